From an optimization exercise on the open Yosys and OpenROAD flow, aimed at small area and a short achievable clock period; shortcuts taken in it are not production practice. The RTL was checked by simulation tests, not by an equivalence proof against the original design. Order is by start time. A run may have started before the one above it ended, and the first run may already hold edits. Some runs may be left out. An edit can pass the tests and still lose a function that they never use.

<file path="flow/constraint.sdc">
create_clock -name core_clock -period 5.5 [get_ports {aclk}]
set_input_delay 1.1000 -clock core_clock [delete_from_list [all_inputs] [get_ports {aclk}]]
set_output_delay 1.1000 -clock core_clock [all_outputs]
set_load 0.01 [all_outputs]
</file>
<file path="flow/design.v">
package seg_pkg;
    localparam int SEG_DW      = 32;                    
    localparam int SEGS_PER_CH = 2;                     
    localparam int ING_DW      = SEGS_PER_CH * SEG_DW;  
    localparam int SEG_KW      = SEG_DW / 8;            
    localparam int MTY_W       = $clog2(SEG_KW);        
    localparam int XFER_ID_W   = 2;
    localparam int SEG_TID_W   = 3;
    localparam int ING_BEAT_W  = ING_DW + ING_DW/8 + 6 + 7;                   
    localparam int SEG_BEAT_W  = SEG_DW + 4 + MTY_W;                          
    localparam int CH_SEG_W    = SEGS_PER_CH * SEG_BEAT_W;                    
    localparam int CONV_BEAT_W = ING_DW + SEGS_PER_CH*(MTY_W+1) + 6 + 7;      
    typedef logic [ING_DW-1:0]       ing_data_t;
    typedef logic [ING_DW/8-1:0]     ing_keep_t;
    typedef logic [5:0]              ing_tid_t;         
    typedef logic [6:0]              ing_tdest_t;       
    typedef logic [SEG_DW-1:0]       seg_data_t;
    typedef logic [XFER_ID_W-1:0]    xfer_id_t;
    typedef logic [SEG_TID_W-1:0]    seg_tid_t;
    typedef logic [MTY_W-1:0]        seg_mty_t;
    typedef struct packed {
        ing_data_t  data;
        ing_keep_t  keep;
        ing_tid_t   tid;
        ing_tdest_t tdest;
    } ing_beat_t;
    typedef struct packed {
        ing_data_t                   data;
        seg_mty_t [SEGS_PER_CH-1:0]  mty;
        logic [SEGS_PER_CH-1:0]      ena;
        ing_tid_t                    tid;
        ing_tdest_t                  tdest;
    } conv_beat_t;
    typedef struct packed {
        seg_data_t data;
        logic      ena;
        logic      sop;
        logic      eop;
        logic      err;
        seg_mty_t  mty;
    } seg_beat_t;
    typedef seg_beat_t [SEGS_PER_CH-1:0] ch_seg_t;
    function automatic seg_mty_t keep_to_mty(input logic [SEG_KW-1:0] keep);
        seg_mty_t mty;
        mty = '0;
        for (int i = 0; i < SEG_KW; i++) begin
            if (keep[i]) mty = MTY_W'(SEG_KW - 1 - i);  
        end
        keep_to_mty = mty;
    endfunction
endpackage
module seg_fifo #(
    parameter int WIDTH    = 8,
    parameter int DEPTH    = 16,
    parameter int AF_LEVEL = DEPTH - 4
) (
    input  logic                       aclk,
    input  logic                       local_rstn,
    input  logic                       wr_en,
    input  logic [WIDTH-1:0]           wr_data,
    output logic                       full,
    input  logic                       rd_en,
    output logic [WIDTH-1:0]           rd_data,
    output logic                       rd_valid,
    output logic [$clog2(DEPTH+1)-1:0] fill,
    output logic                       almost_full
);
    localparam int PTR_W = $clog2(DEPTH);
    localparam int CNT_W = $clog2(DEPTH + 1);
    logic [WIDTH-1:0] mem [DEPTH];
    logic [PTR_W-1:0] wr_ptr;
    logic [PTR_W-1:0] rd_ptr;
    logic [CNT_W-1:0] count;
    logic             do_wr;
    logic             do_rd;
    assign do_wr    = wr_en & ~full;
    assign do_rd    = rd_en & rd_valid;
    assign full     = (count == CNT_W'(DEPTH));
    assign rd_valid = (count != '0);
    assign rd_data  = rd_valid ? mem[rd_ptr] : '0;  
    assign fill     = count;
    always_ff @(posedge aclk) begin
        if (do_wr) mem[wr_ptr] <= wr_data;
    end
    always_ff @(posedge aclk) begin
        if (!local_rstn) begin
            wr_ptr      <= '0;
            rd_ptr      <= '0;
            count       <= '0;
            almost_full <= 1'b0;
        end else begin
            if (do_wr) begin
                wr_ptr <= (wr_ptr == PTR_W'(DEPTH - 1)) ? '0 : wr_ptr + 1'b1;
            end
            if (do_rd) begin
                rd_ptr <= (rd_ptr == PTR_W'(DEPTH - 1)) ? '0 : rd_ptr + 1'b1;
            end
            case ({do_wr, do_rd})
                2'b10:   count <= count + 1'b1;
                2'b01:   count <= count - 1'b1;
                default: count <= count;     
            endcase
            almost_full <= (count >= CNT_W'(AF_LEVEL));  
        end
    end
endmodule
module seg_channel #(
    parameter int ING_DEPTH = 16,
    parameter int EGR_DEPTH = 16,
    parameter int MIN_FILL  = 4
) (
    input  logic                aclk,
    input  logic                local_rstn,
    input  logic                ing_valid,
    output logic                ing_ready,
    input  seg_pkg::ing_beat_t  ing_beat,
    input  logic                pop,
    output logic                ing_head_valid,
    output logic                ing_level_ok,
    output logic                egr_almost_full,
    output logic                seg_valid,
    input  logic                seg_ready,
    output logic [seg_pkg::CH_SEG_W-1:0] seg_out,    
    output seg_pkg::xfer_id_t   head_xfer_id,
    output seg_pkg::xfer_id_t   head_alt_id,
    output seg_pkg::seg_tid_t   head_seg_tid
);
    localparam int ING_FILL_W = $clog2(ING_DEPTH + 1);
    localparam int EGR_AF     = EGR_DEPTH - 4;    
    logic                    ing_full;
    seg_pkg::ing_beat_t      ing_head;
    logic [ING_FILL_W-1:0]   ing_fill;
    seg_pkg::conv_beat_t     conv_next;
    seg_pkg::conv_beat_t     conv_beat;
    logic                    conv_vld;
    seg_pkg::conv_beat_t     egr_head;
    logic [seg_pkg::SEGS_PER_CH-1:0] egr_sop;
    logic [seg_pkg::SEGS_PER_CH-1:0] egr_eop;
    logic [seg_pkg::SEGS_PER_CH-1:0] egr_err;
    assign ing_ready = ~ing_full;
    seg_fifo #(
        .WIDTH    (seg_pkg::ING_BEAT_W),
        .DEPTH    (ING_DEPTH),
        .AF_LEVEL (ING_DEPTH)
    ) ing_fifo (
        .aclk        (aclk),
        .local_rstn  (local_rstn),
        .wr_en       (ing_valid & ing_ready),
        .wr_data     (ing_beat),
        .full        (ing_full),
        .rd_en       (pop),
        .rd_data     (ing_head),
        .rd_valid    (ing_head_valid),
        .fill        (ing_fill),
        .almost_full ()
    );
    always_ff @(posedge aclk) begin
        if (!local_rstn) begin
            ing_level_ok <= 1'b0;
        end else begin
            ing_level_ok <= (ing_fill >= ING_FILL_W'(MIN_FILL));
        end
    end
    always_comb begin
        conv_next.data  = ing_head.data;
        conv_next.tid   = ing_head.tid;
        conv_next.tdest = ing_head.tdest;
        for (int seg = 0; seg < seg_pkg::SEGS_PER_CH; seg++) begin
            conv_next.mty[seg] = seg_pkg::keep_to_mty(
                ing_head.keep[seg*seg_pkg::SEG_KW +: seg_pkg::SEG_KW]);
            conv_next.ena[seg] = ing_head.keep[seg*seg_pkg::SEG_KW];  
        end
    end
    always_ff @(posedge aclk) begin
        conv_beat <= conv_next;
    end
    always_ff @(posedge aclk) begin
        if (!local_rstn) begin
            conv_vld <= 1'b0;
        end else begin
            conv_vld <= pop;
        end
    end
    seg_fifo #(
        .WIDTH    (seg_pkg::CONV_BEAT_W),
        .DEPTH    (EGR_DEPTH),
        .AF_LEVEL (EGR_AF)
    ) egr_fifo (
        .aclk        (aclk),
        .local_rstn  (local_rstn),
        .wr_en       (conv_vld),
        .wr_data     (conv_beat),
        .full        (),
        .rd_en       (seg_ready),
        .rd_data     (egr_head),
        .rd_valid    (seg_valid),
        .fill        (),
        .almost_full (egr_almost_full)
    );
    assign {head_xfer_id, egr_sop, egr_eop}     = egr_head.tid;    
    assign {head_alt_id, head_seg_tid, egr_err} = egr_head.tdest;
    always_comb begin
        for (int seg = 0; seg < seg_pkg::SEGS_PER_CH; seg++) begin
            seg_out[seg*seg_pkg::SEG_BEAT_W + seg_pkg::MTY_W + 4 +: seg_pkg::SEG_DW] =
                egr_head.data[seg*seg_pkg::SEG_DW +: seg_pkg::SEG_DW];
            seg_out[seg*seg_pkg::SEG_BEAT_W + seg_pkg::MTY_W + 3] = egr_head.ena[seg] & seg_valid;   
            seg_out[seg*seg_pkg::SEG_BEAT_W + seg_pkg::MTY_W + 2] = egr_sop[seg];
            seg_out[seg*seg_pkg::SEG_BEAT_W + seg_pkg::MTY_W + 1] = egr_eop[seg];
            seg_out[seg*seg_pkg::SEG_BEAT_W + seg_pkg::MTY_W]     = egr_err[seg];
            seg_out[seg*seg_pkg::SEG_BEAT_W +: seg_pkg::MTY_W]    = egr_head.mty[seg];
        end
    end
endmodule
module drain_ctrl #(
    parameter int NUM_CH   = 2,
    parameter int MIN_FILL = 4
) (
    input  logic              aclk,
    input  logic              local_rstn,
    input  logic [NUM_CH-1:0] head_valid,
    input  logic [NUM_CH-1:0] level_ok,
    input  logic [NUM_CH-1:0] almost_full,
    output logic              pop
);
    logic start_ok;
    logic align_rdy;    
    logic drain_en;     
    logic egr_room;
    assign start_ok = (MIN_FILL == 0) ? (&head_valid) : (&level_ok);
    always_ff @(posedge aclk) begin
        if (!local_rstn || head_valid == '0) begin
            align_rdy <= 1'b0;
            drain_en  <= 1'b0;
        end else begin
            if (start_ok) align_rdy <= 1'b1;  
            drain_en <= align_rdy;
        end
    end
    always_ff @(posedge aclk) begin
        if (!local_rstn) begin
            egr_room <= 1'b0;
        end else begin
            egr_room <= ~(|almost_full);
        end
    end
    assign pop = drain_en & (&head_valid) & egr_room;
endmodule
module align_checker #(
    parameter int NUM_CH = 2
) (
    input  logic              aclk,
    input  logic              local_rstn,
    input  logic [NUM_CH*seg_pkg::XFER_ID_W-1:0] xfer_id,   
    input  logic [NUM_CH*seg_pkg::XFER_ID_W-1:0] alt_id,
    input  logic [NUM_CH*seg_pkg::SEG_TID_W-1:0] seg_tid,   
    output logic              err_alignment
);
    logic [NUM_CH-2:0] id_ne;      
    logic [NUM_CH-2:0] tid_ne;     
    logic              alt_ne;
    logic              alt_any;
    always_comb begin
        alt_any = 1'b0;
        for (int ch = 0; ch < NUM_CH; ch++) begin
            alt_any = alt_any | (xfer_id[ch*seg_pkg::XFER_ID_W +: seg_pkg::XFER_ID_W] !=
                                 alt_id[ch*seg_pkg::XFER_ID_W +: seg_pkg::XFER_ID_W]);
        end
    end
    always_ff @(posedge aclk) begin
        if (!local_rstn) begin
            id_ne         <= '0;
            tid_ne        <= '0;
            alt_ne        <= 1'b0;
            err_alignment <= 1'b0;
        end else begin
            for (int ch = 0; ch < NUM_CH - 1; ch++) begin
                id_ne[ch]  <= (xfer_id[ch*seg_pkg::XFER_ID_W +: seg_pkg::XFER_ID_W] !=
                               xfer_id[(ch+1)*seg_pkg::XFER_ID_W +: seg_pkg::XFER_ID_W]);
                tid_ne[ch] <= (seg_tid[ch*seg_pkg::SEG_TID_W +: seg_pkg::SEG_TID_W] !=
                               seg_tid[(ch+1)*seg_pkg::SEG_TID_W +: seg_pkg::SEG_TID_W]);
            end
            alt_ne        <= alt_any;
            err_alignment <= (|id_ne) | (|tid_ne) | alt_ne;
        end
    end
endmodule
module axis_to_seg_top #(
    parameter int NUM_CH    = 2,
    parameter int ING_DEPTH = 16,
    parameter int EGR_DEPTH = 16
) (
    input  logic               aclk,
    input  logic               local_rstn,
    input  logic [NUM_CH-1:0]  ing_valid,
    output logic [NUM_CH-1:0]  ing_ready,
    input  logic [NUM_CH*seg_pkg::ING_BEAT_W-1:0] ing_beat,   
    output logic [NUM_CH-1:0]  seg_valid,
    input  logic [NUM_CH-1:0]  seg_ready,
    output logic [NUM_CH*seg_pkg::CH_SEG_W-1:0]   seg_out,    
    output seg_pkg::seg_tid_t  seg_tid,
    output logic               err_alignment
);
    localparam int MIN_FILL = ING_DEPTH / 4;
    logic [NUM_CH-1:0] head_valid;
    logic [NUM_CH-1:0] level_ok;
    logic [NUM_CH-1:0] almost_full;
    logic              pop;           
    logic [NUM_CH*seg_pkg::XFER_ID_W-1:0] head_xfer_id;
    logic [NUM_CH*seg_pkg::XFER_ID_W-1:0] head_alt_id;
    logic [NUM_CH*seg_pkg::SEG_TID_W-1:0] head_seg_tid;
    for (genvar ch = 0; ch < NUM_CH; ch++) begin : gen_ch
        seg_channel #(
            .ING_DEPTH (ING_DEPTH),
            .EGR_DEPTH (EGR_DEPTH),
            .MIN_FILL  (MIN_FILL)
        ) u_channel (
            .aclk            (aclk),
            .local_rstn      (local_rstn),
            .ing_valid       (ing_valid[ch]),
            .ing_ready       (ing_ready[ch]),
            .ing_beat        (ing_beat[ch*seg_pkg::ING_BEAT_W +: seg_pkg::ING_BEAT_W]),
            .pop             (pop),
            .ing_head_valid  (head_valid[ch]),
            .ing_level_ok    (level_ok[ch]),
            .egr_almost_full (almost_full[ch]),
            .seg_valid       (seg_valid[ch]),
            .seg_ready       (seg_ready[ch]),
            .seg_out         (seg_out[ch*seg_pkg::CH_SEG_W +: seg_pkg::CH_SEG_W]),
            .head_xfer_id    (head_xfer_id[ch*seg_pkg::XFER_ID_W +: seg_pkg::XFER_ID_W]),
            .head_alt_id     (head_alt_id[ch*seg_pkg::XFER_ID_W +: seg_pkg::XFER_ID_W]),
            .head_seg_tid    (head_seg_tid[ch*seg_pkg::SEG_TID_W +: seg_pkg::SEG_TID_W])
        );
    end
    drain_ctrl #(
        .NUM_CH   (NUM_CH),
        .MIN_FILL (MIN_FILL)
    ) u_drain (
        .aclk        (aclk),
        .local_rstn  (local_rstn),
        .head_valid  (head_valid),
        .level_ok    (level_ok),
        .almost_full (almost_full),
        .pop         (pop)
    );
    align_checker #(
        .NUM_CH (NUM_CH)
    ) u_align (
        .aclk          (aclk),
        .local_rstn    (local_rstn),
        .xfer_id       (head_xfer_id),
        .alt_id        (head_alt_id),
        .seg_tid       (head_seg_tid),
        .err_alignment (err_alignment)
    );
    assign seg_tid = head_seg_tid[seg_pkg::SEG_TID_W-1:0];   
endmodule
</file>
<file path="flow/run.sh">
#!/bin/bash
# synth_recipe.tcl (not shown) runs the flow's synth.tcl, then flattens the netlist and writes it again
# the make line also repeats each setting of config.mk as NAME=value (left out here)
make -C /OpenROAD-flow-scripts/flow DESIGN_CONFIG=/design/flow/config.mk WORK_HOME=/design/flow/orfs CLKGATE_MAP_FILE= SYNTH_SCRIPT=/design/flow/synth_recipe.tcl finish
</file>
<file path="flow/config.mk">
export PLATFORM = sky130hd
export DESIGN_NAME = axis_to_seg_top
export DESIGN_NICKNAME = axis_to_seg_top
export VERILOG_FILES = /design/flow/design.v
export SDC_FILE = /design/flow/constraint.sdc
export NUM_CORES = 4
export LEC_CHECK = 0
export CAP_MARGIN = 20
export CORE_MARGIN = 2
export CORE_UTILIZATION = 40
export SLEW_MARGIN = 20
</file>
==> results of run 1 <==
[layout make-up]
class | instances | area share, %
Multi-Input combinational cell | 2477 | 17.67
Inverter | 29 | 0.04783
Sequential cell | 5622 | 68.41
Tap cell | 6968 | 3.584
Antenna cell | 40 | 0.04115
Timing Repair Buffer | 594 | 2.792
Clock inverter | 269 | 1.093
Clock buffer | 760 | 6.364
[cell families (layout without fill, tap and decap cells)]
logic type	after synthesis	in the layout	share of synthesized area, %
multiplexers	1688	1688	17.85
AO/OA/AOI/OAI	114	114	0.3275
flip-flops	5622	5622	78.88
XOR/XNOR	37	37	0.1537
AND/OR/NAND/NOR	600	600	1.546
other	0	40	0
buffers and inverters	474	1652	1.005
adder cells (fa/ha/maj)	38	38	0.2326
[state kept, by name, summed over array words and instances (netlist names), 2 cells and up, named ones only]
register	cells
gen_ch.u_channel.ing_fifo.wr_ptr	8
gen_ch.u_channel.egr_fifo.almost_full	2
gen_ch.u_channel.egr_fifo.count	10
gen_ch.u_channel.egr_fifo.mem	2656
gen_ch.u_channel.ing_fifo.count	10
gen_ch.u_channel.egr_fifo.rd_ptr	8
gen_ch.u_channel.ing_level_ok	2
gen_ch.u_channel.conv_beat	166
gen_ch.u_channel.ing_fifo.mem	2720
gen_ch.u_channel.egr_fifo.wr_ptr	8
gen_ch.u_channel.ing_fifo.rd_ptr	8
[per-layer routing]
layer  part of all wire, %  track usage [%]
met1                    43            27.97
met2                    47            30.46
met3                   7.2            3.329
met4                   2.3            4.701
met5                 0.068                0
[per-stage QoR]
step / utilization (%) / setup TNS, ns / setup WS [ns] / std cells
floorplan: - / -300.50 / -0.1779 / 8573
global placement: 42.86 / 0 / 1.148 / 15690
detailed placement: 42.87 / 0 / 1.125 / 15690
CTS: 46.33 / 0 / 0.03073 / 16720
global route: 46.34 / 0 / 0.07186 / 16730
finish: 46.35 / 0 / 0.2043 / 16760
[path summary, 6_finish.rpt]
check | end | slack (ns) | startpoint
hold / removal | u_drain.align_rdy | 0.48 | gen_ch[1].u_channel.ing_level_ok
setup / recovery | seg_tid[1] | 0.20 | register
setup reg to reg | gen_ch[1].u_channel.egr_fifo.count[4] | 1.84 | gen_ch[1].u_channel.egr_fifo.count[0]
hold reg to reg | u_drain.align_rdy | 0.48 | gen_ch[1].u_channel.ing_level_ok
[layout by cell type, fill, tap and decap left out, drive strengths merged, types with 6 or more instances in the layout]
master	count
nor3	30
nand3	28
ha	36
or3	11
xor2	29
nor2b	172
a31oi	6
nor4	8
diode	40
nand2	59
clkinv	194
xnor2	8
and2	155
o21ai	17
a21oi	50
clkinvlp	9
a21o	8
clkdlybuf4s50	335
clkbuf	760
a22oi	10
edfxtp	5376
mux2i	24
mux2	6
bufinv	37
dfxtp	246
inv	58
buf	259
nand2b	11
nor2	114
mux4	1658
[worst max-delay path, stage by stage (launching register included)]
cell and delay (ns):
dfxtp_4 0.93, inv_1 0.31, nand3_1 0.14, nand4_1 0.10
o31ai_1 0.74, clkdlybuf4s50_1 0.89
[timing repair]
action | CTS | global route
setup buffers | 1 | 0
setup endpoints to repair | 6 | 0
hold buffers | 0 | 0
==> flow_metrics.env, run 1 <==
export IMPL_dr_pass1_iters=6
export IMPL_synth_edff_count=5376
export IMPL_synth_async_sr_flop_share_pct=0
export IMPL_grt_overflow_total=0
export IMPL_maxCapViolCount=0
export IMPL_die_w_um=730.1
export IMPL_yosysMostFrequentCell="edfxtp_1"
export IMPL_min_period_over_period_pct=96.28
export IMPL_antenna_found_initial=148
export IMPL_netlist_area_um2=210900
export IMPL_postCtsResizedCells=0
export IMPL_yosysUniqueCellTypes=46
export IMPL_reg2reg_depth=14
export IMPL_critPathMaxFanout=39
export IMPL_grt_pass1_vias=97380
export IMPL_grt_pass1_wl_um=733000
export IMPL_core_area_um2=524900
export IMPL_min_period_ns=5.296
export IMPL_setup_viol=0
export IMPL_timing_fmax_mhz=188.8
export IMPL_rsz0062_at_grt="false"
export IMPL_yosysWarningCount=5
export IMPL_die_area_um2=533100
export IMPL_hp_class="register to register"
export IMPL_finalMaxSlewViolations=0
export IMPL_routed_via_density=5.634
export IMPL_status="timing/DRC/antenna clean"
export IMPL_worst_pin_slew_ns=1.197
export IMPL_required_ns=4.40
export IMPL_cts_buffer_depth=4
export IMPL_grt_max_degree=143
export IMPL_whs_path_depth=2
export IMPL_initial_core_util_pct=40.18
export IMPL_antenna_left=0
export IMPL_tritoncts="done"
export IMPL_path_clk_slew_ns=0.06
export IMPL_arrival_ns=4.20
export IMPL_multiInputGateArea_um2=42980
export IMPL_drc=0
export IMPL_dr_first_iter_drc_count=10700
export IMPL_clock_sinks=5622
export IMPL_cts_root_buf="clkbuf_16"
export IMPL_synthTopCellsByArea="edfxtp_1 (77%), mux4_2 (18%), dfxtp_1 (2.3%), nor2b_1 (0.51%), and2_1 (0.46%)"
export IMPL_nets=9507
export IMPL_fill_cells=42070
export IMPL_synthCells=8573
export IMPL_synth_commonest_cells="edfxtp_1 (5376), mux4_2 (1658), dfxtp_1 (246)"
export IMPL_layout_drive_gt1_share_pct=28.68
export IMPL_syn_to_final_growth_pct=15.35
export IMPL_io_pins=336
export IMPL_synth_nets=8787
export IMPL_synth_top_cell_by_area="edfxtp_1"
export IMPL_synth_avg_cell_area_um2=24.60
export IMPL_rows=266
export IMPL_finalInstanceArea_um2=243300
export IMPL_place_area_um2=225000
export IMPL_htree_levels=6
export IMPL_crit_path_start_kind="register"
export IMPL_track_usage_pct=19.23
export IMPL_die_h_um=730.1
export IMPL_drt_wl_total_um=519800
export IMPL_routabilityCongestion=0.7554
export IMPL_hold_violations=0
export IMPL_crit_type="register to output pin"
export IMPL_ys_flop_type="edfxtp_1"
export IMPL_final_seq_area_um2=166400
export IMPL_drt_wirelength_per_cell_um=31.02
export IMPL_critPathCaptureType="output pin"
export IMPL_port_buffer_count=335
export IMPL_slew_headroom_pct=20.01
export IMPL_ys_ff_latch=5622
export IMPL_vias=94420
export IMPL_yosysSeqAreaShare_pct=78.88
export IMPL_cts_buffers=569
export IMPL_hold_ws_ns=0.4756
export IMPL_fin_skew_ns=0.04343
export IMPL_synthDominantCellAreaShare_pct=76.55
export IMPL_worstSkewPairLatency_ns=1.06
export IMPL_dpl_hpwl_um=281000
Power of run 1 is not shown: the default activity estimate is doubtful for this run.
==> inputs of run 2 (changes only) <==
==> flow/design.v (replaced) <==
package seg_pkg;
    localparam int ING_BEAT_W = 85;    
    localparam int CH_SEG_W   = 76;    
    localparam int ENT_W      = 82;    
    localparam int NSLOT      = 29;    
    function automatic logic [1:0] keep_to_mty(input logic [3:0] k);
        keep_to_mty = {~k[3] & ~k[2] & (k[1] | k[0]), ~k[3] & (k[2] | (~k[1] & k[0]))};
    endfunction
    function automatic logic [ENT_W-1:0] beat_to_ent(input logic [ING_BEAT_W-1:0] b);
        logic [63:0] data;
        logic [7:0]  keep;
        logic [1:0]  xid, sop, eop, alt, err;
        logic [2:0]  stid;
        {data, keep, xid, sop, eop, alt, stid, err} = b;
        beat_to_ent = {data[63:32], keep[4], sop[1], eop[1], err[1], keep_to_mty(keep[7:4]),
                       data[31:0],  keep[0], sop[0], eop[0], err[0], keep_to_mty(keep[3:0]),
                       xid, stid, (xid != alt)};
    endfunction
endpackage
module seg_fifo #(
    parameter int WIDTH = 82,
    parameter int NS    = 29
) (
    input  logic             aclk,
    input  logic [NS-1:0]    we,        
    input  logic [NS-1:0]    hold,      
    input  logic [WIDTH-1:0] wr_data,
    input  logic [NS-1:0]    rd_sel,    
    output logic [WIDTH-1:0] rd_data
);
    logic [NS-1:0][WIDTH-1:0] rd_part;
    for (genvar i = 0; i < NS; i++) begin : g_slot
        logic [WIDTH-1:0] q;
        always_ff @(posedge aclk) begin
            q <= ({WIDTH{we[i]}} & wr_data) | ({WIDTH{hold[i]}} & q);
        end
        assign rd_part[i] = {WIDTH{rd_sel[i]}} & q;
    end
    always_comb begin
        rd_data = '0;
        for (int i = 0; i < NS; i++) rd_data = rd_data | rd_part[i];
    end
endmodule
module seg_channel #(
    parameter int NS = seg_pkg::NSLOT
) (
    input  logic                          aclk,
    input  logic                          local_rstn,
    input  logic                          ing_valid,
    output logic                          ing_ready,
    input  logic [seg_pkg::ING_BEAT_W-1:0] ing_beat,
    input  logic                          pop,
    output logic                          ing_head_valid,
    output logic                          ing_level_ok,
    output logic                          egr_almost_full,
    output logic                          seg_valid,
    input  logic                          seg_ready,
    output logic [seg_pkg::CH_SEG_W-1:0]  seg_out,
    output logic [1:0]                    head_xfer_id,
    output logic                          head_alt_ne,
    output logic [2:0]                    head_seg_tid
);
    localparam int            W     = seg_pkg::ENT_W;
    localparam logic [NS-1:0] SLOT0 = {{(NS-1){1'b0}}, 1'b1};
    logic [4:0]    ing_cnt;       
    logic [NS-1:0] wsel;          
    logic [NS-1:0] we, hold;      
    logic          acc;
    logic [4:0]    ing_cnt_nx;
    logic [NS-1:0] wsel_nx;
    logic          ready_nx;
    logic          conv_vld;      
    logic [3:0]    egr_cnt;       
    logic [NS-1:0] fsel;          
    logic [W-1:0]  hq, nq;        
    logic [W-1:0]  rd;
    logic          c_ge1, c_ge2, c_ge3;
    logic          rdy_take, idle_take, take;
    logic [W-1:0]  h_rd, h_idle;
    assign acc        = ing_valid & ing_ready;
    assign ing_cnt_nx = ing_cnt + {4'd0, acc} - {4'd0, pop};
    assign wsel_nx    = acc ? {wsel[NS-2:0], wsel[NS-1]} : wsel;
    assign ready_nx   = (ing_cnt_nx != 5'd16);
    always_ff @(posedge aclk) begin
        if (!local_rstn) begin
            ing_cnt        <= '0;
            ing_ready      <= 1'b1;
            ing_head_valid <= 1'b0;
            ing_level_ok   <= 1'b0;
            wsel           <= SLOT0;
            we             <= SLOT0;
            hold           <= ~SLOT0;
        end else begin
            ing_cnt        <= ing_cnt_nx;
            ing_ready      <= ready_nx;
            ing_head_valid <= (ing_cnt_nx != 5'd0);
            ing_level_ok   <= (ing_cnt >= 5'd4);
            wsel           <= wsel_nx;
            we             <= ready_nx ? wsel_nx : '0;
            hold           <= ready_nx ? ~wsel_nx : '1;
        end
    end
    seg_fifo #(
        .WIDTH (W),
        .NS    (NS)
    ) u_slots (
        .aclk    (aclk),
        .we      (we),
        .hold    (hold),
        .wr_data (seg_pkg::beat_to_ent(ing_beat)),
        .rd_sel  (fsel),
        .rd_data (rd)
    );
    assign c_ge1 = (egr_cnt != 4'd0);
    assign c_ge2 = (egr_cnt >= 4'd2);
    assign c_ge3 = (egr_cnt >= 4'd3);
    assign rdy_take  = c_ge3 | conv_vld;
    assign idle_take = conv_vld & ~c_ge2;
    assign take      = seg_ready ? rdy_take : idle_take;
    assign h_rd   = c_ge2 ? nq : (conv_vld ? rd : '0);
    assign h_idle = (~c_ge1 & conv_vld) ? rd : hq;
    always_ff @(posedge aclk) begin
        if (!local_rstn) begin
            conv_vld        <= 1'b0;
            egr_cnt         <= '0;
            seg_valid       <= 1'b0;
            egr_almost_full <= 1'b0;
            fsel            <= SLOT0;
            hq              <= '0;
        end else begin
            conv_vld        <= pop;
            egr_cnt         <= egr_cnt + {3'd0, conv_vld} - {3'd0, seg_ready & c_ge1};
            seg_valid       <= c_ge2 | conv_vld | (c_ge1 & ~seg_ready);
            egr_almost_full <= (egr_cnt >= 4'd12);
            fsel            <= take ? {fsel[NS-2:0], fsel[NS-1]} : fsel;
            hq              <= seg_ready ? h_rd : h_idle;
        end
    end
    always_ff @(posedge aclk) begin
        nq <= (seg_ready | ~c_ge2) ? rd : nq;
    end
    assign seg_out      = hq[W-1:6];
    assign head_xfer_id = hq[5:4];
    assign head_seg_tid = hq[3:1];
    assign head_alt_ne  = hq[0];
endmodule
module drain_ctrl #(
    parameter int NUM_CH = 2
) (
    input  logic              aclk,
    input  logic              local_rstn,
    input  logic [NUM_CH-1:0] head_valid,
    input  logic [NUM_CH-1:0] level_ok,
    input  logic [NUM_CH-1:0] almost_full,
    output logic              pop
);
    logic align_rdy;    
    logic drain_en;     
    logic egr_room;
    always_ff @(posedge aclk) begin
        if (!local_rstn || head_valid == '0) begin
            align_rdy <= 1'b0;
            drain_en  <= 1'b0;
        end else begin
            if (&level_ok) align_rdy <= 1'b1;  
            drain_en <= align_rdy;
        end
    end
    always_ff @(posedge aclk) begin
        if (!local_rstn) begin
            egr_room <= 1'b0;
        end else begin
            egr_room <= ~(|almost_full);
        end
    end
    assign pop = drain_en & (&head_valid) & egr_room;
endmodule
module align_checker (
    input  logic       aclk,
    input  logic       local_rstn,
    input  logic [3:0] xfer_id,    
    input  logic [1:0] alt_ne,     
    input  logic [5:0] seg_tid,    
    output logic       err_alignment
);
    logic id_ne, tid_ne, alt_any;
    always_ff @(posedge aclk) begin
        if (!local_rstn) begin
            id_ne         <= 1'b0;
            tid_ne        <= 1'b0;
            alt_any       <= 1'b0;
            err_alignment <= 1'b0;
        end else begin
            id_ne         <= (xfer_id[1:0] != xfer_id[3:2]);
            tid_ne        <= (seg_tid[2:0] != seg_tid[5:3]);
            alt_any       <= |alt_ne;
            err_alignment <= id_ne | tid_ne | alt_any;
        end
    end
endmodule
module axis_to_seg_top (
    input  logic          aclk,
    input  logic          local_rstn,
    input  logic [1:0]    ing_valid,
    output logic [1:0]    ing_ready,
    input  logic [169:0]  ing_beat,    
    output logic [1:0]    seg_valid,
    input  logic [1:0]    seg_ready,
    output logic [151:0]  seg_out,     
    output logic [2:0]    seg_tid,
    output logic          err_alignment
);
    logic [1:0] head_valid, level_ok, almost_full, alt_ne;
    logic       pop;
    logic [3:0] head_xfer_id;
    logic [5:0] head_seg_tid;
    for (genvar ch = 0; ch < 2; ch++) begin : gen_ch
        seg_channel u_channel (
            .aclk            (aclk),
            .local_rstn      (local_rstn),
            .ing_valid       (ing_valid[ch]),
            .ing_ready       (ing_ready[ch]),
            .ing_beat        (ing_beat[ch*85 +: 85]),
            .pop             (pop),
            .ing_head_valid  (head_valid[ch]),
            .ing_level_ok    (level_ok[ch]),
            .egr_almost_full (almost_full[ch]),
            .seg_valid       (seg_valid[ch]),
            .seg_ready       (seg_ready[ch]),
            .seg_out         (seg_out[ch*76 +: 76]),
            .head_xfer_id    (head_xfer_id[ch*2 +: 2]),
            .head_alt_ne     (alt_ne[ch]),
            .head_seg_tid    (head_seg_tid[ch*3 +: 3])
        );
    end
    drain_ctrl u_drain (
        .aclk        (aclk),
        .local_rstn  (local_rstn),
        .head_valid  (head_valid),
        .level_ok    (level_ok),
        .almost_full (almost_full),
        .pop         (pop)
    );
    align_checker u_align (
        .aclk          (aclk),
        .local_rstn    (local_rstn),
        .xfer_id       (head_xfer_id),
        .alt_ne        (alt_ne),
        .seg_tid       (head_seg_tid),
        .err_alignment (err_alignment)
    );
    assign seg_tid = head_seg_tid[2:0];    
endmodule
--- a/flow/config.mk
+++ b/flow/config.mk
@@ -9,3 +9,4 @@
 export CORE_MARGIN = 2
 export CORE_UTILIZATION = 40
+export SETUP_SLACK_MARGIN = 2.8
 export SLEW_MARGIN = 20
==> flow_metrics.env, run 2 <==
export IMPL_required_ns=6.50
export IMPL_ys_flop_type="dfxtp_1"
export IMPL_drc=0
export IMPL_reg2reg_depth=5
export IMPL_yosysUniqueCellTypes=49
export IMPL_cp_startpoint="gen_ch[0].u_channel.fsel[26]"
export IMPL_yosysWarningCount=4
export IMPL_setup_viol=0
export IMPL_timing_fmax_mhz=350.7
export IMPL_min_period_over_period_pct=51.84
export IMPL_antenna_left=0
export IMPL_synth_async_sr_flop_share_pct=0
export IMPL_nets=15730
export IMPL_netlist_area_um2=188100
export IMPL_path_clk_slew_ns=0.06
export IMPL_routabilityCongestion=0.8184
export IMPL_vias=161500
export IMPL_critPathCaptureType="register"
export IMPL_largest_reg_flops=4756
export IMPL_layout_drive_gt1_share_pct=11.84
export IMPL_final_cell_mix="a22o_1 (5248), dfxtp_1 (4908), a22oi_1 (1312), clkbuf_16 (585), a221oi_1 (492)"
export IMPL_grt_overflow_total=0
export IMPL_cts_buffers=554
export IMPL_rows=251
export IMPL_initial_core_util_pct=40.22
export IMPL_tritoncts="done"
export IMPL_io_pins=336
export IMPL_port_buffer_count=335
export IMPL_maxCapViolCount=0
export IMPL_routed_via_density=7.273
export IMPL_synth_avg_cell_area_um2=11.46
export IMPL_worstSkewPairLatency_ns=1.08
export IMPL_crit_path_start_kind="register"
export IMPL_reg2reg_from="gen_ch[0].u_channel.fsel[26]"
export IMPL_r2r_slack_ns=2.65
export IMPL_slew_headroom_pct=15.07
export IMPL_cts_root_buf="clkbuf_16"
export IMPL_drt_wirelength_per_cell_um=39.97
export IMPL_hp_class="register to register"
export IMPL_critPathMaxFanout=36
export IMPL_dr_first_iter_drc_count=27190
export IMPL_grt_pass1_vias=150300
export IMPL_drt_wl_total_um=887700
export IMPL_endpoint="gen_ch[0].u_channel.hq[7]"
export IMPL_ys_ff_latch=5352
export IMPL_arrival_ns=3.85
export IMPL_die_h_um=689.7
export IMPL_yosysSeqAreaShare_pct=57.85
export IMPL_worst_pin_slew_ns=1.274
export IMPL_rr_endpoint="gen_ch[0].u_channel.hq[7]"
export IMPL_fin_skew_ns=0.04608
export IMPL_die_w_um=689.7
export IMPL_min_period_ns=2.851
export IMPL_synth_nets=16610
export IMPL_hold_violations=0
export IMPL_syn_to_final_growth_pct=13.79
export IMPL_crit_type="register to register"
export IMPL_dr_pass1_iters=8
export IMPL_synth_top_cell_by_area="dfxtp_1"
export IMPL_synthCells=16410
export IMPL_reg_largest_list="gen_ch.u_channel.u_slots.g_slot.q: 4756 flops, gen_ch.u_channel.hq: 164 flops, gen_ch.u_channel.nq: 164 flops"
export IMPL_regMostFlops="gen_ch.u_channel.u_slots.g_slot.q"
export IMPL_synthDominantCellAreaShare_pct=55.23
export IMPL_synth_edff_count=164
export IMPL_fin_setup_tns_ns=0
export IMPL_grt_pass1_wl_um=1218000
export IMPL_clock_sinks=5352
export IMPL_fill_cells=41960
export IMPL_track_usage_pct=35.42
export IMPL_synth_commonest_cells="a22o_1 (5248), dfxtp_1 (5188), clkbuf_1 (1914)"
export IMPL_finalMaxSlewViolations=0
export IMPL_core_area_um2=467600
export IMPL_synthTopCellsByArea="dfxtp_1 (55%), a22o_1 (24%), a22oi_1 (5.2%), clkbuf_1 (3.8%), edfxtp_1 (2.6%)"
export IMPL_die_area_um2=475600
export IMPL_final_common_cell="a22o_1"
export IMPL_antenna_found_initial=86
export IMPL_grt_max_degree=87
export IMPL_htree_levels=6
export IMPL_cts_buffer_depth=4
export IMPL_status="timing/DRC/antenna clean"
export IMPL_yosysMostFrequentCell="a22o_1"
export IMPL_dpl_hpwl_um=419800
export IMPL_rsz0062_at_grt="true"
run 2: cell families after synthesis:
group | count (synthesis) | synth area share, %
AOI/OAI and AO/OA | 7502 | 33.97
buffers and inverters | 2255 | 4.545
and+or+nand+nor | 1215 | 3.126
xor gates and xnor gates | 18 | 0.08383
muxes | 34 | 0.2023
DFF | 5352 | 57.85
adders and majority gates | 31 | 0.2222
run 2: final cells by class:
cell class                      count  area [um^2]  share of cell area [%]
Multi-Input combinational cell   8803        71210                   33.28
Timing Repair Buffer              741         6679                   3.121
Clock buffer                      852        16730                   7.817
Tap cell                         6198         7755                   3.624
Clock inverter                    148         1548                  0.7233
Sequential cell                  5352       109700                   51.26
Inverter                           70        270.3                  0.1263
Antenna cell                       45        112.6                 0.05262
run 2: worst min-delay path by stage:
stage / startpoint / to / slack [ns] / cells past startpoint
floorplan: gen_ch[0].u_channel.egr_almost_full / u_drain.egr_room / 0.37 / 1
global placement: gen_ch[1].u_channel.egr_almost_full / u_drain.egr_room / 0.39 / 1
detailed placement: gen_ch[1].u_channel.egr_almost_full / u_drain.egr_room / 0.39 / 1
CTS: gen_ch[1].u_channel.egr_almost_full / u_drain.egr_room / 0.39 / 1
global route: gen_ch[1].u_channel.egr_almost_full / u_drain.egr_room / 0.40 / 1
finish: gen_ch[1].u_channel.egr_almost_full / u_drain.egr_room / 0.38 / 1
run 2: per-stage QoR:
| stage | util (%) | cell area (um^2) | std cells | worst slack, ns | hold WS [ns] |
|---|---|---|---|---|---|
| 2_1_floorplan | - | 188200 | 16410 | 2.497 | 0.3673 |
| 3_3_place_gp | 41.68 | 194900 | 21100 | 1.525 | 0.3891 |
| 3_5_place_dp | 41.68 | 194900 | 21100 | 1.519 | 0.3867 |
| 4_1_cts | 45.68 | 213600 | 22140 | 2.582 | 0.3876 |
| 5_1_grt | 45.75 | 213900 | 22190 | 2.683 | 0.4023 |
| 6_report | 45.76 | 214000 | 22210 | 2.649 | 0.3810 |
run 2: routing by layer:
metal	track usage [%]	up-vias	wire length, um
met3	10.17	3572	128100
met5	0	-	454
met4	19.62	52	59960
met2	52.81	14620	373400
met1	46.04	80280	325800
li1	-	63000	-
run 2: what timing repair did:
action,CTS,global route
pin swaps,9,11
cloned,10,5
gates resized for setup,956,62
setup buffers,22,17
setup endpoints to repair,468,162
hold buffers,0,0
run 2: worst max-delay path: stages, from the launching register on:
cell,delay [ns]
dfxtp_4,0.91
buf_4,0.91
a22o_1,0.25
a221oi_1,0.06
nand4_1,0.34
a41o_1,0.22
Power of run 2 is not shown: the default activity estimate is doubtful for this run.
==> inputs of run 3 (changes only) <==
--- a/flow/design.v
+++ b/flow/design.v
@@ -64,4 +64,5 @@
     localparam logic [NS-1:0] SLOT0 = {{(NS-1){1'b0}}, 1'b1};
     logic [4:0]    ing_cnt;       
+    logic          ing_is15;      
     logic [NS-1:0] wsel;          
     logic [NS-1:0] we, hold;      
@@ -72,4 +73,5 @@
     logic          conv_vld;      
     logic [3:0]    egr_cnt;       
+    logic [3:0]    egr_cnt_nx;
     logic [NS-1:0] fsel;          
     logic [W-1:0]  hq, nq;        
@@ -81,8 +83,9 @@
     assign ing_cnt_nx = ing_cnt + {4'd0, acc} - {4'd0, pop};
     assign wsel_nx    = acc ? {wsel[NS-2:0], wsel[NS-1]} : wsel;
-    assign ready_nx   = (ing_cnt_nx != 5'd16);
+    assign ready_nx   = pop | (ing_ready & ~(ing_is15 & acc));    
     always_ff @(posedge aclk) begin
         if (!local_rstn) begin
             ing_cnt        <= '0;
+            ing_is15       <= 1'b0;
             ing_ready      <= 1'b1;
             ing_head_valid <= 1'b0;
@@ -93,4 +96,5 @@
         end else begin
             ing_cnt        <= ing_cnt_nx;
+            ing_is15       <= (ing_cnt_nx == 5'd15);
             ing_ready      <= ready_nx;
             ing_head_valid <= (ing_cnt_nx != 5'd0);
@@ -112,7 +116,6 @@
         .rd_data (rd)
     );
-    assign c_ge1 = (egr_cnt != 4'd0);
-    assign c_ge2 = (egr_cnt >= 4'd2);
-    assign c_ge3 = (egr_cnt >= 4'd3);
+    assign c_ge1      = seg_valid;    
+    assign egr_cnt_nx = egr_cnt + {3'd0, conv_vld} - {3'd0, seg_ready & c_ge1};
     assign rdy_take  = c_ge3 | conv_vld;
     assign idle_take = conv_vld & ~c_ge2;
@@ -124,4 +127,6 @@
             conv_vld        <= 1'b0;
             egr_cnt         <= '0;
+            c_ge2           <= 1'b0;
+            c_ge3           <= 1'b0;
             seg_valid       <= 1'b0;
             egr_almost_full <= 1'b0;
@@ -130,5 +135,7 @@
         end else begin
             conv_vld        <= pop;
-            egr_cnt         <= egr_cnt + {3'd0, conv_vld} - {3'd0, seg_ready & c_ge1};
+            egr_cnt         <= egr_cnt_nx;
+            c_ge2           <= (egr_cnt_nx >= 4'd2);
+            c_ge3           <= (egr_cnt_nx >= 4'd3);
             seg_valid       <= c_ge2 | conv_vld | (c_ge1 & ~seg_ready);
             egr_almost_full <= (egr_cnt >= 4'd12);
--- a/flow/config.mk
+++ b/flow/config.mk
@@ -8,5 +8,7 @@
 export CAP_MARGIN = 20
 export CORE_MARGIN = 2
-export CORE_UTILIZATION = 40
+export CORE_UTILIZATION = 65
+export CTS_CLUSTER_DIAMETER = 80
+export CTS_CLUSTER_SIZE = 30
 export SETUP_SLACK_MARGIN = 2.8
 export SLEW_MARGIN = 20
==> flow_metrics.env, run 3 <==
export IMPL_dr_pass1_iters=13
export IMPL_required_ns=6.37
export IMPL_yosysSeqAreaShare_pct=57.46
export IMPL_rsz0062_at_grt="true"
export IMPL_track_usage_pct=54.86
export IMPL_synth_async_sr_flop_share_pct=0
export IMPL_ys_ff_latch=5358
export IMPL_die_area_um2=295900
export IMPL_drc=0
export IMPL_crit_type="register to register"
export IMPL_synth_edff_count=164
export IMPL_reg_largest_list="gen_ch.u_channel.u_slots.g_slot.q: 4756 flops, gen_ch.u_channel.hq: 164 flops, gen_ch.u_channel.nq: 164 flops"
export IMPL_dpl_hpwl_um=420900
export IMPL_htree_levels=4
export IMPL_synth_avg_cell_area_um2=11.41
export IMPL_synthDominantCellAreaShare_pct=54.86
export IMPL_hp_class="register to register"
export IMPL_fin_setup_tns_ns=0
export IMPL_die_w_um=544.0
export IMPL_routed_via_density=8.629
export IMPL_antenna_left=0
export IMPL_grt_pass1_wl_um=1182000
export IMPL_busiest_layer="met2"
export IMPL_synthTopCellsByArea="dfxtp_1 (55%), a22o_1 (23%), a22oi_1 (5.3%), clkbuf_1 (3.6%), edfxtp_1 (2.6%)"
export IMPL_cp_startpoint="gen_ch[0].u_channel.fsel[2]"
export IMPL_finalMaxSlewViolations=0
export IMPL_initial_core_util_pct=65.22
export IMPL_fill_cells=21260
export IMPL_drt_wirelength_per_cell_um=43.80
export IMPL_largest_reg_flops=4756
export IMPL_ys_flop_type="dfxtp_1"
export IMPL_synthCells=16610
export IMPL_met3_usage_pct=20.78
export IMPL_die_h_um=544.0
export IMPL_worst_pin_slew_ns=1.350
export IMPL_hold_violations=0
export IMPL_rows=198
export IMPL_cts_buffer_depth=4
export IMPL_critPathMaxFanout=53
export IMPL_grt_max_degree=94
export IMPL_min_period_over_period_pct=52.91
export IMPL_worstSkewPairLatency_ns=1.00
export IMPL_grt_pass1_vias=158800
export IMPL_whs_endpoint="u_drain.egr_room"
export IMPL_path_clk_slew_ns=0.12
export IMPL_min_period_ns=2.910
export IMPL_core_area_um2=290600
export IMPL_synth_top_cell_by_area="dfxtp_1"
export IMPL_fin_skew_ns=0.04031
export IMPL_drt_wl_total_um=850600
export IMPL_reg2reg_from="gen_ch[0].u_channel.fsel[2]"
export IMPL_hold_start="gen_ch[0].u_channel.egr_almost_full"
export IMPL_r2r_slack_ns=2.59
export IMPL_whs_path_depth=1
export IMPL_final_common_cell="a22o_1"
export IMPL_grt_use_met2_pct=77.22
export IMPL_tritoncts="done"
export IMPL_final_cell_mix="a22o_1 (5078), dfxtp_1 (4947), a22oi_1 (1327), a221oi_1 (483), nand2_1 (358)"
export IMPL_yosysUniqueCellTypes=38
export IMPL_cts_root_buf="clkbuf_16"
export IMPL_io_pins=336
export IMPL_synth_commonest_cells="dfxtp_1 (5194), a22o_1 (5078), clkbuf_1 (1826)"
export IMPL_netlist_area_um2=189500
export IMPL_routabilityCongestion=0.9070
export IMPL_yosysWarningCount=4
export IMPL_slew_headroom_pct=10.00
export IMPL_syn_to_final_growth_pct=5.548
export IMPL_antenna_found_initial=84
export IMPL_yosysMostFrequentCell="dfxtp_1"
export IMPL_reg2reg_depth=5
export IMPL_port_buffer_count=335
export IMPL_nets=15550
export IMPL_rr_endpoint="gen_ch[0].u_channel.hq[64]"
export IMPL_layout_drive_gt1_share_pct=7.553
export IMPL_regMostFlops="gen_ch.u_channel.u_slots.g_slot.q"
export IMPL_setup_viol=0
export IMPL_clock_sinks=5358
export IMPL_status="timing/DRC/antenna clean"
export IMPL_cts_buffers=207
export IMPL_synth_nets=16810
export IMPL_timing_fmax_mhz=343.7
export IMPL_gr_usage_met1_pct=66.51
export IMPL_crit_path_start_kind="register"
export IMPL_maxCapViolCount=0
export IMPL_dr_first_iter_drc_count=32180
export IMPL_grt_overflow_total=0
export IMPL_arrival_ns=3.78
export IMPL_critPathCaptureType="register"
export IMPL_vias=167600
-- run 3: cell count changes after synthesis, moves of 22 or more --
cell,previous run,this run
a22o_1,5248,5078
o311a_1,0,161
and3_1,3,161
o22a_1,1,159
buf_2,48,150
clkbuf_1,1914,1826
inv_1,69,154
a41o_1,82,0
a21o_1,86,8
mux2_2,29,56
nand2b_1,32,6
o21ai_0,30,5
nand3_1,195,173
-- run 3: logic make-up after synthesis --
family	Yosys count	share of synthesized area, %
mux	58	0.3433
buf+inv	2364	4.820
compound gates	7472	33.69
simple gates	1309	3.412
xor+xnor	19	0.08780
fa+ha+maj	26	0.1875
flops	5358	57.46
-- run 3: area by class of cell --
class	count	area [um^2]	share of cell area, %
diodes	69	172.7	0.08631
clock buffers	282	5766	2.882
clock inverters	32	339.1	0.1695
inverters	155	584.3	0.2921
multi-input cells	8885	71750	35.86
flip-flops and latches	5358	109700	54.83
well taps	3900	4880	2.439
repair buffers	738	6869	3.434
-- run 3: worst max path at each step --
| stage | cells after the start | endpoint |
|---|---|---|
| global placement | 4 | gen_ch[1].u_channel.nq[65] |
| CTS | 1 | seg_tid[1] |
| detailed placement | 4 | gen_ch[1].u_channel.nq[63] |
| global route | 7 | gen_ch[1].u_channel.hq[36] |
| finish | 5 | gen_ch[0].u_channel.hq[64] |
| floorplan | 12 | gen_ch[1].u_channel.c_ge2 |
-- run 3: layer usage --
layer,vias to the layer above,share of wire [%]
met2,18260,39
met1,80520,32
met5,-,0.039
met4,44,11
met3,6147,17
li1,62610,-
-- run 3: critical path: stages (launching register included) --
cell      delay, ns
dfxtp_4        0.54
buf_16         0.39
a22o_1         0.31
a221oi_1       0.33
nand4_1        0.44
o311a_1        0.47
-- run 3: per-stage QoR --
stage / hold slack, ns / instances / area, um^2 / setup slack, ns / utilization [%]
2_1_floorplan: 0.3673 / 16610 / 189700 / 2.749 / -
3_3_place_gp: 0.4015 / 18980 / 193200 / 1.748 / 66.48
3_5_place_dp: 0.3896 / 18980 / 193200 / 1.705 / 66.48
4_1_cts: 0.4062 / 19310 / 199400 / 2.553 / 68.63
5_1_grt: 0.4165 / 19380 / 200000 / 2.739 / 68.81
6_report: 0.4031 / 19420 / 200000 / 2.590 / 68.84
-- run 3: repair_timing --
item / in CTS / in global routing
endpoints found under the setup margin: 339 / 132
hold buffers: 0 / 0
pin swaps: 8 / 11
setup buffers: 16 / 26
cloned: 1 / 0
resized for setup: 595 / 39
endpoints found under the hold margin: 0 / 0
Power of run 3 is not shown: the default activity estimate is doubtful for this run.
==> inputs of run 4 (changes only) <==
--- a/flow/design.v
+++ b/flow/design.v
@@ -20,5 +20,6 @@
 module seg_fifo #(
     parameter int WIDTH = 82,
-    parameter int NS    = 29
+    parameter int NS    = 29,
+    parameter int NSEL  = 2         
 ) (
     input  logic             aclk,
@@ -26,5 +27,5 @@
     input  logic [NS-1:0]    hold,      
     input  logic [WIDTH-1:0] wr_data,
-    input  logic [NS-1:0]    rd_sel,    
+    input  logic [NSEL-1:0][NS-1:0] rd_sel,    
     output logic [WIDTH-1:0] rd_data
 );
@@ -35,5 +36,7 @@
             q <= ({WIDTH{we[i]}} & wr_data) | ({WIDTH{hold[i]}} & q);
         end
-        assign rd_part[i] = {WIDTH{rd_sel[i]}} & q;
+        for (genvar b = 0; b < WIDTH; b++) begin : g_bit
+            assign rd_part[i][b] = rd_sel[b*NSEL/WIDTH][i] & q[b];
+        end
     end
     always_comb begin
@@ -43,5 +46,6 @@
 endmodule
 module seg_channel #(
-    parameter int NS = seg_pkg::NSLOT
+    parameter int NS   = seg_pkg::NSLOT,
+    parameter int NSEL = 2
 ) (
     input  logic                          aclk,
@@ -74,5 +78,5 @@
     logic [3:0]    egr_cnt;       
     logic [3:0]    egr_cnt_nx;
-    logic [NS-1:0] fsel;          
+    logic [NSEL-1:0][NS-1:0] fsel;    
     logic [W-1:0]  hq, nq;        
     logic [W-1:0]  rd;
@@ -107,5 +111,6 @@
     seg_fifo #(
         .WIDTH (W),
-        .NS    (NS)
+        .NS    (NS),
+        .NSEL  (NSEL)
     ) u_slots (
         .aclk    (aclk),
@@ -131,5 +136,5 @@
             seg_valid       <= 1'b0;
             egr_almost_full <= 1'b0;
-            fsel            <= SLOT0;
+            fsel            <= {NSEL{SLOT0}};
             hq              <= '0;
         end else begin
@@ -140,5 +145,7 @@
             seg_valid       <= c_ge2 | conv_vld | (c_ge1 & ~seg_ready);
             egr_almost_full <= (egr_cnt >= 4'd12);
-            fsel            <= take ? {fsel[NS-2:0], fsel[NS-1]} : fsel;
+            for (int k = 0; k < NSEL; k++) begin
+                fsel[k] <= take ? {fsel[k][NS-2:0], fsel[k][NS-1]} : fsel[k];
+            end
             hq              <= seg_ready ? h_rd : h_idle;
         end
==> flow_metrics.env, run 4 <==
export IMPL_core_area_um2=294100
export IMPL_syn_to_final_growth_pct=4.559
export IMPL_setup_viol=0
export IMPL_synthCells=16910
export IMPL_drt_wl_total_um=849200
export IMPL_critPathCaptureType="register"
export IMPL_cp_top_family="compound AO/OA/AOI/OAI gates"
export IMPL_grt_pass1_vias=160100
export IMPL_dr_first_iter_drc_count=33490
export IMPL_routabilityCongestion=0.9007
export IMPL_largest_reg_flops=4756
export IMPL_track_usage_pct=54.11
export IMPL_antenna_left=0
export IMPL_die_h_um=547.6
export IMPL_yosysWarningCount=4
export IMPL_maxCapViolCount=0
export IMPL_cts_root_buf="clkbuf_16"
export IMPL_final_cell_mix="a22o_1 (5078), dfxtp_1 (4899), a22oi_1 (1327), a221oi_1 (482), nand2_1 (474)"
export IMPL_nets=15730
export IMPL_synthTopCellsByArea="dfxtp_1 (55%), a22o_1 (23%), a22oi_1 (5.2%), clkbuf_1 (3.7%), edfxtp_1 (2.6%)"
export IMPL_antenna_found_initial=76
export IMPL_arrival_ns=3.70
export IMPL_grt_max_degree=118
export IMPL_initial_core_util_pct=65.31
export IMPL_synth_top_cell_by_area="dfxtp_1"
export IMPL_rsz0062_at_grt="false"
export IMPL_tritoncts="done"
export IMPL_path_clk_slew_ns=0.11
export IMPL_critical_path_slowest_cell="dfxtp_2"
export IMPL_dpl_hpwl_um=420000
export IMPL_ys_flop_type="dfxtp_1"
export IMPL_worst_pin_slew_ns=1.369
export IMPL_cts_buffer_depth=4
export IMPL_min_period_ns=2.777
export IMPL_synth_edff_count=164
export IMPL_port_buffer_count=335
export IMPL_dr_pass1_iters=13
export IMPL_grt_overflow_total=0
export IMPL_yosysMostFrequentCell="dfxtp_1"
export IMPL_cts_buffers=207
export IMPL_yosysUniqueCellTypes=41
export IMPL_min_period_over_period_pct=50.49
export IMPL_max_stage_delay_ns=0.57
export IMPL_crit_type="register to register"
export IMPL_synth_commonest_cells="dfxtp_1 (5252), a22o_1 (5079), clkbuf_1 (1901)"
export IMPL_synth_nets=17110
export IMPL_crit_path_start_kind="register"
export IMPL_grt_pass1_wl_um=1189000
export IMPL_hp_class="register to register"
export IMPL_place_area_um2=194600
export IMPL_reg_largest_list="gen_ch.u_channel.u_slots.g_slot.q: 4756 flops, gen_ch.u_channel.hq: 164 flops, gen_ch.u_channel.nq: 164 flops"
export IMPL_timing_fmax_mhz=360.1
export IMPL_die_area_um2=299800
export IMPL_htree_levels=4
export IMPL_fin_setup_tns_ns=0
export IMPL_worstSkewPairLatency_ns=1.03
export IMPL_finalInstanceArea_um2=200800
export IMPL_synthDominantCellAreaShare_pct=54.75
export IMPL_yosysSeqAreaShare_pct=57.31
export IMPL_io_pins=336
export IMPL_hold_violations=0
export IMPL_status="timing/DRC/antenna clean"
export IMPL_fin_skew_ns=0.05406
export IMPL_hold_buffers=0
export IMPL_slew_headroom_pct=8.764
export IMPL_vias=168300
export IMPL_required_ns=6.42
export IMPL_clock_sinks=5416
export IMPL_die_w_um=547.6
export IMPL_drc=0
export IMPL_final_common_cell="a22o_1"
export IMPL_synth_avg_cell_area_um2=11.36
export IMPL_finalMaxSlewViolations=0
export IMPL_routed_via_density=8.577
export IMPL_netlist_area_um2=192100
export IMPL_rows=199
export IMPL_ys_ff_latch=5416
export IMPL_finish_utilization_pct=68.29
export IMPL_layout_drive_gt1_share_pct=8.152
export IMPL_synth_async_sr_flop_share_pct=0
export IMPL_path_buf_inv=1
export IMPL_crit_chain="buf_4 -> a222oi_1 -> nand3_1 -> nor2_1 -> nand4_1 -> o311a_1"
export IMPL_regMostFlops="gen_ch.u_channel.u_slots.g_slot.q"
export IMPL_drt_wirelength_per_cell_um=43.29
export IMPL_critPathMaxFanout=28
==> run 4: cell count changes in the layout (fill, tap and decap cells not counted), sizes merged, moves of 12 or more <==
cell	delta
nand2	+116
dfxtp	+58
clkdlybuf4s50	-12
clkbuf	+18
clkdlybuf4s15	-44
a21oi	+56
buf	+16
==> run 4: kinds of logic after synthesis <==
family / synth area share [%]
AND/OR/NAND/NOR: 3.591
adder cells (fa/ha/maj): 0.1850
multiplexers: 0.3388
flip-flops: 57.31
XOR/XNOR: 0.08665
buffers and inverters: 5.080
AO/OA/AOI/OAI: 33.41
==> run 4: final timing paths <==
| check | slack (ns) | end | cells after the start | startpoint |
|---|---|---|---|---|
| max reg2reg | 2.72 | gen_ch[0].u_channel.hq[6] | 6 | gen_ch[0].u_channel.fsel[21] |
| min | 0.40 | u_drain.egr_room | 1 | gen_ch[0].u_channel.egr_almost_full |
| max | 2.72 | gen_ch[0].u_channel.hq[6] | 6 | gen_ch[0].u_channel.fsel[21] |
| min reg2reg | 0.40 | u_drain.egr_room | 1 | gen_ch[0].u_channel.egr_almost_full |
==> run 4: through the flow <==
stage                     hold WS [ns]  worst slack (ns)  std cells
after floorplan                 0.3673             2.766      16910
after global routing            0.4090             2.795      19590
after global placement          0.3880             1.714      19210
after detailed placement        0.3841             1.635      19210
after CTS                       0.4012             2.648      19540
final                           0.3954             2.723      19620
==> run 4: what timing repair did <==
action	in CTS	in global routing
setup buffers	7	10
resized for setup	768	62
cloned	0	1
setup endpoints to repair	322	194
pin swaps	4	4
==> run 4: metal layers <==
| layer | vias up | GRT usage [%] | share of wire [%] |
|---|---|---|---|
| li1 | 63260 | - | - |
| met1 | 80980 | 66.25 | 33 |
| met2 | 18220 | 76.01 | 40 |
| met3 | 5740 | 21.85 | 18 |
| met4 | 58 | 41.24 | 10 |
| met5 | - | 0.2216 | 0.053 |
==> run 4: layout make-up <==
cell class | instances | area, um^2
antenna | 58 | 145.1
inverter | 151 | 569.3
tap | 3919 | 4903
sequential | 5416 | 111000
clock inverter | 23 | 230.2
clock buffer | 298 | 5826
multi-input combinational | 9059 | 72450
timing repair buffer | 693 | 5664
fill | 21440 | 93250
Power of run 4 is not shown: the default activity estimate is doubtful for this run.
==> inputs of run 5 (changes only) <==
--- a/flow/config.mk
+++ b/flow/config.mk
@@ -11,4 +11,4 @@
 export CTS_CLUSTER_DIAMETER = 80
 export CTS_CLUSTER_SIZE = 30
-export SETUP_SLACK_MARGIN = 2.8
+export SETUP_SLACK_MARGIN = 3.1
 export SLEW_MARGIN = 20
==> flow_metrics.env, run 5 <==
export IMPL_grt_pass1_wl_um=1180000
export IMPL_ys_flop_type="dfxtp_1"
export IMPL_required_ns=4.40
export IMPL_routed_top_layer="met5"
export IMPL_finalMaxSlewViolations=0
export IMPL_worst_pin_slew_ns=1.332
export IMPL_crit_path_start_kind="register"
export IMPL_path_clk_slew_ns=0.12
export IMPL_synth_async_sr_flop_share_pct=0
export IMPL_dr_pass1_iters=19
export IMPL_die_w_um=547.6
export IMPL_dr_first_iter_drc_count=33000
export IMPL_layout_drive_gt1_share_pct=9.373
export IMPL_fin_setup_tns_ns=0
export IMPL_track_usage_pct=53.66
export IMPL_port_buffer_count=335
export IMPL_hold_buffers=0
export IMPL_die_area_um2=299800
export IMPL_clock_sinks=5416
export IMPL_dpl_hpwl_um=424600
export IMPL_yosysUniqueCellTypes=41
export IMPL_synth_nets=17110
export IMPL_min_period_over_period_pct=50.01
export IMPL_wl_met3_um=150200
export IMPL_wirelength_met1_um=273000
export IMPL_hold_violations=0
export IMPL_final_cell_mix="a22o_1 (5078), dfxtp_1 (4856), a22oi_1 (1327), nand2_1 (473), a221oi_1 (466)"
export IMPL_htree_levels=4
export IMPL_routed_via_density=8.523
export IMPL_grt_max_degree=168
export IMPL_min_period_ns=2.751
export IMPL_netlist_area_um2=192100
export IMPL_status="timing/DRC/antenna clean"
export IMPL_nets=15830
export IMPL_maxCapViolCount=0
export IMPL_synth_avg_cell_area_um2=11.36
export IMPL_cts_buffers=211
export IMPL_synthTopCellsByArea="dfxtp_1 (55%), a22o_1 (23%), a22oi_1 (5.2%), clkbuf_1 (3.7%), edfxtp_1 (2.6%)"
export IMPL_timing_fmax_mhz=363.5
export IMPL_synth_edff_count=164
export IMPL_drt_wirelength_per_cell_um=43.04
export IMPL_grt_overflow_total=0
export IMPL_max_stage_delay_ns=0.51
export IMPL_syn_to_final_growth_pct=5.905
export IMPL_largest_reg_flops=4756
export IMPL_hp_class="register to register"
export IMPL_critical_path_slowest_cell="dfxtp_4"
export IMPL_routabilityCongestion=0.9024
export IMPL_slew_headroom_pct=11.18
export IMPL_cts_buffer_depth=4
export IMPL_io_pins=336
export IMPL_setup_viol=0
export IMPL_yosysWarningCount=4
export IMPL_drt_wl_total_um=849600
export IMPL_antenna_found_initial=92
export IMPL_reg_largest_list="gen_ch.u_channel.u_slots.g_slot.q: 4756 flops, gen_ch.u_channel.hq: 164 flops, gen_ch.u_channel.nq: 164 flops"
export IMPL_fill_cells=21290
export IMPL_final_common_cell="a22o_1"
export IMPL_synthCells=16910
export IMPL_path_buf_inv=1
export IMPL_tritoncts="done"
export IMPL_rsz0062_at_grt="true"
export IMPL_worstSkewPairLatency_ns=1.02
export IMPL_grt_pass1_vias=159900
export IMPL_die_h_um=547.6
export IMPL_synth_commonest_cells="dfxtp_1 (5252), a22o_1 (5079), clkbuf_1 (1901)"
export IMPL_cp_top_family="flip-flops"
export IMPL_rows=199
export IMPL_dr_wl_met2_um=338100
export IMPL_regMostFlops="gen_ch.u_channel.u_slots.g_slot.q"
export IMPL_antenna_left=0
export IMPL_multiInputGateArea_um2=72750
export IMPL_synth_top_cell_by_area="dfxtp_1"
export IMPL_initial_core_util_pct=65.31
export IMPL_yosysMostFrequentCell="dfxtp_1"
export IMPL_critPathCaptureType="output pin"
export IMPL_vias=168300
export IMPL_core_area_um2=294100
export IMPL_drc=0
export IMPL_crit_chain="buf_6"
export IMPL_synthDominantCellAreaShare_pct=54.75
export IMPL_yosysSeqAreaShare_pct=57.31
export IMPL_cts_root_buf="clkbuf_16"
export IMPL_arrival_ns=1.65
export IMPL_ys_ff_latch=5416
export IMPL_final_seq_area_um2=111100
export IMPL_fin_skew_ns=0.05307
export IMPL_critPathMaxFanout=2
export IMPL_crit_type="register to output pin"
-- run 5: cell families (layout without fill, tap and decap cells) --
kind of cell / count (synthesis) / count (layout) / synth area share [%]
DFF: 5416 / 5416 / 57.31
adders and majority gates: 26 / 26 / 0.1850
AOI/OAI and AO/OA: 7532 / 7535 / 33.41
buffers and inverters: 2437 / 1264 / 5.080
xor gates and xnor gates: 19 / 19 / 0.08665
and+or+nand+nor: 1423 / 1429 / 3.591
other: 0 / 75 / 0
muxes: 58 / 58 / 0.3388
-- run 5: metal layers --
layer / track usage, % / up-vias
li1: - / 63500
met2: 76.07 / 18230
met5: 0.07914 / -
met1: 65.32 / 80520
met3: 20.50 / 5937
met4: 42.34 / 68
-- run 5: path summary, 6_finish.rpt --
path	startpoint	endpoint	slack (ns)	depth (start not counted)
worst max register to register	gen_ch[1].u_channel.we[21]	gen_ch[1].u_channel.u_slots.g_slot[21].q[18]	2.92	2
worst min register to register	gen_ch[1].u_channel.egr_almost_full	u_drain.egr_room	0.41	1
worst min-delay path	gen_ch[1].u_channel.egr_almost_full	u_drain.egr_room	0.41	1
worst max-delay path	gen_ch[0].u_channel.seg_valid	seg_valid[0]	2.75	1
-- run 5: per-stage QoR --
step                      utilization (%)  setup slack, ns  cells  instance area [um^2]  hold WS, ns
after global routing                69.13            2.773  19700                203300       0.4192
after detailed placement            66.25            1.882  19220                194800       0.3841
after floorplan                         -            2.752  16910                192400       0.3673
after global placement              66.25            1.940  19220                194800       0.3793
final                               69.17            2.749  19740                203400       0.4070
after CTS                           68.90            2.809  19620                202600       0.4055
-- run 5: area by class of cell --
class | count | area share [%]
diodes | 75 | 0.09227
clock buffers | 286 | 2.887
clock inverters | 46 | 0.2467
inverters | 151 | 0.2824
multi-input cells | 9067 | 35.77
flip-flops and latches | 5416 | 54.64
well taps | 3919 | 2.411
repair buffers | 781 | 3.675
-- run 5: repair_timing --
action,CTS,global route
resized for setup,1175,79
pin swaps,23,25
setup endpoints to repair,611,401
setup buffers,59,36
cloned,2,7
hold endpoints to repair,0,0
-- run 5: worst register-to-register path: stages, from the launching register on --
cell and delay, ns:
dfxtp_4 1.00, buf_4 1.10, a22o_1 0.44
Power of run 5 is not shown: the default activity estimate is doubtful for this run.
==> inputs of run 6 (changes only) <==
--- a/flow/design.v
+++ b/flow/design.v
@@ -47,5 +47,5 @@
 module seg_channel #(
     parameter int NS   = seg_pkg::NSLOT,
-    parameter int NSEL = 2
+    parameter int NSEL = 3
 ) (
     input  logic                          aclk,
@@ -83,5 +83,6 @@
     logic          c_ge1, c_ge2, c_ge3;
     logic          rdy_take, idle_take, take;
-    logic [W-1:0]  h_rd, h_idle;
+    logic          h_from_rd;     
+    logic [W-1:0]  h_other;
     assign acc        = ing_valid & ing_ready;
     assign ing_cnt_nx = ing_cnt + {4'd0, acc} - {4'd0, pop};
@@ -126,6 +127,6 @@
     assign idle_take = conv_vld & ~c_ge2;
     assign take      = seg_ready ? rdy_take : idle_take;
-    assign h_rd   = c_ge2 ? nq : (conv_vld ? rd : '0);
-    assign h_idle = (~c_ge1 & conv_vld) ? rd : hq;
+    assign h_from_rd = conv_vld & (seg_ready ? ~c_ge2 : ~c_ge1);
+    assign h_other   = seg_ready ? (c_ge2 ? nq : '0) : hq;
     always_ff @(posedge aclk) begin
         if (!local_rstn) begin
@@ -148,5 +149,5 @@
                 fsel[k] <= take ? {fsel[k][NS-2:0], fsel[k][NS-1]} : fsel[k];
             end
-            hq              <= seg_ready ? h_rd : h_idle;
+            hq              <= h_from_rd ? rd : h_other;
         end
     end
--- a/flow/config.mk
+++ b/flow/config.mk
@@ -9,6 +9,6 @@
 export CORE_MARGIN = 2
 export CORE_UTILIZATION = 65
-export CTS_CLUSTER_DIAMETER = 80
-export CTS_CLUSTER_SIZE = 30
+export CTS_CLUSTER_DIAMETER = 70
+export CTS_CLUSTER_SIZE = 25
 export SETUP_SLACK_MARGIN = 3.1
 export SLEW_MARGIN = 20
==> flow_metrics.env, run 6 <==
export IMPL_endpoint="seg_out[43]"
export IMPL_antenna_found_initial=76
export IMPL_track_usage_pct=53.06
export IMPL_slew_headroom_pct=8.032
export IMPL_clock_sinks=5474
export IMPL_die_h_um=547.9
export IMPL_vias=167900
export IMPL_cp_startpoint="gen_ch[0].u_channel.hq[49]"
export IMPL_min_period_over_period_pct=48.14
export IMPL_yosysSeqAreaShare_pct=57.85
export IMPL_multiInputGateArea_um2=71910
export IMPL_hold_ws_ns=0.3954
export IMPL_synth_commonest_cells="dfxtp_1 (5310), a22o_1 (5085), clkbuf_1 (1808)"
export IMPL_synth_async_sr_flop_share_pct=0
export IMPL_synth_edff_count=164
export IMPL_cts_buffers=262
export IMPL_io_pins=336
export IMPL_synth_nets=17100
export IMPL_hp_class="register to register"
export IMPL_dr_pass1_iters=11
export IMPL_status="timing/DRC/antenna clean"
export IMPL_fin_setup_tns_ns=0
export IMPL_synthCells=16890
export IMPL_reg2reg_depth=2
export IMPL_yosysMostFrequentCell="dfxtp_1"
export IMPL_regMostFlops="gen_ch.u_channel.u_slots.g_slot.q"
export IMPL_routabilityCongestion=0.8955
export IMPL_routed_via_density=8.458
export IMPL_critical_path_slowest_cell="dfxtp_4"
export IMPL_hold_buffers=0
export IMPL_grt_overflow_total=0
export IMPL_core_area_um2=294100
export IMPL_rr_endpoint="gen_ch[0].u_channel.u_slots.g_slot[16].q[57]"
export IMPL_syn_to_final_growth_pct=6.392
export IMPL_htree_levels=5
export IMPL_yosysWarningCount=4
export IMPL_port_buffer_count=335
export IMPL_yosysUniqueCellTypes=44
export IMPL_rsz0062_at_grt="true"
export IMPL_final_seq_area_um2=112100
export IMPL_drt_wirelength_per_cell_um=42.17
export IMPL_min_period_ns=2.648
export IMPL_cts_root_buf="clkbuf_16"
export IMPL_dpl_hpwl_um=422500
export IMPL_crit_type="register to output pin"
export IMPL_antenna_left=0
export IMPL_hold_violations=0
export IMPL_worstSkewPairLatency_ns=0.98
export IMPL_setup_viol=0
export IMPL_cp_top_family="flip-flops"
export IMPL_path_buf_inv=1
export IMPL_maxCapViolCount=0
export IMPL_max_stage_delay_ns=0.41
export IMPL_finalMaxSlewViolations=0
export IMPL_final_cell_mix="a22o_1 (5084), dfxtp_1 (4960), a22oi_1 (1476), nand2_1 (583), a221oi_1 (490)"
export IMPL_fill_cells=21020
export IMPL_crit_path_start_kind="register"
export IMPL_fin_skew_ns=0.03019
export IMPL_synthTopCellsByArea="dfxtp_1 (55%), a22o_1 (23%), a22oi_1 (5.8%), clkbuf_1 (3.5%), edfxtp_1 (2.6%)"
export IMPL_critPathCaptureType="output pin"
export IMPL_synthDominantCellAreaShare_pct=55.29
export IMPL_hold_start="gen_ch[1].u_channel.egr_almost_full"
export IMPL_synth_top_cell_by_area="dfxtp_1"
export IMPL_final_common_cell="a22o_1"
export IMPL_crit_chain="buf_6"
export IMPL_grt_max_degree=104
export IMPL_ys_ff_latch=5474
export IMPL_reg2reg_from="gen_ch[0].u_channel.we[16]"
export IMPL_r2r_slack_ns=2.92
export IMPL_synth_avg_cell_area_um2=11.38
export IMPL_tritoncts="done"
export IMPL_layout_drive_gt1_share_pct=9.318
export IMPL_netlist_area_um2=192300
export IMPL_die_w_um=547.9
export IMPL_worst_pin_slew_ns=1.380
export IMPL_grt_pass1_vias=159300
export IMPL_drc=0
export IMPL_grt_pass1_wl_um=1170000
export IMPL_timing_fmax_mhz=377.7
export IMPL_ys_flop_type="dfxtp_1"
export IMPL_cts_buffer_depth=4
export IMPL_rows=199
export IMPL_drt_wl_total_um=837300
export IMPL_dr_first_iter_drc_count=31310
export IMPL_nets=15950
export IMPL_critPathMaxFanout=2
export IMPL_initial_core_util_pct=65.39
export IMPL_cp_depth=1
export IMPL_largest_reg_flops=4756
export IMPL_arrival_ns=1.55
export IMPL_path_clk_slew_ns=0.10
export IMPL_die_area_um2=300200
export IMPL_reg_largest_list="gen_ch.u_channel.u_slots.g_slot.q: 4756 flops, gen_ch.u_channel.fsel: 174 flops"
export IMPL_required_ns=4.40
run 6: how the worst min path moves through the flow:
stage / end / slack, ns / cells past startpoint
after floorplan: u_drain.egr_room / 0.37 / 1
after global placement: u_drain.egr_room / 0.38 / 1
after detailed placement: u_drain.egr_room / 0.38 / 1
after CTS: u_drain.egr_room / 0.40 / 1
after global routing: u_drain.egr_room / 0.40 / 1
final: u_drain.egr_room / 0.40 / 1
run 6: repair_timing:
| item | 4_1_cts | 5_1_grt |
|---|---|---|
| setup endpoints to repair | 638 | 610 |
| gates cloned | 1 | 6 |
| setup buffers | 50 | 33 |
| pin swaps | 4 | 9 |
| gates resized for setup | 1084 | 38 |
run 6: cells by family (layout without fill, tap and decap cells):
kind of cell / count (synthesis) / after routing / synth area share, %
compound gates: 7583 / 7587 / 33.34
flops: 5474 / 5474 / 57.85
buf+inv: 2364 / 1326 / 4.921
simple gates: 1369 / 1372 / 3.278
mux: 58 / 58 / 0.3384
fa+ha+maj: 26 / 26 / 0.1848
xor+xnor: 19 / 19 / 0.08655
other cells: 0 / 73 / 0
run 6: per-layer routing:
| layer | vias to the layer above | GRT usage (%) | wire length [um] |
|---|---|---|---|
| met5 | - | 0.01583 | 522 |
| met4 | 52 | 40.59 | 82990 |
| met3 | 5512 | 20.17 | 146900 |
| met2 | 17860 | 74.15 | 331400 |
| met1 | 80920 | 66.03 | 275500 |
| li1 | 63580 | - | - |
run 6: through the flow:
stage	std cells	setup slack [ns]	util, %	area [um^2]
6_report	19850	2.852	69.57	204600
3_5_place_dp	19310	1.687	66.48	195500
5_1_grt	19810	2.869	69.53	204500
2_1_floorplan	16890	2.743	-	192400
4_1_cts	19740	2.808	69.41	204100
3_3_place_gp	19310	1.738	66.46	195400
run 6: final cells by class:
cell class,count,area share [%]
well taps,3919,2.397
clock buffers,347,3.581
inverters,152,0.2838
diodes,73,0.08930
repair buffers,798,3.521
multi-input cells,9062,35.15
flip-flops and latches,5474,54.79
clock inverters,29,0.1817
Power of run 6 is not shown: the default activity estimate is doubtful for this run.
==> inputs of run 7 (changes only) <==
--- a/flow/design.v
+++ b/flow/design.v
@@ -69,9 +69,10 @@
     logic [4:0]    ing_cnt;       
     logic          ing_is15;      
-    logic [NS-1:0] wsel;          
+    logic [4:0]    wptr;          
     logic [NS-1:0] we, hold;      
     logic          acc;
     logic [4:0]    ing_cnt_nx;
-    logic [NS-1:0] wsel_nx;
+    logic [4:0]    wptr_nx;
+    logic [NS-1:0] wsel_nx;       
     logic          ready_nx;
     logic          conv_vld;      
@@ -87,5 +88,8 @@
     assign acc        = ing_valid & ing_ready;
     assign ing_cnt_nx = ing_cnt + {4'd0, acc} - {4'd0, pop};
-    assign wsel_nx    = acc ? {wsel[NS-2:0], wsel[NS-1]} : wsel;
+    assign wptr_nx    = !acc ? wptr : (wptr == 5'(NS - 1)) ? 5'd0 : wptr + 5'd1;
+    always_comb begin
+        for (int i = 0; i < NS; i++) wsel_nx[i] = (wptr_nx == 5'(i));
+    end
     assign ready_nx   = pop | (ing_ready & ~(ing_is15 & acc));    
     always_ff @(posedge aclk) begin
@@ -96,5 +100,5 @@
             ing_head_valid <= 1'b0;
             ing_level_ok   <= 1'b0;
-            wsel           <= SLOT0;
+            wptr           <= '0;
             we             <= SLOT0;
             hold           <= ~SLOT0;
@@ -105,5 +109,5 @@
             ing_head_valid <= (ing_cnt_nx != 5'd0);
             ing_level_ok   <= (ing_cnt >= 5'd4);
-            wsel           <= wsel_nx;
+            wptr           <= wptr_nx;
             we             <= ready_nx ? wsel_nx : '0;
             hold           <= ready_nx ? ~wsel_nx : '1;
==> flow_metrics.env, run 7 <==
export IMPL_max_stage_delay_ns=0.42
export IMPL_final_seq_area_um2=111100
export IMPL_yosysWarningCount=4
export IMPL_maxCapViolCount=0
export IMPL_hold_buffers=0
export IMPL_die_h_um=545.3
export IMPL_die_area_um2=297400
export IMPL_path_clk_slew_ns=0.10
export IMPL_fin_setup_tns_ns=0
export IMPL_worst_pin_slew_ns=1.388
export IMPL_synth_async_sr_flop_share_pct=0
export IMPL_fill_cells=21170
export IMPL_finalMaxSlewViolations=0
export IMPL_cp_top_family="flip-flops"
export IMPL_critPathCaptureType="output pin"
export IMPL_dr_pass1_iters=10
export IMPL_synthTopCellsByArea="dfxtp_1 (55%), a22o_1 (23%), a22oi_1 (5.9%), clkbuf_1 (4.0%), edfxtp_1 (2.6%)"
export IMPL_vias=168000
export IMPL_rows=198
export IMPL_core_area_um2=291300
export IMPL_clock_sinks=5426
export IMPL_initial_core_util_pct=65.37
export IMPL_ys_ff_latch=5426
export IMPL_crit_path_start_kind="register"
export IMPL_synth_comb_area_leader="compound AO/OA/AOI/OAI gates"
export IMPL_drc=0
export IMPL_cp_startpoint="gen_ch[1].u_channel.hq[6]"
export IMPL_track_usage_pct=54.13
export IMPL_drt_wirelength_per_cell_um=42.75
export IMPL_path_buf_inv=1
export IMPL_status="timing/DRC/antenna clean"
export IMPL_critPathMaxFanout=2
export IMPL_required_ns=4.40
export IMPL_reg2reg_from="gen_ch[0].u_channel.we[6]"
export IMPL_critical_path_slowest_cell="dfxtp_4"
export IMPL_layout_drive_gt1_share_pct=9.176
export IMPL_nets=15910
export IMPL_routabilityCongestion=0.9239
export IMPL_grt_max_degree=116
export IMPL_largest_reg_flops=4756
export IMPL_min_period_over_period_pct=48.60
export IMPL_io_pins=336
export IMPL_routed_via_density=8.496
export IMPL_timing_fmax_mhz=374.1
export IMPL_reg_largest_list="gen_ch.u_channel.u_slots.g_slot.q: 4756 flops, gen_ch.u_channel.fsel: 174 flops"
export IMPL_synth_simple_area_share_pct=3.585
export IMPL_endpoint="seg_out[76]"
export IMPL_tritoncts="done"
export IMPL_r2r_slack_ns=2.91
export IMPL_synthDominantCellAreaShare_pct=55.31
export IMPL_grt_pass1_vias=159900
export IMPL_cts_root_buf="clkbuf_16"
export IMPL_synth_nets=17020
export IMPL_synth_top_cell_by_area="dfxtp_1"
export IMPL_drt_wl_total_um=845200
export IMPL_regMostFlops="gen_ch.u_channel.u_slots.g_slot.q"
export IMPL_dpl_hpwl_um=443500
export IMPL_reg2reg_depth=2
export IMPL_syn_to_final_growth_pct=6.470
export IMPL_fin_skew_ns=0.05129
export IMPL_rr_endpoint="gen_ch[0].u_channel.u_slots.g_slot[6].q[65]"
export IMPL_setup_viol=0
export IMPL_hold_violations=0
export IMPL_min_period_ns=2.673
export IMPL_hp_class="register to register"
export IMPL_antenna_found_initial=86
export IMPL_die_w_um=545.3
export IMPL_yosys_area_share_adder_pct=0.2128
export IMPL_multiInputGateArea_um2=72020
export IMPL_port_buffer_count=335
export IMPL_cp_depth=1
export IMPL_final_common_cell="a22o_1"
export IMPL_synth_edff_count=164
export IMPL_muxShareOfSynthArea_pct=0
export IMPL_synth_xor_xnor_area_share_pct=0.1104
export IMPL_crit_chain="buf_6"
export IMPL_cts_buffers=243
export IMPL_worstSkewPairLatency_ns=1.03
export IMPL_synthCells=16810
export IMPL_crit_type="register to output pin"
export IMPL_grt_pass1_wl_um=1189000
export IMPL_synth_commonest_cells="dfxtp_1 (5262), a22o_1 (5077), clkbuf_1 (2008)"
export IMPL_yosysUniqueCellTypes=54
export IMPL_synth_compound_area_share_pct=33.72
export IMPL_grt_overflow_total=0
export IMPL_synth_avg_cell_area_um2=11.33
export IMPL_yosysSeqAreaShare_pct=57.89
export IMPL_netlist_area_um2=190500
export IMPL_slew_headroom_pct=7.493
export IMPL_antenna_left=0
export IMPL_ys_flop_type="dfxtp_1"
export IMPL_rsz0062_at_grt="true"
export IMPL_dr_first_iter_drc_count=32090
export IMPL_arrival_ns=1.57
export IMPL_htree_levels=4
export IMPL_cts_buffer_depth=4
export IMPL_yosysMostFrequentCell="dfxtp_1"
export IMPL_final_cell_mix="a22o_1 (5076), dfxtp_1 (4887), a22oi_1 (1496), nand2_1 (581), buf_4 (483)"
[run 7: cell type report]
cell class,instances,share of cell area [%]
sequential,5426,54.81
antenna,68,0.08391
tap,3900,2.406
clock inverter,22,0.1308
clock buffer,318,3.246
timing repair buffer,850,3.701
multi-input combinational,9130,35.52
inverter,56,0.1098
[run 7: per-stage QoR]
| step | util (%) | cell area, um^2 | hold slack (ns) | cells | worst slack [ns] |
|---|---|---|---|---|---|
| after floorplan | - | 190700 | 0.3673 | 16810 | 2.733 |
| after global routing | 69.57 | 202700 | 0.4118 | 19740 | 2.854 |
| after CTS | 69.49 | 202400 | 0.3963 | 19670 | 2.748 |
| after detailed placement | 66.75 | 194500 | 0.3813 | 19260 | 1.801 |
| after global placement | 66.72 | 194400 | 0.3789 | 19250 | 1.856 |
| final | 69.60 | 202800 | 0.3953 | 19770 | 2.827 |
[run 7: logic make-up (layout without fill, tap and decap cells)]
logic type,after synthesis,in the layout
DFF,5426,5426
other,0,68
and+or+nand+nor,1458,1460
xor gates and xnor gates,24,24
AOI/OAI and AO/OA,7613,7616
buffers and inverters,2263,1246
adders and majority gates,30,30
[run 7: worst min path at each step]
| stage | from | endpoint | slack [ns] | cells past startpoint |
|---|---|---|---|---|
| after floorplan | gen_ch[0].u_channel.egr_almost_full | u_drain.egr_room | 0.37 | 1 |
| after global placement | gen_ch[0].u_channel.egr_almost_full | u_drain.egr_room | 0.38 | 1 |
| after detailed placement | gen_ch[0].u_channel.egr_almost_full | u_drain.egr_room | 0.38 | 1 |
| after CTS | gen_ch[0].u_channel.egr_almost_full | u_drain.egr_room | 0.40 | 1 |
| after global routing | gen_ch[0].u_channel.egr_almost_full | u_drain.egr_room | 0.41 | 1 |
| final | gen_ch[0].u_channel.egr_almost_full | u_drain.egr_room | 0.40 | 1 |
[run 7: per-layer routing]
layer	up-vias	global-route usage, %	share of wire, %
li1	63500	-	-
met1	80690	66.65	33
met2	18060	76.40	40
met3	5671	19.71	17
met4	54	42.94	10
met5	-	0	0.048
[run 7: what timing repair did]
item                                     CTS  global route
endpoints found under the setup margin   649           438
gates resized for setup                 1114            52
setup buffers                             67            32
gates cloned                               5             0
pin swaps                                 23            10
Power of run 7 is not shown: the default activity estimate is doubtful for this run.
==> inputs of run 8 (changes only) <==
--- a/flow/config.mk
+++ b/flow/config.mk
@@ -8,5 +8,5 @@
 export CAP_MARGIN = 20
 export CORE_MARGIN = 2
-export CORE_UTILIZATION = 65
+export CORE_UTILIZATION = 70
 export CTS_CLUSTER_DIAMETER = 70
 export CTS_CLUSTER_SIZE = 25
==> flow_metrics.env, run 8 <==
export IMPL_worst_pin_slew_ns=1.401
export IMPL_grt_overflow_total=0
export IMPL_port_buffer_count=335
export IMPL_crit_type="register to output pin"
export IMPL_setup_ws_ns=2.791
export IMPL_final_cells=19440
export IMPL_pre_cts_slack_ns=1.604
export IMPL_multiInputGateArea_um2=72060
export IMPL_path_buf_inv=1
export IMPL_cts_buffer_depth=4
export IMPL_die_h_um=525.6
export IMPL_yosys_area_share_adder_pct=0.2128
export IMPL_max_stage_delay_ns=0.43
export IMPL_cts_buffers=242
export IMPL_critPathCaptureType="output pin"
export IMPL_fill_cells=18170
export IMPL_io_pins=336
export IMPL_grt_pass1_vias=162600
export IMPL_synthTopCellsByArea="dfxtp_1 (55%), a22o_1 (23%), a22oi_1 (5.9%), clkbuf_1 (4.0%), edfxtp_1 (2.6%)"
export IMPL_hold_buffers=0
export IMPL_synth_commonest_cells="dfxtp_1 (5262), a22o_1 (5077), clkbuf_1 (2008)"
export IMPL_crit_path_start_kind="register"
export IMPL_dr_first_iter_drc_count=35640
export IMPL_yosysUniqueCellTypes=54
export IMPL_yosysWarningCount=4
export IMPL_layout_drive_gt1_share_pct=8.848
export IMPL_synth_xor_xnor_area_share_pct=0.1104
export IMPL_synth_simple_area_share_pct=3.585
export IMPL_cp_top_family="flip-flops"
export IMPL_arrival_ns=1.61
export IMPL_regMostFlops="gen_ch.u_channel.u_slots.g_slot.q"
export IMPL_reg_largest_list="gen_ch.u_channel.u_slots.g_slot.q: 4756 flops, gen_ch.u_channel.fsel: 174 flops"
export IMPL_clock_sinks=5426
export IMPL_track_usage_pct=58.14
export IMPL_finish_utilization_pct=74.74
export IMPL_nets=15920
export IMPL_dp_cells=18920
export IMPL_setup_viol=0
export IMPL_antenna_found_initial=101
export IMPL_yosysMostFrequentCell="dfxtp_1"
export IMPL_cts_root_buf="clkbuf_16"
export IMPL_synth_nets=17020
export IMPL_grt_pass1_wl_um=1182000
export IMPL_initial_core_util_pct=70.34
export IMPL_drt_wirelength_per_cell_um=43.45
export IMPL_vias=171200
export IMPL_core_area_um2=270800
export IMPL_rows=191
export IMPL_routabilityCongestion=0.9387
export IMPL_crit_chain="buf_6"
export IMPL_synthDominantCellAreaShare_pct=55.31
export IMPL_dr_pass1_iters=17
export IMPL_die_w_um=525.6
export IMPL_fin_skew_ns=0.03964
export IMPL_critPathMaxFanout=2
export IMPL_final_cell_mix="a22o_1 (5076), dfxtp_1 (4922), a22oi_1 (1497), nand2_1 (581), a221oi_1 (479)"
export IMPL_critical_path_slowest_cell="dfxtp_4"
export IMPL_rsz0062_at_grt="true"
export IMPL_netlist_area_um2=190500
export IMPL_yosysSeqAreaShare_pct=57.89
export IMPL_synth_top_cell_by_area="dfxtp_1"
export IMPL_synth_comb_area_leader="compound AO/OA/AOI/OAI gates"
export IMPL_dpl_hpwl_um=435300
export IMPL_status="timing/DRC/antenna clean"
export IMPL_muxShareOfSynthArea_pct=0
export IMPL_maxCapViolCount=0
export IMPL_routed_via_density=8.805
export IMPL_synthCells=16810
export IMPL_worstSkewPairLatency_ns=1.02
export IMPL_fin_setup_tns_ns=0
export IMPL_hold_violations=0
export IMPL_synth_compound_area_share_pct=33.72
export IMPL_synth_avg_cell_area_um2=11.33
export IMPL_synth_edff_count=164
export IMPL_largest_reg_flops=4756
export IMPL_min_period_over_period_pct=49.25
export IMPL_drc=0
export IMPL_htree_levels=4
export IMPL_required_ns=4.40
export IMPL_final_seq_area_um2=111100
export IMPL_min_period_ns=2.709
export IMPL_ys_flop_type="dfxtp_1"
export IMPL_slew_headroom_pct=6.590
export IMPL_hp_class="register to register"
export IMPL_antenna_left=0
export IMPL_path_clk_slew_ns=0.10
export IMPL_finalMaxSlewViolations=0
export IMPL_ys_ff_latch=5426
export IMPL_die_area_um2=276300
export IMPL_syn_to_final_growth_pct=6.248
export IMPL_final_common_cell="a22o_1"
export IMPL_drt_wl_total_um=844600
export IMPL_tritoncts="done"
export IMPL_synth_async_sr_flop_share_pct=0
export IMPL_grt_max_degree=107
export IMPL_timing_fmax_mhz=369.1
==> run 8: changes by cell type in the layout (fill, tap and decap cells not counted), sizes merged, moves of 3 or more <==
cell / change
clkbuf: -9
bufinv: -3
buf: -8
clkdlybuf4s50: +9
diode: +11
clkinv: -6
==> run 8: stage by stage <==
step / hold WS [ns] / area, um^2
5_1_grt: 0.3989 / 202300
4_1_cts: 0.3900 / 201700
3_3_place_gp: 0.3772 / 193900
3_5_place_dp: 0.3728 / 194000
6_report: 0.3903 / 202400
2_1_floorplan: 0.3673 / 190700
==> run 8: path summary, 6_finish.rpt <==
path	slack [ns]	startpoint	depth (start not counted)	to
max	2.79	gen_ch[0].u_channel.hq[49]	1	seg_out[43]
min	0.39	gen_ch[0].u_channel.egr_almost_full	1	u_drain.egr_room
max reg2reg	2.92	gen_ch[0].u_channel.hold[2]	2	gen_ch[0].u_channel.u_slots.g_slot[2].q[69]
min reg2reg	0.39	gen_ch[0].u_channel.egr_almost_full	1	u_drain.egr_room
==> run 8: area by class of cell <==
type | count | area share, %
sequential | 5426 | 54.90
multi-input combinational | 9133 | 35.61
timing repair buffer | 851 | 3.773
clock buffer | 310 | 3.223
tap | 3570 | 2.207
inverter | 56 | 0.1113
antenna | 79 | 0.09769
clock inverter | 13 | 0.07420
==> run 8: cells by family (layout without fill, tap and decap cells) <==
logic type / Yosys count / after routing
flops: 5426 / 5426
other cells: 0 / 79
xor+xnor: 24 / 24
fa+ha+maj: 30 / 30
simple gates: 1458 / 1462
compound gates: 7613 / 7617
buf+inv: 2263 / 1230
==> run 8: timing repair <==
item	CTS	global route
setup buffers	60	37
cloned	6	2
endpoints found under the setup margin	645	523
resized for setup	1132	51
pin swaps	16	14
==> run 8: routing by layer <==
metal / routed length [um] / global-route usage, %
met5: 717 / 0.5022
met4: 101200 / 51.62
met3: 159400 / 25.83
met2: 323600 / 79.16
met1: 259700 / 68.85
Power of run 8 is not shown: the default activity estimate is doubtful for this run.
==> inputs of run 9 (changes only) <==
--- a/flow/config.mk
+++ b/flow/config.mk
@@ -8,7 +8,8 @@
 export CAP_MARGIN = 20
 export CORE_MARGIN = 2
-export CORE_UTILIZATION = 70
+export CORE_UTILIZATION = 65
 export CTS_CLUSTER_DIAMETER = 70
 export CTS_CLUSTER_SIZE = 25
+export PLACE_DENSITY = 0.72
 export SETUP_SLACK_MARGIN = 3.1
 export SLEW_MARGIN = 20
==> flow_metrics.env, run 9 <==
export IMPL_dpl_hpwl_um=443500
export IMPL_routed_via_density=8.496
export IMPL_grt_use_met2_pct=76.40
export IMPL_crit_path_start_kind="register"
export IMPL_synthDominantCellAreaShare_pct=55.31
export IMPL_min_period_over_period_pct=48.60
export IMPL_drc=0
export IMPL_critical_path_slowest_cell="dfxtp_4"
export IMPL_maxCapViolCount=0
export IMPL_die_area_um2=297400
export IMPL_grt_max_degree=116
export IMPL_final_cell_mix="a22o_1 (5076), dfxtp_1 (4887), a22oi_1 (1496), nand2_1 (581), buf_4 (483)"
export IMPL_hold_violations=0
export IMPL_path_clk_slew_ns=0.10
export IMPL_drt_wl_total_um=845200
export IMPL_htree_levels=4
export IMPL_antenna_left=0
export IMPL_slew_headroom_pct=7.493
export IMPL_synth_top_cell_by_area="dfxtp_1"
export IMPL_layout_drive_gt1_share_pct=9.176
export IMPL_cts_root_buf="clkbuf_16"
export IMPL_place_area_um2=194500
export IMPL_grt_pass1_wl_um=1189000
export IMPL_crit_chain="buf_6"
export IMPL_dr_first_iter_drc_count=32090
export IMPL_synth_nets=17020
export IMPL_yosysWarningCount=4
export IMPL_track_usage_pct=54.13
export IMPL_yosysUniqueCellTypes=54
export IMPL_clock_sinks=5426
export IMPL_critPathCaptureType="output pin"
export IMPL_gr_usage_met1_pct=66.65
export IMPL_min_period_ns=2.673
export IMPL_worst_pin_slew_ns=1.388
export IMPL_core_area_um2=291300
export IMPL_setup_viol=0
export IMPL_rsz0062_at_grt="true"
export IMPL_synth_commonest_cells="dfxtp_1 (5262), a22o_1 (5077), clkbuf_1 (2008)"
export IMPL_yosysMostFrequentCell="dfxtp_1"
export IMPL_hp_class="register to register"
export IMPL_crit_type="register to output pin"
export IMPL_die_h_um=545.3
export IMPL_syn_to_final_growth_pct=6.470
export IMPL_reg_largest_list="gen_ch.u_channel.u_slots.g_slot.q: 4756 flops, gen_ch.u_channel.fsel: 174 flops"
export IMPL_synthTopCellsByArea="dfxtp_1 (55%), a22o_1 (23%), a22oi_1 (5.9%), clkbuf_1 (4.0%), edfxtp_1 (2.6%)"
export IMPL_vias=168000
export IMPL_path_buf_inv=1
export IMPL_fin_setup_tns_ns=0
export IMPL_synthCells=16810
export IMPL_cts_buffers=243
export IMPL_arrival_ns=1.57
export IMPL_busiest_layer="met2"
export IMPL_finalInstanceArea_um2=202800
export IMPL_routabilityCongestion=0.9239
export IMPL_met3_usage_pct=19.71
export IMPL_whs_path_depth=1
export IMPL_final_common_cell="a22o_1"
export IMPL_worstSkewPairLatency_ns=1.03
export IMPL_grt_overflow_total=0
export IMPL_netlist_area_um2=190500
export IMPL_status="timing/DRC/antenna clean"
export IMPL_synth_async_sr_flop_share_pct=0
export IMPL_synth_edff_count=164
export IMPL_rows=198
export IMPL_largest_reg_flops=4756
export IMPL_fin_skew_ns=0.05129
export IMPL_timing_fmax_mhz=374.1
export IMPL_tritoncts="done"
export IMPL_regMostFlops="gen_ch.u_channel.u_slots.g_slot.q"
export IMPL_reg2reg_depth=2
export IMPL_dr_pass1_iters=10
export IMPL_drt_wirelength_per_cell_um=42.75
export IMPL_finalMaxSlewViolations=0
export IMPL_antenna_found_initial=86
export IMPL_cp_top_family="flip-flops"
export IMPL_ys_flop_type="dfxtp_1"
export IMPL_cts_buffer_depth=4
export IMPL_cp_depth=1
export IMPL_ys_ff_latch=5426
export IMPL_io_pins=336
export IMPL_max_stage_delay_ns=0.42
export IMPL_die_w_um=545.3
export IMPL_required_ns=4.40
export IMPL_nets=15910
export IMPL_initial_core_util_pct=65.37
export IMPL_critPathMaxFanout=2
export IMPL_grt_pass1_vias=159900
export IMPL_synth_avg_cell_area_um2=11.33
export IMPL_yosysSeqAreaShare_pct=57.89
export IMPL_port_buffer_count=335
## run 9: cell counts after synthesis
No cell type changed its count.
## run 9: area by class of cell
type | instances | area (um^2)
tap | 3900 | 4880
clock inverter | 22 | 265.3
timing repair buffer | 850 | 7505
inverter | 56 | 222.7
sequential | 5426 | 111100
antenna | 68 | 170.2
multi-input combinational | 9130 | 72020
fill | 21170 | 88550
clock buffer | 318 | 6583
## run 9: layer usage
| layer | up-vias | part of all wire (%) |
|---|---|---|
| li1 | 63500 | - |
| met1 | 80690 | 33 |
| met2 | 18060 | 40 |
| met3 | 5671 | 17 |
| met4 | 54 | 10 |
| met5 | - | 0.048 |
## run 9: path summary, 6_finish.rpt
kind         slack, ns                                start                                          end
max               2.83            gen_ch[1].u_channel.hq[6]                                  seg_out[76]
min               0.40  gen_ch[0].u_channel.egr_almost_full                             u_drain.egr_room
max reg2reg       2.91            gen_ch[0].u_channel.we[6]  gen_ch[0].u_channel.u_slots.g_slot[6].q[65]
min reg2reg       0.40  gen_ch[0].u_channel.egr_almost_full                             u_drain.egr_room
## run 9: cell families after synthesis
family	Yosys count	synth area share (%)
AOI/OAI and AO/OA	7613	33.72
buffers and inverters	2263	4.474
xor gates and xnor gates	24	0.1104
and+or+nand+nor	1458	3.585
adders and majority gates	30	0.2128
DFF	5426	57.89
## run 9: what timing repair did
action / CTS / global route
pin swaps: 23 / 10
endpoints found under the setup margin: 649 / 438
hold endpoints to repair: 0 / 0
cloned: 5 / 0
hold buffers: 0 / 0
setup buffers: 67 / 32
resized for setup: 1114 / 52
## run 9: metrics by stage
stage	setup WS, ns	hold WS [ns]	utilization, %	cells
5_1_grt	2.854	0.4118	69.57	19740
3_3_place_gp	1.856	0.3789	66.72	19250
3_5_place_dp	1.801	0.3813	66.75	19260
2_1_floorplan	2.733	0.3673	-	16810
6_report	2.827	0.3953	69.60	19770
4_1_cts	2.748	0.3963	69.49	19670
## run 9: worst reg2reg max path, stage by stage, from the launching register on
cell and delay [ns]:
dfxtp_4 1.12, buf_4 1.06, a22o_1 0.35
Power of run 9 is not shown: the default activity estimate is doubtful for this run.

what the ideal ports hide:
How much do the figures lean on ideal ports? The routed layouts below were timed once more, with nothing changed but the port constraints.
Step 1 sets driving cells, clkbuf_16 on the clock port and buf_2 on the other inputs (assumed; they add their load-dependent delay and slew).
Step 2 adds t to the input delays and takes it off the output delays; t is the mean of the earliest and latest rising clock arrival at the registers after step 1. Input paths then give back, and output paths get back, about the clock's delay inside the block.
a / b / c = ideal / step 1 / step 2; a / b = the first two.
run	t, ns	setup slack, ns	hold WS [ns]	worst slew at a driven data input, ns
run 1	1.161	0.204 / 0.082 / 1.243	0.476 / 0.476 / 0.476	0.35
run 2	1.190	2.649 / 2.569 / 1.695	0.381 / 0.381 / 0.381	0.36
run 3	1.101	2.590 / 2.590 / 1.846	0.403 / 0.403 / 0.403	0.30
run 4	1.106	2.723 / 2.675 / 1.924	0.395 / 0.373 / 0.395	0.30
run 5	1.108	2.749 / 2.633 / 1.959	0.407 / 0.407 / 0.407	0.28
run 6	1.070	2.852 / 2.742 / 2.044	0.395 / 0.395 / 0.395	0.34
run 7	1.111	2.827 / 2.718 / 2.101	0.395 / 0.395 / 0.395	0.32
run 8	1.117	2.791 / 2.679 / 1.977	0.390 / 0.390 / 0.390	0.30
run 9	1.111	2.827 / 2.718 / 2.101	0.395 / 0.395 / 0.395	0.32
After both steps setup and hold are still met in every run listed. For run 2, which loses most, drivers alone change the setup slack by -0.080 ns; drivers and shift together by -0.954 ns.
